This design comes from an exercise in tuning for small area on the open sky130 flow, not from production work.
In this exercise RTL edits were held to simulation tests only and were not proved equivalent to the original.
Runs are listed by start time; runs that overlapped did not see each other's results, and the first one shown may already differ from the original design.
Not every run is shown, and edits may drop behaviour that the tests do not exercise.
Power is estimated from default activity; no workload was simulated. No driver is modelled on the clock port, so clocking that relies on it looks cheaper here than on a real chip.

<file path="constraint.sdc">
create_clock -name core_clock -period 10.0 [get_ports {clk100M}]
set_input_delay 2.0000 -clock core_clock [delete_from_list [all_inputs] [get_ports {clk100M}]]
set_output_delay 2.0000 -clock core_clock [all_outputs]
set_load 0.01 [all_outputs]
</file>
<file path="design.v">
package cps_pkg;
  typedef enum logic [1:0] {
    R_IDLE,
    R_READY,
    R_RUNNING,
    R_STOPPING
  } run_state_e;
  typedef enum logic [1:0] {
    CMD_NONE  = 2'd0,
    CMD_INIT  = 2'd1,
    CMD_START = 2'd2,
    CMD_STOP  = 2'd3
  } cmd_opcode_e;
  typedef struct packed {
    logic [6-1:0] row_start;
    logic [6-1:0] row_end;
    logic [4-1:0] col_start;
    logic [4-1:0] col_end;
  } readout_window_t;   
  typedef logic [16-1:0][16-1:0] adc_beat_t;
  typedef struct packed {
    logic                cyc;
    logic                stb;
    logic                we;
    logic [3-1:0] adr;
    logic [32-1:0]  dat;
  } wb_req_t;
  typedef struct packed {
    logic               ack;
    logic               err;
    logic [32-1:0] dat;
  } wb_rsp_t;
endpackage
`timescale 1ns/1ps
module event_fifo (
  input  logic                   clk100M,
  input  logic                   rst_command,
  input  logic                   wr,
  input  logic [32-1:0]     wdata,
  input  logic                   rd,
  output logic [32-1:0]     rdata,
  output logic                   empty,
  output logic                   full,
  output logic [7-1:0] level,
  output logic                   prog_full
);
  localparam int AW = $clog2(64);
  logic [32-1:0]     mem [64];
  logic [7-1:0] wr_ptr;   
  logic [7-1:0] rd_ptr;
  logic                   do_wr;
  logic                   do_rd;
  assign do_wr = wr && !full;    
  assign do_rd = rd && !empty;
  always_ff @(posedge clk100M) begin
    if (rst_command) begin
      wr_ptr <= '0;
      rd_ptr <= '0;
    end else begin
      if (do_wr)
        wr_ptr <= wr_ptr + 1'b1;
      if (do_rd)
        rd_ptr <= rd_ptr + 1'b1;
    end
  end
  always_ff @(posedge clk100M) begin
    if (do_wr)
      mem[wr_ptr[AW-1:0]] <= wdata;
  end
  assign rdata = mem[rd_ptr[AW-1:0]];
  assign level     = wr_ptr - rd_ptr;
  assign empty     = (level == '0);
  assign full      = (level == 7'(64));
  assign prog_full = (level >= 7'(48));
endmodule
`timescale 1ns/1ps
module host_cmd_regs (
  input  logic                     clk100M,
  input  logic                     rst_command,
  input  cps_pkg::wb_req_t         wb_req,
  output cps_pkg::wb_rsp_t         wb_rsp,
  output cps_pkg::cmd_opcode_e     cmd,
  output cps_pkg::readout_window_t window,
  input  cps_pkg::run_state_e      run_state,
  input  logic                     veto,
  input  logic                     prog_full,
  input  logic [7-1:0]   fifo_level,
  input  logic                     frame_done,
  output logic                     fifo_rd,
  input  logic [32-1:0]       fifo_rdata,
  input  logic                     fifo_empty
);
  cps_pkg::readout_window_t    pend_win;    
  cps_pkg::cmd_opcode_e        cmd_q;       
  logic               ack_q;
  logic               err_q;
  logic [32-1:0] rdat_q;
  logic [7:0]         frame_cnt;   
  logic               req;
  logic               wr_en;
  logic               rd_data;
  logic [32-1:0] status;
  logic [32-1:0] rd_mux;
  assign req     = wb_req.cyc && wb_req.stb && !ack_q && !err_q;
  assign wr_en   = req && wb_req.we;
  assign rd_data = req && !wb_req.we && (wb_req.adr == 3'd6);
  assign fifo_rd = rd_data && !fifo_empty;   
  assign status = {8'h00, frame_cnt, 8'(fifo_level), 4'h0, prog_full, veto, run_state};
  always_comb begin
    case (wb_req.adr)
      3'd1: rd_mux = 32'(pend_win.row_start);
      3'd2:   rd_mux = 32'(pend_win.row_end);
      3'd3: rd_mux = 32'(pend_win.col_start);
      3'd4:   rd_mux = 32'(pend_win.col_end);
      3'd5:    rd_mux = status;
      3'd6:      rd_mux = fifo_rdata;   
      default:        rd_mux = '0;           
    endcase
  end
  always_ff @(posedge clk100M) begin
    if (rst_command) begin
      ack_q     <= 1'b0;
      err_q     <= 1'b0;
      cmd_q     <= cps_pkg::CMD_NONE;
      cmd       <= cps_pkg::CMD_NONE;
      pend_win  <= '0;
      window    <= '0;
      frame_cnt <= '0;
    end else begin
      ack_q <= req && !(rd_data && fifo_empty);
      err_q <= rd_data && fifo_empty;        
      cmd_q <= (wr_en && wb_req.adr == 3'd0) ? cps_pkg::cmd_opcode_e'(wb_req.dat[1:0]) : cps_pkg::CMD_NONE;
      cmd   <= cmd_q;                        
      if (wr_en) begin
        case (wb_req.adr)
          3'd1: pend_win.row_start <= wb_req.dat[6-1:0];
          3'd2:   pend_win.row_end   <= wb_req.dat[6-1:0];
          3'd3: pend_win.col_start <= wb_req.dat[4-1:0];
          3'd4:   pend_win.col_end   <= wb_req.dat[4-1:0];
          default: ;                         
        endcase
      end
      if (cmd == cps_pkg::CMD_INIT)
        window <= pend_win;                  
      if (frame_done)
        frame_cnt <= frame_cnt + 8'd1;
    end
  end
  always_ff @(posedge clk100M) begin
    if (req)
      rdat_q <= rd_mux;
  end
  assign wb_rsp = {ack_q, err_q, rdat_q};   
endmodule
`timescale 1ns/1ps
module run_control (
  input  logic                 clk100M,
  input  logic                 rst_command,
  input  cps_pkg::cmd_opcode_e cmd,
  input  logic                 frame_done,
  input  logic                 prog_full,
  output cps_pkg::run_state_e  run_state,
  output logic                 veto,
  output logic                 capture_en
);
  localparam int VW = $clog2(450 + 1);
  logic [VW-1:0] veto_cnt;   
  logic          run_phase;
  always_ff @(posedge clk100M) begin
    if (rst_command) begin
      run_state <= cps_pkg::R_IDLE;
    end else begin
      case (run_state)
        cps_pkg::R_IDLE: begin
          if (cmd == cps_pkg::CMD_INIT)
            run_state <= cps_pkg::R_READY;
        end
        cps_pkg::R_READY: begin
          if (cmd == cps_pkg::CMD_START)
            run_state <= cps_pkg::R_RUNNING;    
        end
        cps_pkg::R_RUNNING: begin
          if (cmd == cps_pkg::CMD_STOP)
            run_state <= cps_pkg::R_STOPPING;
        end
        cps_pkg::R_STOPPING: begin
          if (frame_done)
            run_state <= cps_pkg::R_READY;      
        end
        default: run_state <= cps_pkg::R_IDLE;
      endcase
    end
  end
  always_ff @(posedge clk100M) begin
    if (rst_command)
      veto_cnt <= '0;
    else if (veto)
      veto_cnt <= veto_cnt + 1'b1;
  end
  assign veto = (veto_cnt != VW'(450));
  assign run_phase  = (run_state == cps_pkg::R_RUNNING) || (run_state == cps_pkg::R_STOPPING);
  assign capture_en = run_phase && !veto && !prog_full;   
endmodule
`timescale 1ns/1ps
module frame_packer (
  input  logic                     clk100M,
  input  logic                     rst_command,
  input  logic                     beat_valid,
  output logic                     beat_ready,
  input  cps_pkg::adc_beat_t       beat_data,
  input  logic                     frame_start,
  input  cps_pkg::readout_window_t window,
  input  logic                     capture_en,
  output logic                     fifo_wr,
  output logic [32-1:0]       fifo_wdata,
  output logic                     frame_done
);
  localparam int            IW       = $clog2(8);
  localparam logic [IW-1:0] LAST_IDX = IW'(8 - 1);
  logic [6-1:0] row;
  logic [4-1:0] col;
  logic              accept;
  logic              in_win;
  logic              keep;
  logic              at_end;       
  cps_pkg::adc_beat_t         hold_data;
  logic              hold_valid;
  logic              hold_last;
  cps_pkg::adc_beat_t         ser_data;
  logic              ser_busy;
  logic              ser_last;
  logic              ser_free;
  logic [IW-1:0]     ser_idx;      
  logic              end_pend;     
  assign accept = beat_valid && beat_ready;
  assign in_win = (row >= window.row_start) && (row <= window.row_end) &&
                  (col >= window.col_start) && (col <= window.col_end);
  assign keep   = accept && in_win && capture_en;   
  assign at_end = (row == window.row_end) && (col == window.col_end);
  assign beat_ready = !hold_valid && !end_pend;
  always_ff @(posedge clk100M) begin
    if (rst_command || frame_start) begin
      row <= '0;
      col <= '0;
    end else if (accept) begin
      if (col == 4'(16 - 1)) begin
        col <= '0;
        row <= row + 1'b1;             
      end else begin
        col <= col + 1'b1;
      end
    end
  end
  assign ser_free = !ser_busy || (ser_idx == LAST_IDX);   
  always_ff @(posedge clk100M) begin
    if (rst_command) begin
      ser_busy   <= 1'b0;
      ser_idx    <= '0;
      hold_valid <= 1'b0;
      end_pend   <= 1'b0;
    end else begin
      if (ser_free) begin
        ser_idx  <= '0;
        ser_busy <= hold_valid || keep;   
      end else begin
        ser_idx  <= ser_idx + 1'b1;
      end
      if (ser_free && hold_valid)
        hold_valid <= 1'b0;
      else if (!ser_free && keep)
        hold_valid <= 1'b1;               
      if (keep && at_end)
        end_pend <= 1'b1;
      else if (frame_done)
        end_pend <= 1'b0;
    end
  end
  always_ff @(posedge clk100M) begin
    if (ser_free && (hold_valid || keep)) begin
      ser_data <= hold_valid ? hold_data : beat_data;
      ser_last <= hold_valid ? hold_last : at_end;
    end
    if (!ser_free && keep) begin
      hold_data <= beat_data;
      hold_last <= at_end;
    end
  end
  assign fifo_wr    = ser_busy;
  logic [16*16-1:0] ser_flat;
  assign ser_flat   = ser_data;
  assign fifo_wdata = ser_flat[{ser_idx, 5'b00000} +: 32];   
  assign frame_done = ser_busy && (ser_idx == LAST_IDX) && ser_last;
endmodule
`timescale 1ns/1ps
module cps_readout_top (
  input  logic               clk100M,
  input  logic               rst_command,
  input  cps_pkg::wb_req_t   wb_req,
  output cps_pkg::wb_rsp_t   wb_rsp,
  input  logic               beat_valid,
  output logic               beat_ready,
  input  cps_pkg::adc_beat_t beat_data,
  input  logic               frame_start
);
  cps_pkg::cmd_opcode_e            cmd;          
  cps_pkg::readout_window_t        window;       
  cps_pkg::run_state_e             run_state;
  logic                   veto;
  logic                   capture_en;
  logic                   prog_full;
  logic                   frame_done;
  logic                   fifo_wr;
  logic [32-1:0]     fifo_wdata;
  logic                   fifo_rd;
  logic [32-1:0]     fifo_rdata;
  logic                   fifo_empty;
  logic [7-1:0] fifo_level;
  host_cmd_regs u_regs (
    .clk100M     (clk100M),
    .rst_command (rst_command),
    .wb_req      (wb_req),
    .wb_rsp      (wb_rsp),
    .cmd         (cmd),
    .window      (window),
    .run_state   (run_state),
    .veto        (veto),
    .prog_full   (prog_full),
    .fifo_level  (fifo_level),
    .frame_done  (frame_done),
    .fifo_rd     (fifo_rd),
    .fifo_rdata  (fifo_rdata),
    .fifo_empty  (fifo_empty)
  );
  run_control u_run (
    .clk100M     (clk100M),
    .rst_command (rst_command),
    .cmd         (cmd),
    .frame_done  (frame_done),
    .prog_full   (prog_full),
    .run_state   (run_state),
    .veto        (veto),
    .capture_en  (capture_en)
  );
  frame_packer u_packer (
    .clk100M     (clk100M),
    .rst_command (rst_command),
    .beat_valid  (beat_valid),
    .beat_ready  (beat_ready),
    .beat_data   (beat_data),
    .frame_start (frame_start),
    .window      (window),
    .capture_en  (capture_en),
    .fifo_wr     (fifo_wr),
    .fifo_wdata  (fifo_wdata),
    .frame_done  (frame_done)
  );
  event_fifo u_fifo (
    .clk100M     (clk100M),
    .rst_command (rst_command),
    .wr          (fifo_wr),
    .wdata       (fifo_wdata),
    .rd          (fifo_rd),
    .rdata       (fifo_rdata),
    .empty       (fifo_empty),
    .full        (),              
    .level       (fifo_level),
    .prog_full   (prog_full)
  );
endmodule
`timescale 1ns/1ps
module cps_readout (
  input  logic                                 clk100M,
  input  logic                                 rst_command,
  input  logic                                 wb_cyc,
  input  logic                                 wb_stb,
  input  logic                                 wb_we,
  input  logic [3-1:0]                 wb_adr,
  input  logic [32-1:0]                   wb_dat_i,
  output logic                                 wb_ack,
  output logic                                 wb_err,
  output logic [32-1:0]                   wb_dat_o,
  input  logic                                 beat_valid,
  output logic                                 beat_ready,
  input  logic [16*16-1:0]   beat_data,
  input  logic                                 frame_start
);
  cps_pkg::wb_req_t req;
  cps_pkg::wb_rsp_t rsp;
  assign req.cyc = wb_cyc;
  assign req.stb = wb_stb;
  assign req.we  = wb_we;
  assign req.adr = wb_adr;
  assign req.dat = wb_dat_i;
  assign wb_ack   = rsp.ack;
  assign wb_err   = rsp.err;
  assign wb_dat_o = rsp.dat;
  cps_readout_top u_top (
    .clk100M     (clk100M),
    .rst_command (rst_command),
    .wb_req      (req),
    .wb_rsp      (rsp),
    .beat_valid  (beat_valid),
    .beat_ready  (beat_ready),
    .beat_data   (beat_data),
    .frame_start (frame_start)
  );
endmodule
</file>
<file path="config.mk">
export PLATFORM = sky130hd
export DESIGN_NAME = cps_readout
export DESIGN_NICKNAME = cps_readout
export VERILOG_FILES = /design/flow/design.v
export SDC_FILE = /design/flow/constraint.sdc
export NUM_CORES = 4
export LEC_CHECK = 0
export CAP_MARGIN = 20
export CORE_MARGIN = 2
export CORE_UTILIZATION = 40
export SLEW_MARGIN = 20
</file>
<file path="run.sh">
#!/bin/bash
# synth_recipe.tcl (not shown) runs the flow's synth.tcl, then flattens the netlist and writes it again
# the make line also repeats each setting of config.mk as NAME=value (left out here)
make -C /OpenROAD-flow-scripts/flow DESIGN_CONFIG=/design/flow/config.mk WORK_HOME=/design/flow/orfs CLKGATE_MAP_FILE= SYNTH_SCRIPT=/design/flow/synth_recipe.tcl finish
</file>
==> flow_summary.ini, run 1 <==
[floorplanning]
core_area_sq_um = 262000
row_count = 188
dieArea_sq_um = 267200
die_height_um = 516.9
io_pins = 333
dieWidth_um = 516.9
initial_core_util = 0.4015

[timing]
tns_ns = 0
finalHoldViolations = 0
period_share = 0.5248
rsz0062_at_grt = false
drv_slew = 0
postLayoutSetupSlackWorst_ns = 4.752
slew_headroom = 0.1968
setup_viol = 0
tightest_slew_ns = 1.201
finClkSkew_ns = 0.1012
period_minus_slack_ns = 5.248
max_freq_ghz = 0.1905
hold_slack_ns = 0.4510

[placed_design]
dpl.hpwl_um = 162300
pre_cts_ws_ns = 3.900
place.gp.congestion = 0.8728
dpl_cell_area_sq_um = 113200
portBuffers = 306

[global_route]
grt_pass1_wl_um = 399000
grt_pass1_vias = 52740
antenna_found_initial = 40
grt_use_total = 0.2115
grt-ovfl-total = 0
grt_max_degree = 185

[route]
viasPerCell = 5.716
route.vias.total = 52280
route.detailed.drc = 0
drtPass1Iterations = 6
drt-initial-drc-count = 7165
wl_per_cell_um = 30.95
drt-total-wl_um = 283000
ant_nets = 0

[layout]
final_cell_mix = edfxtp_1 (2,594), mux4_2 (619), mux2_2 (322), clkdlybuf4s50_1 (305), clkbuf_16 (299)
num-fill-cells = 21740
syn_to_final_growth_pct = 16.04
multi_input_area_sq_um = 24330
nNetsFinal = 5762
drive_above_1_share = 0.2806
regArea_sq_um = 79950
design_area_sq_um = 122100
final_common_cell = edfxtp_1

[clocking]
clk_pin_slew_worst_paths_ns = 0.06
clock_sinks = 2695
cts_max_level = 5
clk_latency_ns = 0.96
cts_resized = 0
numCtsBuffers = 296
ctsRootBufferMaster = clkbuf_16
clockBufferDepth = 4
cts_setup_buffers = 0
cts_hold_buf = 0
cts_tree = built

[synth]
syn_area_per_cell_sq_um = 21.38
netlist_area_sq_um = 105200
synth_edf_count = 2594
yosysWarnings = 4
synth_cell_types = 69
seq_area_frac_synth = 0.7595
ys.flop_type = edfxtp_1
synth_top_cell_by_area = edfxtp_1
synth_nets = 5261
synth_area_leaders = edfxtp_1 (74%), mux4_2 (13%), mux2_2 (3.5%)
ys_async_sr_fraction = 0
ys_seq_elements = 2695
synth_top_area_share = 0.7403
netlist_instances = 4922

[hold_path]
hp-class = flip-flop to flip-flop

[status]
status = finished clean

[worst_setup_path]
cp_max_fo = 128
critPathArrivalTime_ns = 5.78
worstPathRequired_ns = 10.53
critPathCaptureType = flip-flop
startpoint_type = input port
crit_type = input port to flip-flop

[flow_run]
max_cap_viol_count = 0
==> cell families (layout without fill, tap and decap cells) <==
kind of cell / Yosys count / count (layout) / share of synthesized area
flops: 2695 / 2695 / 0.7595
compound gates: 290 / 290 / 0.01809
fa+ha+maj: 41 / 41 / 0.004947
mux: 1064 / 1064 / 0.1787
simple gates: 508 / 508 / 0.02338
buf+inv: 298 / 996 / 0.01319
other cells: 0 / 10 / 0
xor+xnor: 26 / 26 / 0.002164
==> Yosys cell counts, types with 43 or more instances <==
cell	n
nand3_1	57
mux4_2	619
nand2_1	124
nor3_1	77
buf_4	43
mux2_2	325
mux2i_1	120
nor2_1	112
clkbuf_1	116
edfxtp_1	2594
dfxtp_1	101
a21oi_1	90
buf_2	68
==> final cells by class <==
class,instances,area share
tap,3515,0.03602
sequential,2695,0.6548
clock inverter,138,0.009377
inverter,34,0.001056
timing repair buffer,467,0.03611
multi-input combinational,1929,0.1992
clock buffer,357,0.06315
antenna,10,0.0002050
==> through the flow <==
| stage | utilization | std cells |
|---|---|---|
| after floorplan | - | 4922 |
| after global placement | 0.4318 | 8638 |
| after detailed placement | 0.4318 | 8638 |
| after CTS | 0.4656 | 9133 |
| after global routing | 0.4659 | 9142 |
| final | 0.4659 | 9145 |
==> state kept, by name, summed over array words and instances (netlist names), named ones only <==
register / count
u_top.u_fifo.wr_ptr: 7
u_top.u_regs.cmd: 2
u_top.u_fifo.mem: 2048
u_top.u_packer.ser_busy: 1
u_top.u_regs.rdat_q: 32
u_top.u_packer.row: 6
u_top.u_run.veto_cnt: 9
u_top.u_packer.ser_last: 1
u_top.u_packer.ser_idx: 3
u_top.u_regs.pend_win: 20
u_top.u_packer.end_pend: 1
u_top.u_regs.window: 20
u_top.u_packer.hold_data: 256
u_top.u_fifo.rd_ptr: 7
u_top.u_packer.hold_valid: 1
u_top.u_packer.hold_last: 1
u_top.u_regs.cmd_q: 2
u_top.u_regs.err_q: 1
u_top.u_run.run_state: 2
u_top.u_packer.ser_data: 256
u_top.u_regs.frame_cnt: 8
u_top.u_regs.ack_q: 1
u_top.u_packer.col: 4
==> path summary, 6_finish.rpt <==
kind,cells past startpoint,startpoint,to,slack [ns]
worst max-delay path,8,beat_valid,u_top.u_packer.ser_data[56],4.75
worst min-delay path,1,u_top.u_regs.cmd_q[1],u_top.u_regs.cmd[1],0.45
worst max register to register,10,u_top.u_fifo.wr_ptr[1],u_top.u_packer.ser_data[56],4.80
worst min register to register,1,u_top.u_regs.cmd_q[1],u_top.u_regs.cmd[1],0.45
==> routing by layer <==
| metal | global-route usage | vias up | part of all wire |
|---|---|---|---|
| met5 | 0 | - | 0.00063 |
| met2 | 0.3397 | 2231 | 0.48 |
| met4 | 0.06942 | 24 | 0.032 |
| met3 | 0.03752 | 454 | 0.078 |
| met1 | 0.2932 | 28050 | 0.41 |
| li1 | - | 21520 | - |
==> worst max-delay path, cell delays in order <==
cell	delay [ns]
clkdlybuf4s50_1	0.46
nor3b_1	0.76
o211ai_1	0.28
nor2b_1	0.24
a41oi_1	0.22
nor3_4	0.74
buf_12	0.40
buf_16	0.44
Power of run 1 is not shown: the default activity estimate is doubtful for this run.
==> inputs of run 2 (changes only) <==
==> design.v (replaced) <==
package cps_pkg;
  typedef enum logic [1:0] {
    R_IDLE,
    R_READY,
    R_RUNNING,
    R_STOPPING
  } run_state_e;
  typedef enum logic [1:0] {
    CMD_NONE  = 2'd0,
    CMD_INIT  = 2'd1,
    CMD_START = 2'd2,
    CMD_STOP  = 2'd3
  } cmd_opcode_e;
  typedef struct packed {
    logic [6-1:0] row_start;
    logic [6-1:0] row_end;
    logic [4-1:0] col_start;
    logic [4-1:0] col_end;
  } readout_window_t;   
  typedef logic [16-1:0][16-1:0] adc_beat_t;
  typedef struct packed {
    logic                cyc;
    logic                stb;
    logic                we;
    logic [3-1:0] adr;
    logic [32-1:0]  dat;
  } wb_req_t;
  typedef struct packed {
    logic               ack;
    logic               err;
    logic [32-1:0] dat;
  } wb_rsp_t;
endpackage
`timescale 1ns/1ps
module cps_readout (
  input  logic                                 clk100M,
  input  logic                                 rst_command,
  input  logic                                 wb_cyc,
  input  logic                                 wb_stb,
  input  logic                                 wb_we,
  input  logic [3-1:0]                 wb_adr,
  input  logic [32-1:0]                   wb_dat_i,
  output logic                                 wb_ack,
  output logic                                 wb_err,
  output logic [32-1:0]                   wb_dat_o,
  input  logic                                 beat_valid,
  output logic                                 beat_ready,
  input  logic [16*16-1:0]   beat_data,
  input  logic                                 frame_start
);
  localparam int NSLOT = 64 / 8;    
  localparam int BEAT_W = 16 * 16;
  localparam logic [8:0] VETO_SEED = 9'h001;
  function automatic logic [8:0] lfsr_next(input logic [8:0] s);
    lfsr_next = {s[7:0], s[8] ^ s[4]};
  endfunction
  function automatic logic [8:0] lfsr_after(input integer n);
    logic [8:0] s;
    integer i;
    s = VETO_SEED;
    for (i = 0; i < n; i = i + 1)
      s = {s[7:0], s[8] ^ s[4]};
    lfsr_after = s;
  endfunction
  localparam logic [8:0] VETO_END = lfsr_after(450);
  logic                   ack_q, err_q;
  logic [3-1:0]   adr_q;        
  logic [1:0]             cmd_op;       
  logic                   cmd_ph;       
  logic [6-1:0]      pw_row_start, pw_row_end;    
  logic [4-1:0]      pw_col_start, pw_col_end;
  logic [6-1:0]      w_row_start, w_row_end;      
  logic [4-1:0]      w_col_start, w_col_end;
  logic [7:0]             frame_cnt;
  logic [18:0]            status_q;     
  logic [1:0]             run_state;
  logic [8:0]             veto_lfsr;
  logic [6-1:0]      row;
  logic [4-1:0]      col;
  logic                   ser_busy;     
  logic                   hold_valid;   
  logic                   end_pend;     
  logic [7-1:0] wr_ptr;       
  logic [7-1:0] rd_ptr;
  logic [64*32-1:0] mem;
  logic req, wr_en, rd_data, fifo_rd, fifo_empty;
  logic [1:0] cmd;
  logic [7-1:0] level;
  logic prog_full, veto, frame_done;
  assign req     = wb_cyc && wb_stb && !ack_q && !err_q;
  assign wr_en   = req && wb_we;
  assign rd_data = req && !wb_we && (wb_adr == 3'd6);
  assign fifo_rd = rd_data && !fifo_empty;
  assign cmd     = cmd_ph ? cmd_op : 2'd0;
  always_ff @(posedge clk100M) begin
    adr_q    <= wb_adr;
    status_q <= {frame_cnt, level, prog_full, veto, run_state};
  end
  always_ff @(posedge clk100M) begin
    if (rst_command) begin
      ack_q        <= 1'b0;
      err_q        <= 1'b0;
      cmd_op       <= 2'd0;
      cmd_ph       <= 1'b0;
      pw_row_start <= '0;
      pw_row_end   <= '0;
      pw_col_start <= '0;
      pw_col_end   <= '0;
      w_row_start  <= '0;
      w_row_end    <= '0;
      w_col_start  <= '0;
      w_col_end    <= '0;
      frame_cnt    <= '0;
    end else begin
      ack_q <= req && !(rd_data && fifo_empty);
      err_q <= rd_data && fifo_empty;
      if (wr_en && wb_adr == 3'd0) begin
        cmd_op <= wb_dat_i[1:0];
        cmd_ph <= 1'b0;
      end else if (!cmd_ph) begin
        cmd_ph <= 1'b1;
      end else begin
        cmd_op <= 2'd0;
      end
      if (wr_en && wb_adr == 3'd1) pw_row_start <= wb_dat_i[6-1:0];
      if (wr_en && wb_adr == 3'd2)   pw_row_end   <= wb_dat_i[6-1:0];
      if (wr_en && wb_adr == 3'd3) pw_col_start <= wb_dat_i[4-1:0];
      if (wr_en && wb_adr == 3'd4)   pw_col_end   <= wb_dat_i[4-1:0];
      if (cmd == cps_pkg::CMD_INIT) begin
        w_row_start <= pw_row_start;
        w_row_end   <= pw_row_end;
        w_col_start <= pw_col_start;
        w_col_end   <= pw_col_end;
      end
      if (frame_done)
        frame_cnt <= frame_cnt + 8'd1;
    end
  end
  logic [64-1:0] rsel;
  logic [32-1:0]     mem_out;
  always_comb begin
    for (int w = 0; w < 64; w++)
      rsel[w] = (adr_q == 3'd6) && (rd_ptr[5:0] == 6'(w + 1));
    mem_out = '0;
    for (int w = 0; w < 64; w++)
      mem_out = mem_out | ({32{rsel[w]}} & mem[32*w +: 32]);
  end
  assign wb_dat_o = mem_out
    | ({32{adr_q == 3'd1}} & 32'(pw_row_start))
    | ({32{adr_q == 3'd2}}   & 32'(pw_row_end))
    | ({32{adr_q == 3'd3}} & 32'(pw_col_start))
    | ({32{adr_q == 3'd4}}   & 32'(pw_col_end))
    | ({32{adr_q == 3'd5}}    & {8'h00, status_q[18:11], 1'b0, status_q[10:4], 4'h0, status_q[3:0]});
  assign wb_ack = ack_q;
  assign wb_err = err_q;
  assign veto = (veto_lfsr != VETO_END);
  always_ff @(posedge clk100M) begin
    if (rst_command) begin
      run_state <= cps_pkg::R_IDLE;
      veto_lfsr <= VETO_SEED;
    end else begin
      if (veto)
        veto_lfsr <= lfsr_next(veto_lfsr);
      case (run_state)
        cps_pkg::R_IDLE:     if (cmd == cps_pkg::CMD_INIT)  run_state <= cps_pkg::R_READY;
        cps_pkg::R_READY:    if (cmd == cps_pkg::CMD_START) run_state <= cps_pkg::R_RUNNING;
        cps_pkg::R_RUNNING:  if (cmd == cps_pkg::CMD_STOP)  run_state <= cps_pkg::R_STOPPING;
        default:             if (frame_done)                run_state <= cps_pkg::R_READY;
      endcase
    end
  end
  logic accept, in_win, keep, at_end, ser_free;
  logic [2:0] kslot;
  assign beat_ready = !hold_valid && !end_pend;
  assign accept = beat_valid && beat_ready;
  assign in_win = (row >= w_row_start) && (row <= w_row_end) &&
                  (col >= w_col_start) && (col <= w_col_end);
  assign keep   = accept && in_win && run_state[1] && !veto && !prog_full;
  assign at_end = (row == w_row_end) && (col == w_col_end);
  assign ser_free   = !ser_busy || (wr_ptr[2:0] == 3'd7);
  assign frame_done = ser_busy && (wr_ptr[2:0] == 3'd7) && end_pend && !hold_valid;
  assign kslot  = wr_ptr[5:3] + 3'(ser_busy);
  always_ff @(posedge clk100M) begin
    if (rst_command || frame_start) begin
      row <= '0;
      col <= '0;
    end else if (accept) begin
      if (col == 4'(16 - 1))
        row <= row + 1'b1;
      col <= col + 1'b1;
    end
  end
  always_ff @(posedge clk100M) begin
    if (rst_command) begin
      ser_busy   <= 1'b0;
      hold_valid <= 1'b0;
      end_pend   <= 1'b0;
      wr_ptr     <= '0;
      rd_ptr     <= '0;
    end else begin
      if (ser_free)
        ser_busy <= hold_valid || keep;
      if (ser_free)
        hold_valid <= 1'b0;
      else if (keep)
        hold_valid <= 1'b1;
      if (keep && at_end)
        end_pend <= 1'b1;
      else if (frame_done)
        end_pend <= 1'b0;
      if (ser_busy)
        wr_ptr <= wr_ptr + 1'b1;
      if (fifo_rd)
        rd_ptr <= rd_ptr + 1'b1;
    end
  end
  for (genvar s = 0; s < NSLOT; s++) begin : g_slot
    always_ff @(posedge clk100M) begin
      if (keep && kslot == 3'(s))
        mem[BEAT_W*s +: BEAT_W] <= beat_data;
    end
  end
  assign level      = wr_ptr - rd_ptr;
  assign fifo_empty = (wr_ptr == rd_ptr);
  assign prog_full  = (level >= 7'(48));
endmodule
==> run 2 against run 1 <==
Effect of this change: register-to-register slack got worse by 0.82 ns; routed wire length up 15%; clock skew shrank 0.064 ns; sequential share of layout area increased by 2.0 points.
==> flow_summary.ini, run 2 <==
[floorplanning]
die_height_um = 451.1
core_area_sq_um = 199200
dieWidth_um = 451.1
row_count = 164
dieArea_sq_um = 203500
initial_core_util = 0.4014
io_pins = 333

[layout]
largest_reg_flops = 2048
final_common_cell = edfxtp_1
final_cell_mix = edfxtp_1 (2,048), a22oi_1 (693), clkdlybuf4s50_1 (305), clkbuf_16 (215), nand2_1 (190)
nNetsFinal = 5404
syn_to_final_growth_pct = 18.12
num-fill-cells = 16700
fin_cells = 7924
drive_above_1_share = 0.1212

[timing]
drv_slew = 0
finClkSkew_ns = 0.03760
rsz0062_at_grt = false
max_freq_ghz = 0.1240
finalHoldViolations = 0
hold_slack_ns = 0.3779
setup_viol = 0
slew_headroom = 0.1147
period_share = 0.8066
tightest_slew_ns = 1.322
period_minus_slack_ns = 8.066

[synth]
synth_nets = 4953
ys.flop_type = edfxtp_1
synth_top_area_share = 0.7690
netlist_area_sq_um = 79970
synth_area_leaders = edfxtp_1 (77%), a22oi_1 (6.5%), dfxtp_1 (2.8%)
yosysWarnings = 1
seq_area_frac_synth = 0.7973
yosysMostFrequentCell = edfxtp_1
netlist_instances = 4613
synth_cell_types = 78
ys_seq_elements = 2161
synth_top_cell_by_area = edfxtp_1
synth_top_cells_by_count = edfxtp_1 (2,048), a22oi_1 (693), nand2_1 (190)
ys_async_sr_fraction = 0
synth_edf_count = 2048
syn_area_per_cell_sq_um = 17.34

[worst_setup_path]
worstPathRequired_ns = 8.00
path_buf_inv = 4
startpoint = rd_ptr[1]
r2r_cells = 11
ff2ff_setup_slack_ns = 3.98
crit_type = flip-flop to primary output
critPathArrivalTime_ns = 6.07
cp_max_fo = 28
cp.depth = 12
critPathCaptureType = primary output
crit_slowest_cell = nor2_4
cpPeakStageDelay_ns = 0.89
r2r_start = rd_ptr[3]
r2r-end = mem[1059]
cp_cell_sequence = inv_1 > ha_4 > buf_4 > nand4b_4 > nor2_4 > buf_4 > a22o_1 > a221oi_1 > and3_1 > nand4_1 > or4_1 > clkdlybuf4s50_1
startpoint_type = flip-flop
critPathTopFamily = simple AND/OR/NAND/NOR gates
crit_path_frequent_cell = buf_4
endpoint = wb_dat_o[16]

[route]
drt-initial-drc-count = 10170
route.vias.total = 52780
wl_per_cell_um = 41.24
drtPass1Iterations = 6
viasPerCell = 6.660
route.detailed.drc = 0
drt-total-wl_um = 326800
ant_nets = 0

[clocking]
cts_resized = 0
clock_sinks = 2161
clockBufferDepth = 3
ctsRootBufferMaster = clkbuf_16
clk_pin_slew_worst_paths_ns = 0.06
cts_hold_buf = 0
cts_max_level = 4
numCtsBuffers = 213
cts_setup_buffers = 0
cts_tree = built
clk_latency_ns = 0.87

[pwr]
clkPwrFrac = 0.435
power_frac_comb = 0.020
fin_total_pwr_mw = 18.17
ir_worst_vdd_mv = 0.1733
p_sw_frac = 0.2059
power_density_nw_per_um2 = 192.3
p_seq_frac = 0.545
p_sw_mw = 3.741
intPower_mw = 14.43
leakage_nw = 29.18

[placed_design]
portBuffers = 306
dpl.hpwl_um = 201500
place.gp.congestion = 0.9503
dpl.cell_count = 7503

[flow_run]
max_cap_viol_count = 0

[global_route]
grt_pass1_wl_um = 434600
antenna_found_initial = 54
grt_max_degree = 135
grt_pass1_vias = 48990
grt-ovfl-total = 0
grt_use_total = 0.3139

[status]
status = finished clean

[hold_path]
hp-class = flip-flop to flip-flop
[run 2: worst min path at each step]
stage	cells after the start	end	slack (ns)	start
after floorplan	0	status_q[18]	0.35	frame_cnt[7]
after global placement	0	status_q[18]	0.36	frame_cnt[7]
after detailed placement	0	status_q[18]	0.37	frame_cnt[7]
after CTS	0	status_q[18]	0.37	frame_cnt[7]
after global routing	0	status_q[18]	0.39	frame_cnt[7]
final	0	status_q[18]	0.38	frame_cnt[7]
[run 2: per-stage QoR]
step | setup TNS [ns] | cell area, sq um | util | worst slack (ns)
5_1_grt | 0 | 94430 | 0.4739 | 2.019
6_report | 0 | 94470 | 0.4741 | 1.934
2_1_floorplan | -1821.76 | 80110 | - | -1.808
4_1_cts | 0 | 94360 | 0.4736 | 2.109
3_5_place_dp | 0 | 87570 | 0.4395 | 3.041
3_3_place_gp | 0 | 87510 | 0.4392 | 3.055
[run 2: cell families (layout without fill, tap and decap cells)]
group,Yosys count,after routing,share of synthesized area
other,0,28,0
xor gates and xnor gates,32,32,0.003505
adders and majority gates,42,42,0.006665
DFF,2161,2161,0.7973
AOI/OAI and AO/OA,1192,1192,0.1134
buffers and inverters,296,923,0.01651
and+or+nand+nor,835,835,0.05543
muxes,55,55,0.007181
[run 2: power by group through the flow]
stage / combinational, mW / clock [mW] / sequential, mW
2_1_floorplan: 0.0443 / 0 / 10.1
3_3_place_gp: 0.359 / 0 / 10.1
3_5_place_dp: 0.363 / 0 / 10.1
4_1_cts: 0.364 / 7.91 / 9.90
5_1_grt: 0.378 / 8.25 / 9.90
6_report: 0.370 / 7.90 / 9.90
[run 2: metal layers]
metal	GRT usage	wire [um]	vias to the layer above
met5	0.005919	369	-
met2	0.4609	142000	4820
met4	0.1868	23270	34
met3	0.1147	50190	1064
li1	-	-	20080
met1	0.3972	110900	26780
[run 2: layout make-up]
cell class	instances	area, sq um	area share
Clock inverter	106	1030	0.01090
Sequential cell	2161	63770	0.6751
Tap cell	2656	3323	0.03518
Timing Repair Buffer	494	4755	0.05033
Clock buffer	285	5767	0.06104
Multi-Input combinational cell	2156	15610	0.1652
Inverter	38	142.6	0.001510
Antenna cell	28	70.07	0.0007417
==> inputs of run 3 (changes only) <==
--- a/design.v
+++ b/design.v
@@ -107,8 +107,4 @@
       pw_col_start <= '0;
       pw_col_end   <= '0;
-      w_row_start  <= '0;
-      w_row_end    <= '0;
-      w_col_start  <= '0;
-      w_col_end    <= '0;
       frame_cnt    <= '0;
     end else begin
@@ -127,12 +123,14 @@
       if (wr_en && wb_adr == 3'd3) pw_col_start <= wb_dat_i[4-1:0];
       if (wr_en && wb_adr == 3'd4)   pw_col_end   <= wb_dat_i[4-1:0];
-      if (cmd == cps_pkg::CMD_INIT) begin
-        w_row_start <= pw_row_start;
-        w_row_end   <= pw_row_end;
-        w_col_start <= pw_col_start;
-        w_col_end   <= pw_col_end;
-      end
       if (frame_done)
         frame_cnt <= frame_cnt + 8'd1;
+    end
+  end
+  always_ff @(posedge clk100M) begin
+    if (!rst_command && cmd == cps_pkg::CMD_INIT) begin
+      w_row_start <= pw_row_start;
+      w_row_end   <= pw_row_end;
+      w_col_start <= pw_col_start;
+      w_col_end   <= pw_col_end;
     end
   end
@@ -142,8 +140,10 @@
     for (int w = 0; w < 64; w++)
       rsel[w] = (adr_q == 3'd6) && (rd_ptr[5:0] == 6'(w + 1));
-    mem_out = '0;
-    for (int w = 0; w < 64; w++)
-      mem_out = mem_out | ({32{rsel[w]}} & mem[32*w +: 32]);
-  end
+  end
+  fifo_read_mux u_rmux (
+    .mem (mem),
+    .sel (rsel),
+    .out (mem_out)
+  );
   assign wb_dat_o = mem_out
     | ({32{adr_q == 3'd1}} & 32'(pw_row_start))
@@ -225,2 +225,42 @@
   assign prog_full  = (level >= 7'(48));
 endmodule
+module fifo_read_mux (
+  input  logic [64*32-1:0] mem,
+  input  logic [64-1:0]         sel,
+  output logic [32-1:0]             out
+);
+  for (genvar b = 0; b < 32; b++) begin : g_bit
+    logic [64-1:0] lane;
+    for (genvar w = 0; w < 64; w++) begin : g_w
+      assign lane[w] = mem[32*w + b];
+    end
+    read_mux_lane u_lane (
+      .d   (lane),
+      .sel (sel),
+      .y   (out[b])
+    );
+  end
+endmodule
+module read_mux_lane (
+  input  logic [64-1:0] d,
+  input  logic [64-1:0] sel,
+  output logic                   y
+);
+  logic [21:0] t_n;
+  for (genvar g = 0; g < 21; g++) begin : g_a3
+    aoi222 u_g (
+      .d (d[3*g +: 3]),
+      .s (sel[3*g +: 3]),
+      .y (t_n[g])
+    );
+  end
+  assign t_n[21] = ~(d[63] & sel[63]);
+  assign y = ~&t_n;
+endmodule
+module aoi222 (
+  input  logic [2:0] d,
+  input  logic [2:0] s,
+  output logic       y
+);
+  assign y = ~((d[0] & s[0]) | (d[1] & s[1]) | (d[2] & s[2]));
+endmodule
--- a/config.mk
+++ b/config.mk
@@ -9,3 +9,7 @@
 export CORE_MARGIN = 2
 export CORE_UTILIZATION = 40
+export CTS_CLUSTER_DIAMETER = 100
+export CTS_CLUSTER_SIZE = 25
 export SLEW_MARGIN = 20
+export SYNTH_HIERARCHICAL = 1
+export SYNTH_MINIMUM_KEEP_SIZE = 0
==> run 3 against run 2 <==
Effect of this change: synthesized cell count shrank 22%; design area decreased by 9.0%; register-to-register slack improved by 0.76 ns; area after synthesis down 5.7%; critical endpoint is now wb_dat_o[4]; via count shrank 17%; critical path depth down 1; setup slack improved by 0.13 ns; sequential share of layout area up 6.9 points; worst hold slack lost 0.0034 ns; critical path type unchanged; largest cell class unchanged; count of clock-buffer cells in the layout decreased by 155; first-iteration DRC count down 14%.
==> flow_summary.ini, run 3 <==
[route]
route.vias.total = 44000
wl_per_cell_um = 37.94
drt-initial-drc-count = 8724
drtPass1Iterations = 11
ant_nets = 0
route.detailed.drc = 0
drt-total-wl_um = 253300
viasPerCell = 6.591

[floorplanning]
die_height_um = 438.2
dieArea_sq_um = 192100
core_area_sq_um = 187600
initial_core_util = 0.4021
io_pins = 333
row_count = 159
dieWidth_um = 438.2

[timing]
slew_headroom = 0.1146
finClkSkew_ns = 0.07181
setup_viol = 0
max_freq_ghz = 0.1260
finalHoldViolations = 0
postLayoutSetupSlackWorst_ns = 2.065
period_share = 0.7935
period_minus_slack_ns = 7.935
tightest_slew_ns = 1.325
drv_slew = 0
rsz0062_at_grt = false

[pwr]
power_density_nw_per_um2 = 172.9
p_seq_frac = 0.666
power_frac_comb = 0.022
fin_total_pwr_mw = 14.86
ir_worst_vdd_mv = 0.1679
p_sw_frac = 0.2007
intPower_mw = 11.88
clkPwrFrac = 0.312
leakage_nw = 26.51
p_sw_mw = 2.983

[placed_design]
dpl.hpwl_um = 149300
dpl.cell_count = 6513
pre_cts_ws_ns = 3.069
portBuffers = 306
place.gp.congestion = 0.8326

[worst_setup_path]
critPathArrivalTime_ns = 5.94
cp_max_fo = 18
startpoint_type = flip-flop
path_buf_inv = 3
critPathTopFamily = simple AND/OR/NAND/NOR gates
crit_slowest_cell = nor2_4
cp_cell_sequence = nor2b_1 > nand4_1 > buf_4 > nor2_4 > buf_4 > a222oi_1 > nand4_1 > a211oi_1 > nand2_1 > o21bai_1 > clkdlybuf4s50_1
cpPeakStageDelay_ns = 0.95
worstPathRequired_ns = 8.00
critPathCaptureType = primary output
crit_type = flip-flop to primary output

[layout]
fin_cells = 6676
final_cell_mix = edfxtp_1 (2,068), a222oi_1 (672), clkdlybuf4s50_1 (305), nand4_1 (141), buf_4 (107)
largest_reg_flops = 2048
regArea_sq_um = 63960
syn_to_final_growth_pct = 13.96
num-fill-cells = 15700
final_common_cell = edfxtp_1
nNetsFinal = 4459
multi_input_area_sq_um = 11850
fin_util = 0.4582
drive_above_1_share = 0.07570

[synth]
synth_cell_types = 55
synth_top_cells_by_count = edfxtp_1 (2,068), a222oi_1 (672), nand4_1 (141)
synth_nets = 3960
ys_async_sr_fraction = 0
synth_area_leaders = edfxtp_1 (82%), a222oi_1 (8.9%), dfxtp_1 (2.5%)
synth_top_cell_by_area = edfxtp_1
syn_area_per_cell_sq_um = 20.84
synth_edf_count = 2068
ys_seq_elements = 2161
ys.flop_type = edfxtp_1
yosysMostFrequentCell = edfxtp_1
seq_area_frac_synth = 0.8480
synth_top_area_share = 0.8233
netlist_instances = 3620
netlist_area_sq_um = 75430
yosysWarnings = 7

[flow_run]
max_cap_viol_count = 0

[global_route]
antenna_found_initial = 62
grt_pass1_vias = 41710
grt_use_total = 0.2566
grt_pass1_wl_um = 340900
grt_max_degree = 169
grt-ovfl-total = 0

[hold_path]
hp-class = flip-flop to flip-flop

[clocking]
clk_pin_slew_worst_paths_ns = 0.11
clk_latency_ns = 0.81
cts_max_level = 3
clock_sinks = 2161
ctsRootBufferMaster = clkbuf_16
numCtsBuffers = 98
cts_setup_buffers = 0
clockBufferDepth = 3
cts_tree = built
cts_resized = 0
cts_hold_buf = 0

[status]
status = finished clean
-- run 3: changes by cell type after synthesis, sizes merged, moves of 60 or more --
cell    delta
clkbuf   -113
a21oi     -60
buf      -123
a22o     -100
nand2     -90
a222oi   +646
nor3      -65
a22oi    -687
a221oi    -73
-- run 3: worst reg2reg max path, delay by kind of cell (launching register included) --
| kind | cells | cell delay [ns] |
|---|---|---|
| AOI/OAI and AO/OA | 2 | 0.78 |
| and+or+nand+nor | 4 | 1.42 |
| buffers and inverters | 3 | 1.59 |
| adders and majority gates | 2 | 0.66 |
| DFF | 1 | 0.41 |
-- run 3: cells by family (layout without fill, tap and decap cells) --
| logic type | Yosys count | after routing | share of synthesized area |
|---|---|---|---|
| adder cells (fa/ha/maj) | 42 | 42 | 0.007067 |
| AND/OR/NAND/NOR | 523 | 523 | 0.03595 |
| multiplexers | 24 | 24 | 0.003251 |
| buffers and inverters | 58 | 599 | 0.002936 |
| XOR/XNOR | 30 | 30 | 0.003484 |
| flip-flops | 2161 | 2161 | 0.8480 |
| AO/OA/AOI/OAI | 782 | 782 | 0.09933 |
| other | 0 | 20 | 0 |
-- run 3: Yosys stat by module, one instance, submodules excluded, excerpt --
module         cell area (sq um)  flops+latches  times used  cells inside
aoi222                     10.01              0         672             1
cps_readout                67060           2161           1          2660
read_mux_lane              51.30              0          32             9
-- run 3: stage by stage --
step                area (sq um)   TNS, ns  hold slack (ns)
floorplan                  75520  -5351.70           0.3489
global placement           83070         0           0.3573
detailed placement         83070         0           0.3618
CTS                        85880         0           0.3771
global route               85940         0           0.3899
finish                     85950         0           0.3744
-- run 3: worst paths after layout --
path,from,endpoint,slack [ns],depth (start not counted)
setup / recovery,adr_q[0],wb_dat_o[4],2.06,11
hold / removal,frame_cnt[7],status_q[18],0.37,0
setup reg to reg,wr_ptr[0],mem[1172],4.74,11
hold reg to reg,frame_cnt[7],status_q[18],0.37,0
-- run 3: metal layers --
| layer | up-vias | GRT usage | share of wire |
|---|---|---|---|
| li1 | 17410 | - | - |
| met1 | 23010 | 0.3324 | 0.36 |
| met2 | 3025 | 0.4143 | 0.48 |
| met3 | 524 | 0.06301 | 0.12 |
| met4 | 36 | 0.1059 | 0.040 |
| met5 | - | 0 | 0.0010 |
-- run 3: power by group through the flow --
stage	registers [mW]	logic, mW	clock network [mW]
2_1_floorplan	10.1	0.0282	0
3_3_place_gp	10.1	0.327	0
3_5_place_dp	10.1	0.328	0
4_1_cts	9.90	0.330	4.68
5_1_grt	9.90	0.344	4.96
6_report	9.90	0.326	4.64
-- run 3: cell type report --
cell class                      instances  share of cell area
Sequential cell                      2161              0.7441
Multi-Input combinational cell       1401              0.1379
Timing Repair Buffer                  421             0.04687
Tap cell                             2495             0.03632
Clock buffer                          130             0.03042
Clock inverter                         12            0.002242
Inverter                               36            0.001572
Antenna cell                           20           0.0005823
==> inputs of run 4 (changes only) <==
==> flow/run.sh (new file) <==
#!/bin/bash
# The standard layout, with two changes: the port buffers are the smallest buffer
# cell, and clock tree synthesis adds no dummy loads and clusters sinks wider.
set -euo pipefail
export BUFFER_PORTS_ARGS="-buffer_cell sky130_fd_sc_hd__buf_1"
export CTS_ARGS="-sink_clustering_enable -repair_clock_nets -sink_clustering_size 25 -sink_clustering_max_diameter 100 -dont_use_dummy_load"
bash standard.sh > standard.log 2>&1
==> standard.sh (new file) <==
#!/bin/bash
# synth_recipe.tcl (not shown) runs the flow's synth.tcl, then flattens the netlist and writes it again
# the make line also repeats each setting of config.mk as NAME=value (left out here)
make -C /OpenROAD-flow-scripts/flow DESIGN_CONFIG=/design/flow/config.mk WORK_HOME=/design/flow/orfs CLKGATE_MAP_FILE= SYNTH_SCRIPT=/design/flow/synth_recipe.tcl "${@:-finish}"
removed: run.sh
==> run 4 against run 3 <==
Effect of this change: fmax up 11%; register-to-register slack about the same; global-route usage shrank 0.53 points; critical endpoint is now wb_dat_o[5]; first-iteration DRC count is 0.70% higher; critical path type unchanged; design area down 2.8%; clock skew is 0.014 ns higher; sequential cell count unchanged; worst hold slack better by 0.0082 ns; largest power group unchanged; clock power shrank 6.3%; final cell count decreased by 0.78%.
==> flow_summary.ini, run 4 <==
[placed_design]
dpl.cell_count = 6505
portBuffers = 306
place.gp.congestion = 0.8363
dpl.hpwl_um = 147000

[synth]
synth_edf_count = 2068
yosys.area_share.simple = 0.03595
synth_xor_area_frac = 0.003484
syn_area_per_cell_sq_um = 20.84
yosysMostFrequentCell = edfxtp_1
netlist_instances = 3620
synth_cell_types = 55
seq_area_frac_synth = 0.8480
synth_top_cells_by_count = edfxtp_1 (2,068), a222oi_1 (672), nand4_1 (141)
ys_async_sr_fraction = 0
synth_area_leaders = edfxtp_1 (82%), a222oi_1 (8.9%), dfxtp_1 (2.5%)
synth_mux_area_frac = 0.003251
netlist_area_sq_um = 75430
synth_compound_area_frac = 0.09933
synth_comb_area_leader = compound AO/OA/AOI/OAI gates
synth_top_area_share = 0.8233
synth_top_cell_by_area = edfxtp_1
ys.flop_type = edfxtp_1
ys_seq_elements = 2161
yosysWarnings = 7
synth_nets = 3960
synthAdderAreaFrac = 0.007067

[route]
route.vias.total = 43630
route.detailed.drc = 0
viasPerCell = 6.587
wl_per_cell_um = 37.35
ant_nets = 0
drt-total-wl_um = 247400
drtPass1Iterations = 9
drt-initial-drc-count = 8785

[layout]
final_common_cell = edfxtp_1
final_cell_mix = edfxtp_1 (2,068), a222oi_1 (672), buf_1 (305), nand4_1 (141), nand2_1 (103)
num-fill-cells = 15950
syn_to_final_growth_pct = 10.78
drive_above_1_share = 0.07085
nNetsFinal = 4449
largest_reg_flops = 2048
fin_cells = 6624

[clocking]
clk_latency_ns = 0.78
ctsRootBufferMaster = clkbuf_16
clockBufferDepth = 3
cts_setup_buffers = 0
numCtsBuffers = 97
clock_sinks = 2161
cts_tree = built
cts_max_level = 3
clk_pin_slew_worst_paths_ns = 0.10
cts_hold_buf = 0
cts_resized = 0

[global_route]
grt_max_degree = 172
antenna_found_initial = 67
grt_pass1_wl_um = 334700
grt_pass1_vias = 41000
grt_use_total = 0.2513
grt-ovfl-total = 0

[worst_setup_path]
startpoint = adr_q[1]
r2r_start = wr_ptr[0]
startpoint_type = flip-flop
critPathCaptureType = primary output
crit_type = flip-flop to primary output
critPathArrivalTime_ns = 5.12
worstPathRequired_ns = 8.00
cp_max_fo = 17

[timing]
hold_slack_ns = 0.3826
period_share = 0.7118
max_freq_ghz = 0.1405
tightest_slew_ns = 1.218
drv_slew = 0
finalHoldViolations = 0
slew_headroom = 0.1861
rsz0062_at_grt = false
period_minus_slack_ns = 7.118
setup_viol = 0
finClkSkew_ns = 0.08575

[pwr]
leakage_nw = 25.48
power_density_nw_per_um2 = 173.4
ir_worst_vdd_mv = 0.1348
fin_total_pwr_mw = 14.49

[hold_path]
worstHoldStart = frame_cnt[5]
hp-class = flip-flop to flip-flop

[floorplanning]
initial_core_util = 0.4021
die_height_um = 438.2
core_area_sq_um = 187600
dieWidth_um = 438.2
row_count = 159
dieArea_sq_um = 192100
io_pins = 333

[flow_run]
max_cap_viol_count = 0

[status]
status = finished clean
-- run 4: cell counts after synthesis --
Identical to the previous run, type by type.
-- run 4: cell type report --
type | count | area [sq um] | area share
sequential | 2161 | 63960 | 0.7655
antenna | 22 | 55.05 | 0.0006589
inverter | 36 | 135.1 | 0.001617
multi-input combinational | 1401 | 11850 | 0.1418
tap | 2495 | 3122 | 0.03736
clock buffer | 97 | 2427 | 0.02905
timing repair buffer | 412 | 2008 | 0.02403
-- run 4: worst paths after layout --
kind                       end  slack, ns  cells past startpoint
hold reg to reg   status_q[16]       0.38                      0
setup / recovery   wb_dat_o[5]       2.88                     11
hold / removal    status_q[16]       0.38                      0
setup reg to reg        mem[6]       4.74                     11
-- run 4: metrics by stage --
| step | setup WS (ns) | utilization | area [sq um] | TNS (ns) |
|---|---|---|---|---|
| CTS | 2.967 | 0.4451 | 83500 | 0 |
| floorplan | -3.590 | - | 75520 | -5351.70 |
| global route | 2.840 | 0.4454 | 83550 | 0 |
| global placement | 3.798 | 0.4322 | 81080 | 0 |
| detailed placement | 3.779 | 0.4322 | 81080 | 0 |
| finish | 2.882 | 0.4454 | 83560 | 0 |
-- run 4: critical path: stages (launching register included) --
cell and delay, ns:
dfxtp_1 0.43, nor2b_1 0.60, nand4_1 0.17, buf_4 0.31, nor2_4 0.93, buf_4 0.58
a222oi_1 0.20, nand3_1 0.14, nor4_1 0.07, nand2_1 0.51, o21bai_1 0.21, buf_1 0.20
-- run 4: metal layers --
layer  up-vias  track usage  share of wire  wire length (um)
li1      17360            -              -                 -
met1     22840       0.3389           0.36             89980
met2      2962       0.4025           0.48            117500
met3       428      0.05402           0.12             30730
met4        38      0.09088          0.036              8905
met5         -            0         0.0010               256
-- run 4: cells by family (layout without fill, tap and decap cells) --
family / count (synthesis) / count (layout)
compound gates: 782 / 782
xor+xnor: 30 / 30
fa+ha+maj: 42 / 42
buf+inv: 58 / 545
flops: 2161 / 2161
mux: 24 / 24
other cells: 0 / 22
simple gates: 523 / 523
-- run 4: power breakdown --
part,switching [mW],total (mW),internal [mW],leakage (nW)
clock network,2.61,4.35,1.73,1.20
logic,0.209,0.245,0.0362,4.95
registers,0.00517,9.90,9.89,19.3
total,2.82,14.5,11.7,25.5
-- run 4: modules after synthesis (local to each module, per instance), excerpt --
module         area, sq um  copies in the design  flip-flops and latches
read_mux_lane        51.30                    32                       0
cps_readout          67060                     1                    2161
aoi222               10.01                   672                       0
==> inputs of run 5 (changes only) <==
--- a/design.v
+++ b/design.v
@@ -73,5 +73,6 @@
   logic [4-1:0]      w_col_start, w_col_end;
   logic [7:0]             frame_cnt;
-  logic [18:0]            status_q;     
+  logic                   wrote_q, fd_q, veto_q;    
+  logic [1:0]             rs_q;         
   logic [1:0]             run_state;
   logic [8:0]             veto_lfsr;
@@ -95,5 +96,8 @@
   always_ff @(posedge clk100M) begin
     adr_q    <= wb_adr;
-    status_q <= {frame_cnt, level, prog_full, veto, run_state};
+    wrote_q  <= ser_busy;
+    fd_q     <= frame_done;
+    veto_q   <= veto;
+    rs_q     <= run_state;
   end
   always_ff @(posedge clk100M) begin
@@ -135,4 +139,8 @@
     end
   end
+  logic [7:0] st_frames;
+  logic [7-1:0] st_level;
+  assign st_frames = frame_cnt - 8'(fd_q);
+  assign st_level  = level - 7'(wrote_q);
   logic [64-1:0] rsel;
   logic [32-1:0]     mem_out;
@@ -151,5 +159,5 @@
     | ({32{adr_q == 3'd3}} & 32'(pw_col_start))
     | ({32{adr_q == 3'd4}}   & 32'(pw_col_end))
-    | ({32{adr_q == 3'd5}}    & {8'h00, status_q[18:11], 1'b0, status_q[10:4], 4'h0, status_q[3:0]});
+    | ({32{adr_q == 3'd5}}    & {8'h00, st_frames, 1'b0, st_level, 4'h0, st_level >= 7'd48, veto_q, rs_q});
   assign wb_ack = ack_q;
   assign wb_err = err_q;
==> flow/run.sh (replaced) <==
#!/bin/bash
# The standard layout, with two changes: the port buffers are the smallest buffer
# cell, and clock tree synthesis adds no dummy loads and clusters sinks wider.
set -euo pipefail
export BUFFER_PORTS_ARGS="-buffer_cell sky130_fd_sc_hd__buf_1"
export CTS_ARGS="-sink_clustering_enable -repair_clock_nets -sink_clustering_size 30 -sink_clustering_max_diameter 100 -dont_use_dummy_load"
bash standard.sh > standard.log 2>&1
--- a/config.mk
+++ b/config.mk
@@ -10,5 +10,5 @@
 export CORE_UTILIZATION = 40
 export CTS_CLUSTER_DIAMETER = 100
-export CTS_CLUSTER_SIZE = 25
+export CTS_CLUSTER_SIZE = 30
 export SLEW_MARGIN = 20
 export SYNTH_HIERARCHICAL = 1
==> run 5 against run 4 <==
Effect of this change: highest routed layer unchanged; first-iteration DRC count shrank 1.5%; critical path depth is the same; design area shrank 0.46%; clock skew shrank 0.021 ns; worst hold slack gained 0.028 ns; core utilization shrank 0.20 points; fmax shrank 2.0%; routed wire length grew 2.6%; via count grew 1.2%; non-clock buffer count grew 5; global-route usage grew 0.57 points.
==> flow_summary.ini, run 5 <==
[worst_setup_path]
startpoint_type = flip-flop
r2r-end = mem[426]
crit_type = flip-flop to primary output
cp_max_fo = 17
crit_slowest_cell = nor2_4
cpPeakStageDelay_ns = 0.95
critPathArrivalTime_ns = 5.26
r2r_cells = 11
ff2ff_setup_slack_ns = 5.06
cp_cell_sequence = nor2b_1 > nand4_1 > buf_4 > nor2_4 > buf_4 > a222oi_1 > nand4_1 > a211oi_1 > nand2_1 > o21bai_1 > buf_1
worstPathRequired_ns = 8.00
critPathCaptureType = primary output
r2r_start = rd_ptr[3]

[route]
route.detailed.drc = 0
drt-total-wl_um = 253800
drt-initial-drc-count = 8649
drtPass1Iterations = 13
route.vias.total = 44150
ant_nets = 0
viasPerCell = 6.658
wl_per_cell_um = 38.27

[clocking]
cts_max_level = 3
clock_sinks = 2147
clk_latency_ns = 0.75
cts_tree = built
cts_setup_buffers = 0
clk_pin_slew_worst_paths_ns = 0.12
cts_resized = 0
cts_hold_buf = 0
numCtsBuffers = 83
ctsRootBufferMaster = clkbuf_16
clockBufferDepth = 3

[layout]
largest_reg_flops = 2048
final_common_cell = edfxtp_1
drive_above_1_share = 0.06811
nNetsFinal = 4457
final_cell_mix = edfxtp_1 (2,068), a222oi_1 (672), buf_1 (305), nand4_1 (142), nand2_1 (106)
num-fill-cells = 16010
syn_to_final_growth_pct = 10.36

[timing]
finClkSkew_ns = 0.06500
hold_slack_ns = 0.4104
tns_ns = 0
rsz0062_at_grt = false
tightest_slew_ns = 1.209
postLayoutSetupSlackWorst_ns = 2.738
finalHoldViolations = 0
max_freq_ghz = 0.1377
slew_headroom = 0.1919
drv_slew = 0
period_share = 0.7262
setup_viol = 0
period_minus_slack_ns = 7.262

[pwr]
power_density_nw_per_um2 = 169.8
ir_worst_vdd_mv = 0.1243
leakage_nw = 25.16

[global_route]
grt_pass1_vias = 41180
antenna_found_initial = 55
grt_pass1_wl_um = 340100
grt_use_total = 0.2570
grt-ovfl-total = 0
grt_max_degree = 166

[placed_design]
place.gp.congestion = 0.8367
dpl.hpwl_um = 149700
portBuffers = 306
pre_cts_ws_ns = 3.626

[floorplanning]
initial_core_util = 0.4018
dieArea_sq_um = 191900
row_count = 159
dieWidth_um = 438.1
die_height_um = 438.1
io_pins = 333
core_area_sq_um = 187600

[synth]
synth_nets = 3981
synth_top_cells_by_count = edfxtp_1 (2,068), a222oi_1 (672), nand4_1 (142)
ys.flop_type = edfxtp_1
ys_async_sr_fraction = 0
synth_area_leaders = edfxtp_1 (82%), a222oi_1 (8.9%), dfxtp_1 (2.1%)
yosysWarnings = 7
synth_top_area_share = 0.8239
netlist_instances = 3637
seq_area_frac_synth = 0.8449
synth_cell_types = 53
synth_top_cell_by_area = edfxtp_1
syn_area_per_cell_sq_um = 20.72
netlist_area_sq_um = 75370
synth_edf_count = 2068
ys_seq_elements = 2147
yosysMostFrequentCell = edfxtp_1

[status]
status = finished clean

[hold_path]
hold_end = rs_q[0]
worstHoldStart = run_state[0]
whs_path_depth = 0
hp-class = flip-flop to flip-flop

[flow_run]
max_cap_viol_count = 0
## run 5: cell count changes after synthesis, moves of 4 or more
cell      change
a21o_1        -9
dfxtp_1      -14
ha_1          +4
nand3_1       +5
nor2b_1       -4
o21bai_1     +14
xnor2_1      +10
xor2_1        +5
## run 5: final cells by class
class	instances	area [sq um]	share of cell area
antenna	26	65.06	0.0007822
clock buffer	83	2077	0.02497
inverter	36	135.1	0.001625
multi-input combinational	1428	11970	0.1439
sequential	2147	63680	0.7656
tap	2495	3122	0.03753
timing repair buffer	417	2131	0.02562
## run 5: per-stage QoR
| step | std cells | utilization | area (sq um) | power, mW |
|---|---|---|---|---|
| floorplan | 3637 | - | 75370 | 10.07 |
| global placement | 6519 | 0.4314 | 80930 | 10.29 |
| detailed placement | 6521 | 0.4317 | 80990 | 10.29 |
| CTS | 6604 | 0.4428 | 83060 | 14.15 |
| global route | 6622 | 0.4432 | 83150 | 14.46 |
| finish | 6632 | 0.4434 | 83180 | 14.13 |
## run 5: critical path, delay by kind of cell, from the launching register on
family	cells	cell delay, ns
simple gates	5	2.29
compound gates	3	0.61
buf+inv	3	1.10
flops	1	0.48
## run 5: Yosys stat by module (local to each module, per instance), excerpt
module,times used,cell area [sq um]
aoi222,672,10.01
cps_readout,1,67000
read_mux_lane,32,51.30
## run 5: worst max path at each step
| stage | from | end | slack (ns) | depth (start not counted) |
|---|---|---|---|---|
| 6_report | adr_q[1] | wb_dat_o[22] | 2.74 | 11 |
| 4_1_cts | adr_q[0] | wb_dat_o[1] | 2.76 | 11 |
| 5_1_grt | adr_q[0] | wb_dat_o[3] | 2.58 | 12 |
| 2_1_floorplan | beat_valid | mem[1280] | 0.46 | 8 |
| 3_3_place_gp | adr_q[0] | wb_dat_o[1] | 3.68 | 11 |
| 3_5_place_dp | adr_q[0] | wb_dat_o[1] | 3.63 | 11 |
## run 5: kinds of logic after synthesis
group / count (synthesis) / synth area share
xor gates and xnor gates: 45 / 0.005229
AOI/OAI and AO/OA: 782 / 0.09945
muxes: 23 / 0.003137
adders and majority gates: 46 / 0.007736
buffers and inverters: 62 / 0.003187
and+or+nand+nor: 532 / 0.03636
DFF: 2147 / 0.8449
## run 5: per-layer routing
layer / part of all wire / wire [um] / global-route usage / vias to the layer above
met5: 0.00083 / 210 / 0 / -
met4: 0.043 / 10870 / 0.1094 / 36
met3: 0.13 / 33280 / 0.05959 / 487
met2: 0.47 / 119300 / 0.4078 / 3302
met1: 0.36 / 90160 / 0.3408 / 22970
li1: - / - / - / 17360
## run 5: where the power goes
part / switching, mW / total (mW) / leakage (nW) / internal (mW)
sequential: 0.00514 / 9.84 / 19.2 / 9.84
clock: 2.54 / 4.04 / 1.02 / 1.50
combinational: 0.206 / 0.242 / 4.91 / 0.0362
total: 2.75 / 14.1 / 25.2 / 11.4
==> inputs of run 6 (changes only) <==
--- a/design.v
+++ b/design.v
@@ -145,7 +145,18 @@
   logic [64-1:0] rsel;
   logic [32-1:0]     mem_out;
+  logic [7:0]             rp_hi, rp_lo;    
   always_comb begin
-    for (int w = 0; w < 64; w++)
-      rsel[w] = (adr_q == 3'd6) && (rd_ptr[5:0] == 6'(w + 1));
+    for (int i = 0; i < 8; i++) begin
+      rp_hi[i] = (adr_q == 3'd6) && (rd_ptr[5:3] == 3'(i));
+      rp_lo[i] = (rd_ptr[2:0] == 3'(i));
+    end
+  end
+  for (genvar w = 0; w < 64; w++) begin : g_rsel
+    localparam int P = (w + 1) % 64;
+    read_sel_gate u_g (
+      .a (rp_hi[P / 8]),
+      .b (rp_lo[P % 8]),
+      .y (rsel[w])
+    );
   end
   fifo_read_mux u_rmux (
@@ -273,2 +284,9 @@
   assign y = ~((d[0] & s[0]) | (d[1] & s[1]) | (d[2] & s[2]));
 endmodule
+module read_sel_gate (
+  input  logic a,
+  input  logic b,
+  output logic y
+);
+  assign y = a & b;
+endmodule
==> flow/run.sh (replaced) <==
#!/bin/bash
# The standard layout (standard.sh, standard synthesis included), with three changes:
# - the port buffers are the smallest buffer cell, sky130_fd_sc_hd__buf_1;
# - timing-driven global placement keeps only the resizer changes made once the placement
#   has spread out (overflow below 0.4), not those made on the first rough placement;
# - clock tree synthesis adds no dummy loads and clusters up to 28 sinks within 100 um.
set -euo pipefail
export BUFFER_PORTS_ARGS="-buffer_cell sky130_fd_sc_hd__buf_1"
export GPL_KEEP_OVERFLOW=0.4
export CTS_ARGS="-sink_clustering_enable -repair_clock_nets -sink_clustering_size 28 -sink_clustering_max_diameter 100 -dont_use_dummy_load"
bash standard.sh > standard.log 2>&1
--- a/config.mk
+++ b/config.mk
@@ -10,5 +10,5 @@
 export CORE_UTILIZATION = 40
 export CTS_CLUSTER_DIAMETER = 100
-export CTS_CLUSTER_SIZE = 30
+export CTS_CLUSTER_SIZE = 28
 export SLEW_MARGIN = 20
 export SYNTH_HIERARCHICAL = 1
==> run 6 against run 5 <==
Effect of this change: still clean on timing, DRC and antenna; critical path depth unchanged; combinational power fell by 4%; design area shrank 0.42%; sequential share of layout area grew 0.33 points; routed wire length down 0.66%; area after synthesis increased by 0.30%; critical path type unchanged; largest cell class unchanged; largest power group unchanged.
==> flow_summary.ini, run 6 <==
[status]
status = finished clean

[clocking]
clockBufferDepth = 3
cts_resized = 0
clock_sinks = 2147
ctsRootBufferMaster = clkbuf_16
cts_tree = built
clk_pin_slew_worst_paths_ns = 0.11
numCtsBuffers = 87
clk_latency_ns = 0.80
cts_hold_buf = 0
cts_setup_buffers = 0
cts_max_level = 3

[floorplanning]
io_pins = 333
core_area_sq_um = 187800
row_count = 159
dieArea_sq_um = 192500
initial_core_util = 0.4025
dieWidth_um = 438.7
die_height_um = 438.7

[timing]
period_share = 0.7503
finalHoldViolations = 0
max_freq_ghz = 0.1333
slew_headroom = 0.2514
rsz0062_at_grt = false
tightest_slew_ns = 1.123
postLayoutSetupSlackWorst_ns = 2.497
finClkSkew_ns = 0.09740
period_minus_slack_ns = 7.503
setup_viol = 0
tns_ns = 0
drv_slew = 0

[route]
drt-total-wl_um = 252100
route.vias.total = 43960
wl_per_cell_um = 38.22
ant_nets = 0
drt-initial-drc-count = 10740
drtPass1Iterations = 21
route.detailed.drc = 0
viasPerCell = 6.665

[global_route]
antenna_found_initial = 80
grt_pass1_vias = 40870
grt_pass1_wl_um = 337800
grt-ovfl-total = 0
grt_use_total = 0.2548
grt_max_degree = 156
use_met3 = 0.06837
met2_usage = 0.3881
grt_use_met1 = 0.3522
top_usage_layer = met2

[synth]
synth_edf_count = 2068
ys_seq_elements = 2147
ys_async_sr_fraction = 0
yosysMostFrequentCell = edfxtp_1
synth_cell_types = 60
synth_top_cell_by_area = edfxtp_1
synth_area_leaders = edfxtp_1 (82%), a222oi_1 (8.9%), dfxtp_1 (2.1%)
synth_top_area_share = 0.8214
ys.flop_type = edfxtp_1
netlist_instances = 3643
netlist_area_sq_um = 75600
synth_top_cells_by_count = edfxtp_1 (2,068), a222oi_1 (672), nand4_1 (141)
syn_area_per_cell_sq_um = 20.75
synth_nets = 3989
yosysWarnings = 7
seq_area_frac_synth = 0.8424

[worst_setup_path]
crit_type = flip-flop to primary output
worstPathRequired_ns = 8.00
cp_max_fo = 25
crit_path_frequent_cell = nand3_1
crit_slowest_cell = nor3_1
critPathArrivalTime_ns = 5.50
startpoint_type = flip-flop
cp_cell_sequence = nor2b_1 > nand3_1 > nor3_1 > and2_4 > buf_4 > a222oi_1 > nand3_1 > nor4_1 > nand2_1 > o21bai_1 > buf_1
cpPeakStageDelay_ns = 0.83
critPathCaptureType = primary output

[layout]
drive_above_1_share = 0.05560
final_cell_mix = edfxtp_1 (2,068), a222oi_1 (672), buf_1 (305), nand4_1 (141), nand2_1 (94)
final_common_cell = edfxtp_1
syn_to_final_growth_pct = 9.558
regArea_sq_um = 63680
multi_input_area_sq_um = 11980
largest_reg_flops = 2048
nNetsFinal = 4413
num-fill-cells = 16140
fin_cells = 6596

[placed_design]
dpl.cell_count = 6473
pre_cts_ws_ns = 3.380
dpl.hpwl_um = 135100
place.gp.congestion = 0.8351
portBuffers = 306

[hold_path]
hp-class = flip-flop to flip-flop

[pwr]
fin_total_pwr_mw = 14.21
power_density_nw_per_um2 = 171.6
ir_worst_vdd_mv = 0.1256
leakage_nw = 25.21

[flow_run]
max_cap_viol_count = 0
[run 6: per-stage QoR]
stage	hold WS (ns)	util	cell area, sq um
floorplan	0.3540	-	75720
global placement	0.4022	0.4289	80560
detailed placement	0.4029	0.4289	80560
CTS	0.4157	0.4405	82730
global route	0.4329	0.4408	82790
finish	0.4175	0.4410	82820
[run 6: layer usage]
| metal | part of all wire | up-vias |
|---|---|---|
| met3 | 0.14 | 493 |
| li1 | - | 17320 |
| met2 | 0.46 | 3521 |
| met4 | 0.037 | 38 |
| met5 | 0.00093 | - |
| met1 | 0.36 | 22590 |
[run 6: cell type report]
| class | instances | share of cell area |
|---|---|---|
| Clock buffer | 87 | 0.02629 |
| Antenna cell | 36 | 0.001088 |
| Tap cell | 2495 | 0.03769 |
| Timing Repair Buffer | 358 | 0.01981 |
| Sequential cell | 2147 | 0.7689 |
| Multi-Input combinational cell | 1437 | 0.1446 |
| Inverter | 36 | 0.001632 |
[run 6: cells by family after synthesis]
logic type               share of synthesized area
flip-flops                                  0.8424
AO/OA/AOI/OAI                              0.09955
AND/OR/NAND/NOR                            0.03880
buffers and inverters                     0.003045
adder cells (fa/ha/maj)                   0.008044
XOR/XNOR                                  0.004634
multiplexers                              0.003558
[run 6: per-module statistics from Yosys (local to each module, per instance), a selection]
module | cells inside | copies in the design | flops+latches | cell area [sq um]
aoi222 | 1 | 672 | 0 | 10.01
cps_readout | 2619 | 1 | 2147 | 66830
read_mux_lane | 9 | 32 | 0 | 51.30
read_sel_gate | 1 | 64 | 0 | 6.256
[run 6: path summary, 6_finish.rpt]
| check | from | depth (start not counted) | slack, ns | endpoint |
|---|---|---|---|---|
| worst min register to register | run_state[0] | 0 | 0.42 | rs_q[0] |
| worst max register to register | rd_ptr[2] | 10 | 4.80 | mem[1910] |
| worst min-delay path | run_state[0] | 0 | 0.42 | rs_q[0] |
| worst max-delay path | adr_q[2] | 11 | 2.50 | wb_dat_o[13] |
[run 6: power by group]
group          switching [mW]  leakage (nW)  internal [mW]
combinational           0.197          4.91         0.0356
clock                    2.57          1.07           1.57
sequential            0.00493          19.2           9.84
[run 6: worst max-delay path: cells and delay by family (launching register included)]
family          cells  cell delay [ns]
simple gates        7             3.16
buf+inv             2             0.59
flops               1             0.57
compound gates      2             0.41

## static timing again, ports no longer ideal
Ports are ideal in the flow. The routed layouts listed here were re-timed in OpenROAD. Step 1 (the two cells are an assumption about what drives the block):
set clk [get_ports {clk100M}]
set_driving_cell -lib_cell sky130_fd_sc_hd__clkbuf_16 $clk
set_driving_cell -lib_cell sky130_fd_sc_hd__buf_2 [delete_from_list [all_inputs] $clk]
Step 2, shift: input delay + t, output delay - t, t = (earliest + latest rising clock arrival at the registers) / 2. This alone moves slack from input paths to output paths. Slacks: ideal ports / drivers / drivers and shift; pairs: ideal ports / drivers.
run	t (ns)	setup WS [ns]	clock arrival spread, ns
run 1	1.000	4.752 / 4.780 / 3.780	0.104 / 0.105
run 2	0.935	1.934 / 1.844 / 2.780	0.038 / 0.039
run 3	0.861	2.065 / 1.979 / 2.840	0.074 / 0.073
run 4	0.824	2.882 / 2.795 / 3.619	0.086 / 0.086
run 5	0.810	2.738 / 2.651 / 3.461	0.070 / 0.070
run 6	0.818	2.497 / 2.418 / 3.236	0.131 / 0.131
After both steps every run listed still meets setup and hold. The setup slack of run 1, which loses most, moves by +0.028 ns with the drivers and by -0.972 ns with both steps.
